Background: an optimization exercise with open tools, aiming at small area and a short achievable clock period. Do not read the settings as production practice.
In this exercise RTL edits were held to simulation tests only and were not proved equivalent to the original.
The runs stand in the order in which they began. Some may have run side by side, so a run need not build on the results above it, and the first need not be the original design.
Not every run is shown, and edits may drop behaviour that the tests do not exercise.
No activity file was given, so power comes from the tool's default toggle rates.

==> flow/config.mk <==
export PLATFORM = sky130hd
export DESIGN_NAME = memoria_sync
export DESIGN_NICKNAME = memoria_sync
export VERILOG_FILES = /design/flow/design.v
export SDC_FILE = /design/flow/constraint.sdc
export NUM_CORES = 4
export LEC_CHECK = 0
export CAP_MARGIN = 20
export CORE_MARGIN = 2
export CORE_UTILIZATION = 60
export SETUP_SLACK_MARGIN = 2.2
export SLEW_MARGIN = 20
export SYNTH_HIERARCHICAL = 1
export SYNTH_MINIMUM_KEEP_SIZE = 0
export TNS_END_PERCENT = 5
==> flow/constraint.sdc <==
create_clock -name core_clock -period 4.5 [get_ports {clk}]
set_input_delay 0.9000 -clock core_clock [delete_from_list [all_inputs] [get_ports {clk}]]
set_output_delay 0.9000 -clock core_clock [all_outputs]
set_load 0.01 [all_outputs]
==> flow/run.sh <==
#!/bin/bash
# synth_recipe.tcl (not shown) runs the flow's synth.tcl, then flattens the netlist and writes it again
# the make line also repeats each setting of config.mk as NAME=value (left out here)
make -C /OpenROAD-flow-scripts/flow DESIGN_CONFIG=/design/flow/config.mk WORK_HOME=/design/flow/orfs CLKGATE_MAP_FILE= SYNTH_SCRIPT=/design/flow/synth_recipe.tcl finish
==> flow/design.v <==
package memoria_pkg;
   localparam int RD_LAT_MIN = 1;
   localparam int RD_LAT_MAX = 3;
endpackage
module memoria_rsp_pipe #(
   parameter int DATA_W = 32
) (
   input  logic              clk,
   input  logic              rst_n,
   input  logic              in_valid,
   input  logic              in_err,
   input  logic [DATA_W-1:0] in_rdata,
   output logic              out_valid,
   output logic              out_err,
   output logic [DATA_W-1:0] out_rdata
);
   always_ff @(posedge clk or negedge rst_n) begin
      if (!rst_n) begin
         out_valid <= 1'b0;
         out_err   <= 1'b0;
         out_rdata <= '0;
      end else begin
         out_valid <= in_valid;
         out_err   <= in_err;
         out_rdata <= in_rdata;
      end
   end
endmodule
module memoria_rd_aoi2 (
   input  logic s0, d0, s1, d1,
   output logic y_n
);
   assign y_n = ~((s0 & d0) | (s1 & d1));
endmodule
module memoria_rd_grp8 (
   input  logic [7:0] s, d,
   output logic       y
);
   assign y = |(s & d);
endmodule
module memoria_rd_nand4 (
   input  logic [3:0] a_n,
   output logic       y
);
   assign y = ~(&a_n);
endmodule
module memoria_rd_nor4 (
   input  logic [3:0] a,
   output logic       y_n
);
   assign y_n = ~(|a);
endmodule
module memoria_rd_out (
   input  logic [3:0] a_n,
   input  logic       rd_n,
   output logic       y
);
   assign y = ~((&a_n) | rd_n);
endmodule
module memoria_rd_bit #(
   parameter int DEPTH = 128
) (
   input  logic [DEPTH-1:0] sel,
   input  logic [DEPTH-1:0] d,
   input  logic             rd_n,
   output logic             y
);
   logic [63:0] p_n;
   logic [15:0] g;
   logic [3:0]  q_n;
   for (genvar k = 0; k < 16; k++) begin : g_grp
      memoria_rd_grp8 u_grp (.s(sel[8*k +: 8]), .d(d[8*k +: 8]), .y(g[k]));
   end
   for (genvar k = 0; k < 4; k++) begin : g_qtr
      memoria_rd_nor4 u_nor (.a(g[4*k +: 4]), .y_n(q_n[k]));
   end
   memoria_rd_out u_out (.a_n(q_n), .rd_n(rd_n), .y(y));
endmodule
module memoria_sel_gate (
   input  logic a_n, b_n, c_n,
   output logic y
);
   assign y = ~(a_n | b_n | c_n);
endmodule
module memoria_we_gate (
   input  logic sel_n, we_n,
   output logic en
);
   assign en = ~(sel_n | we_n);
endmodule
module memoria_flag #(
   parameter logic RST_VAL = 1'b0
) (
   input  logic clk,
   input  logic rst_n,
   input  logic d,
   output logic q
);
   always_ff @(posedge clk or negedge rst_n) begin
      if (!rst_n) begin
         q <= RST_VAL;
      end else begin
         q <= d;
      end
   end
endmodule
module memoria_sync #(
   parameter int DATA_W         = 32,
   parameter int ADDR_W         = 10,
   parameter int DEPTH          = 128,
   parameter int RD_LAT         = 2,
   parameter int CLEAR_ON_RESET = 1
) (
   input  logic                clk,
   input  logic                rst_n,
   input  logic                req_valid,
   output logic                req_ready,
   input  logic                req_write,
   input  logic [ADDR_W-1:0]   req_addr,
   input  logic [DATA_W-1:0]   req_wdata,
   input  logic [DATA_W/8-1:0] req_be,
   output logic                rsp_valid,
   output logic [DATA_W-1:0]   rsp_rdata,
   output logic                rsp_err,
   output logic                busy
);
   localparam int BE_W = DATA_W / 8;
   localparam int NB = 7;    
   localparam int B_CNT = 0, B_ACC = 1, B_DEC = 2, B_WD = 3;    
   logic [6:0]    clr_cnt;
   logic          busy_d;
   logic [NB-1:0] busy_q;
   assign busy_d = busy_q[B_CNT] && (clr_cnt != 7'd127);
   always_ff @(posedge clk or negedge rst_n) begin
      if (!rst_n) begin
         clr_cnt <= '0;
      end else if (busy_q[B_CNT]) begin
         clr_cnt <= clr_cnt + 1'b1;
      end
   end
   for (genvar k = 0; k < NB; k++) begin : g_busy
      memoria_flag #(.RST_VAL(1'b1)) u_busy (
         .clk (clk), .rst_n (rst_n), .d (busy_d), .q (busy_q[k])
      );
   end
   memoria_flag #(.RST_VAL(1'b1)) u_busy_port (
      .clk (clk), .rst_n (rst_n), .d (busy_d), .q (busy)
   );
   memoria_flag #(.RST_VAL(1'b0)) u_ready_port (
      .clk (clk), .rst_n (rst_n), .d (!busy_d), .q (req_ready)
   );
   logic             accept;
   logic             in_range;
   logic             rd_req;
   logic [BE_W-1:0]  we;       
   logic [DATA_W-1:0] wd;      
   assign accept   = req_valid && !busy_q[B_ACC];
   assign in_range = (req_addr[ADDR_W-1:7] == '0);
   assign rd_req   = accept && !req_write && in_range;
   always_comb begin
      for (int b = 0; b < BE_W; b++) begin
         we[b] = busy_q[B_DEC] || (accept && req_write && in_range && req_be[b]);
         wd[8*b +: 8] = busy_q[B_WD+b] ? 8'h00 : req_wdata[8*b +: 8];
      end
   end
   logic [3:0]       pd0_n, pd1_n, pw0_n, pw1_n;
   logic [7:0]       pd2_n, pw2_n;
   logic [BE_W-1:0]  we_n;
   logic [DEPTH-1:0] sel_r, sel_w_n;
   always_comb begin
      for (int i = 0; i < 4; i++) begin
         pd0_n[i] = (req_addr[1:0] != 2'(i));
         pd1_n[i] = (req_addr[3:2] != 2'(i));
         pw0_n[i] = !busy_q[B_DEC] && pd0_n[i];
         pw1_n[i] = !busy_q[B_DEC] && pd1_n[i];
      end
      for (int i = 0; i < 8; i++) begin
         pd2_n[i] = (req_addr[6:4] != 3'(i));
         pw2_n[i] = !busy_q[B_DEC] && pd2_n[i];
      end
      we_n = ~we;
   end
   logic [DEPTH-1:0][BE_W-1:0] en;
   for (genvar w = 0; w < DEPTH; w++) begin : g_sel
      memoria_sel_gate u_sel_r (
         .a_n (pd0_n[w % 4]), .b_n (pd1_n[(w / 4) % 4]), .c_n (pd2_n[w / 16]),
         .y   (sel_r[w])
      );
      assign sel_w_n[w] = !(!pw0_n[w % 4] && !pw1_n[(w / 4) % 4] && !pw2_n[w / 16]);
      for (genvar b = 0; b < BE_W; b++) begin : g_en
         memoria_we_gate u_en (
            .sel_n (sel_w_n[w]), .we_n (we_n[b]),
            .en    (en[w][b])
         );
      end
   end
   logic [DEPTH-1:0][DATA_W-1:0] mem;
   logic [DATA_W-1:0][DEPTH-1:0] mem_t;    
   for (genvar w = 0; w < DEPTH; w++) begin : g_word
      for (genvar b = 0; b < BE_W; b++) begin : g_lane
         always_ff @(posedge clk) begin
            if (en[w][b]) begin
               mem[w][8*b +: 8] <= wd[8*b +: 8];
            end
         end
      end
      for (genvar i = 0; i < DATA_W; i++) begin : g_bit
         assign mem_t[i][w] = mem[w][i];
      end
   end
   logic [DATA_W-1:0] rd_word;
   for (genvar i = 0; i < DATA_W; i++) begin : g_rd
      memoria_rd_bit #(
         .DEPTH (DEPTH)
      ) u_rd_bit (
         .sel (sel_r),
         .d   (mem_t[i]),
         .rd_n (!rd_req),
         .y   (rd_word[i])
      );
   end
   logic              acc1;
   logic              err1;
   logic [DATA_W-1:0] dat1;
   always_ff @(posedge clk or negedge rst_n) begin
      if (!rst_n) begin
         acc1 <= 1'b0;
         err1 <= 1'b0;
         dat1 <= '0;
      end else begin
         acc1 <= accept;
         err1 <= accept && !in_range;
         dat1 <= rd_word;
      end
   end
   memoria_rsp_pipe #(
      .DATA_W (DATA_W)
   ) u_rsp_pipe (
      .clk       (clk),
      .rst_n     (rst_n),
      .in_valid  (acc1),
      .in_err    (err1),
      .in_rdata  (dat1),
      .out_valid (rsp_valid),
      .out_err   (rsp_err),
      .out_rdata (rsp_rdata)
   );
endmodule
==> results of run 1 <==
-- metrics by stage --
stage / TNS [ns] / power (mW) / cells / cell area (um^2) / hold WS, ns
after floorplan: 0 / 44.29 / 7794 / 150400 / 0.3312
after global placement: -6.908 / 45.64 / 12010 / 164400 / 0.3359
after detailed placement: -2.075 / 45.71 / 12020 / 164600 / 0.3413
after CTS: 0 / 78.74 / 13040 / 184000 / 0.3552
after global routing: 0 / 80.32 / 13120 / 185200 / 0.3551
final: 0 / 78.62 / 13120 / 185200 / 0.3529
-- Yosys stat by module (local to each module, per instance), excerpt --
module	area, um^2	times used	flip-flops and latches	cells inside
memoria_rd_grp8	36.28	512	0	5
memoria_sync	125300	1	4137	4391
memoria_rd_out	16.27	32	0	1
memoria_sel_gate	10.01	128	0	1
memoria_we_gate	3.754	512	0	1
memoria_rd_nor4	12.51	128	0	1
-- routing by layer --
layer | wire (um) | track usage (%)
met1 | 168700 | 49.73
met2 | 225600 | 58.08
met3 | 51950 | 7.616
met4 | 25710 | 16.15
met5 | 80 | 0
-- cell type report --
cell class / instances / area [um^2] / share of cell area [%]
Antenna cell: 38 / 95.09 / 0.05135
Sequential cell: 4180 / 125100 / 67.57
Clock buffer: 518 / 10980 / 5.929
Multi-Input combinational cell: 3592 / 28920 / 15.62
Clock inverter: 217 / 2001 / 1.080
Timing Repair Buffer: 1242 / 13830 / 7.469
Tap cell: 3330 / 4167 / 2.250
Inverter: 7 / 60.06 / 0.03243
-- Yosys cell counts (all sizes together) --
master	n
a31oi	4
inv	7
nand2	135
a21o	11
edfxtp	4096
ha	1
xor2	3
a41oi	32
nor2b	38
nor4	128
buf	13
nor2	518
nand3b	3
nand3	1
nand2b	7
dfrtp	76
a31o	6
or3	1
xnor2	3
o21ai	1
clkbuf	6
and2	1
a22oi	2048
or3b	1
mux2	1
o21bai	1
nand4	515
nor3	129
dfstp	8
-- sequential cells by signal, summed over array words and instances (netlist names) --
signal                cells
u_rsp_pipe.out_rdata     32
dat1                     32
u_ready_port.q            1
mem                    4096
u_busy_port.q             1
u_rsp_pipe.out_err        1
g_busy.u_busy.q           7
err1                      1
clr_cnt                   7
acc1                      1
u_rsp_pipe.out_valid      1
-- power breakdown --
part / switching [mW] / internal, mW
registers: 0.0112 / 42.7
clock network: 14.2 / 19.2
logic: 1.82 / 0.722
-- how the worst max path moves through the flow --
stage,startpoint,end,slack (ns),depth (start not counted)
floorplan,req_valid,mem[1032],0.82,4
global placement,req_addr[1],dat1[4],-0.75,11
detailed placement,req_addr[1],dat1[4],-0.40,11
CTS,u_busy_port.q,busy,1.81,1
global route,req_addr[5],dat1[2],1.65,13
finish,req_addr[3],dat1[14],1.59,13
-- worst register-to-register path: stages (launching register included) --
cell and delay [ns]:
dfstp_4 0.63, buf_12 0.19, a21o_1 0.11, buf_4 0.29, nand2_1 0.60, nor2_2 0.56
-- kinds of logic after synthesis --
family / count (synthesis)
AOI/OAI and AO/OA: 2103
and+or+nand+nor: 1477
muxes: 1
xor gates and xnor gates: 6
DFF: 4180
buffers and inverters: 26
adders and majority gates: 1
-- timing repair --
action                                  in CTS  in global routing
gates resized for setup                    761                127
setup buffers                              250                 34
hold buffers                                 1                  0
hold endpoints to repair                    29                  0
endpoints found under the setup margin    4164               3925
pin swaps                                  255                114
gates cloned                                34                  8
==> impl_metrics.yaml, run 1 <==
floorplanning:
  dieArea_mm2: 0.2545
  die_h_um: 504.5
  io_pins: 86
  start_util_pct: 60.39
  rows: 183
  die_x_um: 504.5
  core-area_mm2: 0.2489
logic_synthesis:
  synthXorXnorAreaFrac_pct: 0.03497
  synth_top_area_cell: "edfxtp_1"
  synthMuxAreaShare_pct: 0.007493
  postSynthAreaPerCell_um2: 19.28
  ys_ff_latch: 4180
  yosys-top-cells-area: "edfxtp_1, a22oi_1, nand4_1"
  synth_cell_types: 34
  synth-simple-area-share_pct: 5.916
  synth_comb_area_leader: "compound AO/OA/AOI/OAI gates"
  synth_compound_area_share_pct: 10.69
  synth-seq-area-share_pct: 83.24
  synth_top_area_share_pct: 81.84
  syn_area_mm2: 0.1503
  yosysWarnings: 10
  synthCells: 7794
  synthAdderAreaFrac_pct: 0.008325
  syn_nets: 7845
drt:
  drtIter0Drc: 14010
  drtAntennaViolNets: 0
  remaining_drc_errors: 0
  routed_wirelength_mm: 472.1
  drt_first_pass_iters: 6
  viasPerCell: 6.837
  via_count: 89720
  wl_per_cell_um: 35.97
setup_path:
  cp.required_ns: 5.26
  worstPathArrival_ns: 3.68
  ff2ff_path_depth: 5
  path_class: "primary input to flip-flop"
  crit_chain: "buf_6 > buf_6 > nor2_4 > clkinv_4 > buf_12 > buf_16 > buf_4 > nor3_4 > buf_12 > a22oi_1 > nand4_1 > nor4_4 > a41oi_2"
  cpPeakStageDelay_ns: 0.90
  end_kind: "flip-flop"
  critPathMaxFanout: 32
  cp_top_family: "simple AND/OR/NAND/NOR gates"
  crit_buf_inv: 7
  rr_endpoint: "mem[583]"
  cp_slowest_cell: "nor4_4"
  r2r_slack_ns: 1.77
  r2r-start: "g_busy[2].u_busy.q"
  critPathLaunchType: "primary input"
placement:
  gp_congestion: 0.9286
  port-buffer-count: 85
  place_ws_ns: -0.3977
  post-dp-hpwl_mm: 308.7
clock_tree:
  htreeDepth: 5
  cts_sinks: 4180
  clk_pin_slew_ns: 0.06
  clk_latency_ns: 0.98
  cts_tree: "done"
  cts_buffers: 418
  root_buffer: "clkbuf_16"
  clockBufferDepth: 4
pwr:
  cellLeakagePower_nw: 59.25
  power_density_mw_per_mm2: 424.6
  ir_drop_mv: 0.4188
sta:
  post-route-period-util_pct: 64.76
  maxSlewHeadroom_pct: 17.68
  fin_skew_ns: 0.05735
  worst_pin_slew_ns: 1.235
  rsz0062_at_grt: "true"
  period_needed_ns: 2.914
  finalMaxSlewViolations: 0
  finalHoldViolations: 0
  finalSetupViolCount: 0
  fmax_mhz: 343.1
  fin_ws_ns: 1.586
global_route:
  grt_pass1_wl_mm: 655.3
  grt_pass1_vias: 86540
  antenna_found_initial: 24
  grt_start_max_net_pins: 129
  grtUsageTotal_pct: 36.63
  gr-total-overflow: 0
finish:
  syn_to_final_growth_pct: 23.21
  final_net_count: 9492
  postLayoutCoreUtil_pct: 74.40
  final_common_cell: "edfxtp_1"
  final_cell_mix: "edfxtp_1, a22oi_1, buf_4, nand4_1, clkbuf_16"
  fillers: 14630
  drive_gt1_share_pct: 25.49
outcome:
  status: "finished clean"
flow_run:
  max-cap-violations: 0
hold_path:
  worstHoldPathType: "flip-flop to flip-flop"
  min_to: "u_rsp_pipe.out_err"
  min_delay_path_depth: 0
  hold_path_startpoint: "err1"
==> inputs of run 2 (changes only) <==
--- a/flow/design.v
+++ b/flow/design.v
@@ -62,19 +62,16 @@
 ) (
    input  logic [DEPTH-1:0] sel,
    input  logic [DEPTH-1:0] d,
-   input  logic             rd_n,
-   output logic             y
+   output logic [3:0]       q_n
 );
    logic [63:0] p_n;
    logic [15:0] g;
-   logic [3:0]  q_n;
    for (genvar k = 0; k < 16; k++) begin : g_grp
       memoria_rd_grp8 u_grp (.s(sel[8*k +: 8]), .d(d[8*k +: 8]), .y(g[k]));
    end
    for (genvar k = 0; k < 4; k++) begin : g_qtr
       memoria_rd_nor4 u_nor (.a(g[4*k +: 4]), .y_n(q_n[k]));
    end
-   memoria_rd_out u_out (.a_n(q_n), .rd_n(rd_n), .y(y));
 endmodule
 module memoria_sel_gate (
    input  logic a_n, b_n, c_n,
@@ -88,9 +85,7 @@
 );
    assign en = ~(sel_n | we_n);
 endmodule
-module memoria_flag #(
-   parameter logic RST_VAL = 1'b0
-) (
+module memoria_flag (
    input  logic clk,
    input  logic rst_n,
    input  logic d,
@@ -98,7 +93,7 @@
 );
    always_ff @(posedge clk or negedge rst_n) begin
       if (!rst_n) begin
-         q <= RST_VAL;
+         q <= 1'b0;
       end else begin
          q <= d;
       end
@@ -125,42 +120,46 @@
    output logic                busy
 );
    localparam int BE_W = DATA_W / 8;
-   localparam int NB = 7;    
-   localparam int B_CNT = 0, B_ACC = 1, B_DEC = 2, B_WD = 3;    
+   localparam int NR = 11;   
+   localparam int R_CNT = 0, R_ACC = 1, R_DEC = 2, R_WD = 3;    
    logic [6:0]    clr_cnt;
-   logic          busy_d;
-   logic [NB-1:0] busy_q;
-   assign busy_d = busy_q[B_CNT] && (clr_cnt != 7'd127);
+   logic          ready_d;
+   logic [NR-1:0] ready_q;
+   logic          busy_n;
+   assign ready_d = ready_q[R_CNT] || (clr_cnt == 7'd127);
    always_ff @(posedge clk or negedge rst_n) begin
       if (!rst_n) begin
          clr_cnt <= '0;
-      end else if (busy_q[B_CNT]) begin
+      end else if (!ready_q[R_CNT]) begin
          clr_cnt <= clr_cnt + 1'b1;
       end
    end
-   for (genvar k = 0; k < NB; k++) begin : g_busy
-      memoria_flag #(.RST_VAL(1'b1)) u_busy (
-         .clk (clk), .rst_n (rst_n), .d (busy_d), .q (busy_q[k])
+   for (genvar k = 0; k < NR; k++) begin : g_ready
+      memoria_flag u_ready (
+         .clk (clk), .rst_n (rst_n), .d (ready_d), .q (ready_q[k])
       );
    end
-   memoria_flag #(.RST_VAL(1'b1)) u_busy_port (
-      .clk (clk), .rst_n (rst_n), .d (busy_d), .q (busy)
+   memoria_flag u_ready_port (
+      .clk (clk), .rst_n (rst_n), .d (ready_d), .q (req_ready)
    );
-   memoria_flag #(.RST_VAL(1'b0)) u_ready_port (
-      .clk (clk), .rst_n (rst_n), .d (!busy_d), .q (req_ready)
+   memoria_flag u_busy_port (
+      .clk (clk), .rst_n (rst_n), .d (ready_d), .q (busy_n)
    );
+   assign busy = !busy_n;
    logic             accept;
    logic             in_range;
    logic             rd_req;
    logic [BE_W-1:0]  we;       
    logic [DATA_W-1:0] wd;      
-   assign accept   = req_valid && !busy_q[B_ACC];
+   assign accept   = req_valid && ready_q[R_ACC];
    assign in_range = (req_addr[ADDR_W-1:7] == '0);
    assign rd_req   = accept && !req_write && in_range;
    always_comb begin
       for (int b = 0; b < BE_W; b++) begin
-         we[b] = busy_q[B_DEC] || (accept && req_write && in_range && req_be[b]);
-         wd[8*b +: 8] = busy_q[B_WD+b] ? 8'h00 : req_wdata[8*b +: 8];
+         we[b] = !ready_q[R_DEC] || (accept && req_write && in_range && req_be[b]);
+      end
+      for (int i = 0; i < DATA_W; i++) begin
+         wd[i] = ready_q[R_WD + i / 4] && req_wdata[i];
       end
    end
    logic [3:0]       pd0_n, pd1_n, pw0_n, pw1_n;
@@ -171,12 +170,12 @@
       for (int i = 0; i < 4; i++) begin
          pd0_n[i] = (req_addr[1:0] != 2'(i));
          pd1_n[i] = (req_addr[3:2] != 2'(i));
-         pw0_n[i] = !busy_q[B_DEC] && pd0_n[i];
-         pw1_n[i] = !busy_q[B_DEC] && pd1_n[i];
+         pw0_n[i] = ready_q[R_DEC] && pd0_n[i];
+         pw1_n[i] = ready_q[R_DEC] && pd1_n[i];
       end
       for (int i = 0; i < 8; i++) begin
          pd2_n[i] = (req_addr[6:4] != 3'(i));
-         pw2_n[i] = !busy_q[B_DEC] && pd2_n[i];
+         pw2_n[i] = ready_q[R_DEC] && pd2_n[i];
       end
       we_n = ~we;
    end
@@ -208,30 +207,36 @@
          assign mem_t[i][w] = mem[w][i];
       end
    end
-   logic [DATA_W-1:0] rd_word;
+   logic [DATA_W-1:0][3:0] qtr_n, qtr1_n;
    for (genvar i = 0; i < DATA_W; i++) begin : g_rd
       memoria_rd_bit #(
          .DEPTH (DEPTH)
       ) u_rd_bit (
          .sel (sel_r),
          .d   (mem_t[i]),
-         .rd_n (!rd_req),
-         .y   (rd_word[i])
+         .q_n (qtr_n[i])
       );
    end
    logic              acc1;
    logic              err1;
-   logic [DATA_W-1:0] dat1;
+   logic              rd1;
+   logic [DATA_W-1:0] rd_word;
    always_ff @(posedge clk or negedge rst_n) begin
       if (!rst_n) begin
          acc1 <= 1'b0;
          err1 <= 1'b0;
-         dat1 <= '0;
+         rd1  <= 1'b0;
       end else begin
          acc1 <= accept;
          err1 <= accept && !in_range;
-         dat1 <= rd_word;
-      end
+         rd1  <= rd_req;
+      end
+   end
+   always_ff @(posedge clk) begin
+      qtr1_n <= qtr_n;
+   end
+   for (genvar i = 0; i < DATA_W; i++) begin : g_rd_out
+      memoria_rd_out u_out (.a_n(qtr1_n[i]), .rd_n(!rd1), .y(rd_word[i]));
    end
    memoria_rsp_pipe #(
       .DATA_W (DATA_W)
@@ -240,7 +245,7 @@
       .rst_n     (rst_n),
       .in_valid  (acc1),
       .in_err    (err1),
-      .in_rdata  (dat1),
+      .in_rdata  (rd_word),
       .out_valid (rsp_valid),
       .out_err   (rsp_err),
       .out_rdata (rsp_rdata)
==> run 2 against run 1 <==
Compared with the run above:
- synthesized cell count increased by 1.2%
- wire length shrank 3.8%
- critical path type unchanged
- via count shrank 1.1%
- setup slack improved by 0.41 ns
- global-route usage down 1.5 points
- area after synthesis up 1.4%
- register-to-register slack better by 0.24 ns
- clock skew is 0.012 ns higher
- die area is 1.3% higher
- sequential cell count grew 101
- critical path depth decreased by 6
- core utilization is 2.2 points lower
- still clean on timing, DRC and antenna
==> impl_metrics.yaml, run 2 <==
logic_synthesis:
  synth-edff-count: 4096
  ys.flop_type: "edfxtp_1"
  synth_commonest_cells: "edfxtp_1, a22oi_1, nor2_1"
  synth.most_common_cell: "edfxtp_1"
  postSynthAreaPerCell_um2: 19.31
  yosysWarnings: 9
  syn_area_mm2: 0.1523
  yosys-top-cells-area: "edfxtp_1, a22oi_1, nand4_1"
  synthCells: 7888
  async_reset_ff_share_pct: 1.331
  synth_top_area_share_pct: 80.74
  synth_top_area_cell: "edfxtp_1"
  synth_cell_types: 37
  synth-seq-area-share_pct: 83.36
  ys_ff_latch: 4281
  syn_nets: 7939
finish:
  final_common_cell: "edfxtp_1"
  regMostFlops: "mem"
  fillers: 15550
  largest_reg_flops: 4096
  syn_to_final_growth_pct: 19.40
  final_cell_mix: "edfxtp_1, a22oi_1, buf_4, nand4_1, clkbuf_16"
  drive_gt1_share_pct: 22.54
  largestRegisters: "mem (4096), qtr1_n (128), u_rsp_pipe.out_rdata (32)"
  final_net_count: 9483
  fin_area_mm2: 0.1819
setup_path:
  cp.required_ns: 5.22
  worstPathArrival_ns: 3.22
  ff2ff_path_depth: 5
  critPathLaunchType: "primary input"
  r2r-start: "g_ready[2].u_ready.q"
  r2r_slack_ns: 2.01
  critPathMaxFanout: 88
  rr_endpoint: "mem[2824]"
  path_class: "primary input to flip-flop"
  end_kind: "flip-flop"
  cp-startpoint: "req_addr[8]"
  cp-endpoint: "mem[1169]"
clock_tree:
  clk_pin_slew_ns: 0.06
  htreeDepth: 5
  clockBufferDepth: 4
  root_buffer: "clkbuf_16"
  clk_latency_ns: 1.01
  cts_sinks: 4281
  cts_tree: "done"
  cts_buffers: 422
  ctsHoldBuffers: 0
floorplanning:
  rows: 184
  core-area_mm2: 0.2519
  io_pins: 86
  dieArea_mm2: 0.2579
  die_h_um: 507.9
  die_x_um: 507.9
  start_util_pct: 60.48
global_route:
  grt_pass1_vias: 85310
  grt_util_met3_pct: 8.595
  gr-total-overflow: 0
  grtUsageMet2_pct: 52.90
  use_met1_pct: 49.65
  antenna_found_initial: 17
  grt_pass1_wl_mm: 633.6
  grt_most_used_layer: "met2"
  grtUsageTotal_pct: 35.16
  grt_start_max_net_pins: 129
sta:
  worst_pin_slew_ns: 1.134
  maxSlewHeadroom_pct: 24.41
  fin_skew_ns: 0.06937
  period_needed_ns: 2.508
  finalHoldViolations: 0
  finalMaxSlewViolations: 0
  finalSetupViolCount: 0
  fmax_mhz: 398.8
  post-route-period-util_pct: 55.72
  rsz0062_at_grt: "true"
drt:
  viasPerCell: 6.758
  routed_wirelength_mm: 454.0
  remaining_drc_errors: 0
  wl_per_cell_um: 34.57
  drtIter0Drc: 13270
  drtAntennaViolNets: 0
  via_count: 88750
  drt_first_pass_iters: 6
placement:
  post-dp-hpwl_mm: 301.7
  dpl-instance-area_mm2: 0.1653
  port-buffer-count: 85
  gp_congestion: 0.9048
hold_path:
  worstHoldPathType: "primary input to async pin"
flow_run:
  max-cap-violations: 0
outcome:
  status: "finished clean"
[run 2: changes by cell type after synthesis, sizes merged, moves of 6 or more]
cell / change
nor2b: -37
dfxtp: +128
dfrtp: -19
and2: +32
clkbuf: -6
nand2: +7
dfstp: -8
a21o: -11
or2b: +6
o21ai: +15
[run 2: per-stage QoR]
stage	utilization (%)	TNS (ns)	hold slack, ns	setup WS (ns)	instances
3_3_place_gp	65.61	0	0.3360	0.04533	12140
6_report	72.21	0	0.02270	1.992	13130
3_5_place_dp	65.62	-0.3786	0.3505	-0.04751	12140
5_1_grt	72.21	0	0.04787	2.011	13130
4_1_cts	72.15	0	0.003683	1.968	13120
2_1_floorplan	-	0	0.3312	0.7835	7888
[run 2: cells by family after synthesis]
| group | Yosys count | synth area share (%) |
|---|---|---|
| DFF | 4281 | 83.36 |
| AOI/OAI and AO/OA | 2101 | 10.62 |
| and+or+nand+nor | 1485 | 5.900 |
| buffers and inverters | 13 | 0.06488 |
| xor gates and xnor gates | 6 | 0.03450 |
| muxes | 1 | 0.007392 |
| adders and majority gates | 1 | 0.008212 |
[run 2: worst min path at each step]
stage,start,end,cells after the start
after floorplan,err1,u_rsp_pipe.out_err,0
after global placement,err1,u_rsp_pipe.out_err,0
after detailed placement,acc1,u_rsp_pipe.out_valid,0
after CTS,rst_n,u_rsp_pipe.out_err,1
after global routing,rst_n,u_rsp_pipe.out_err,1
final,rst_n,u_rsp_pipe.out_err,1
[run 2: what timing repair did]
action / in CTS / in global routing
resized for setup: 318 / 65
setup buffers: 202 / 8
endpoints found under the setup margin: 4260 / 2455
endpoints found under the hold margin: 0 / 0
pin swaps: 98 / 6
gates cloned: 7 / 0
[run 2: per-layer routing]
| metal | wire length [um] | share of wire [%] |
|---|---|---|
| met2 | 207900 | 46 |
| met4 | 22280 | 4.9 |
| met3 | 52220 | 12 |
| met5 | 54 | 0.012 |
| met1 | 171500 | 38 |
[run 2: worst max-delay path, stage by stage]
cell and delay (ns):
clkdlybuf4s50_1 0.42, nor3_2 0.26, and3_4 0.31, a21boi_4 0.09, buf_12 0.19, nor2_2 0.50
buf_4 0.22
[run 2: area by class of cell]
type | count | area [um^2] | area share, %
Antenna cell | 10 | 25.02 | 0.01376
Clock buffer | 555 | 11410 | 6.274
Clock inverter | 212 | 2303 | 1.266
Inverter | 2 | 7.507 | 0.004128
Multi-Input combinational cell | 3599 | 26860 | 14.77
Sequential cell | 4281 | 127000 | 69.82
Tap cell | 3348 | 4189 | 2.303
Timing Repair Buffer | 1126 | 10090 | 5.545
[run 2: Yosys stat by module, one instance, submodules excluded, excerpt]
module,flops+latches,copies in the design
memoria_sync,4234,1
memoria_rd_grp8,0,512
memoria_flag,1,13
memoria_rd_out,0,32
memoria_rd_nor4,0,128
memoria_sel_gate,0,128
memoria_we_gate,0,512
Power of run 2 is not shown: the default activity estimate is doubtful for this run.
==> inputs of run 3 (changes only) <==
--- a/flow/config.mk
+++ b/flow/config.mk
@@ -8,6 +8,8 @@
 export CAP_MARGIN = 20
 export CORE_MARGIN = 2
 export CORE_UTILIZATION = 60
+export CTS_CLUSTER_DIAMETER = 60
+export CTS_CLUSTER_SIZE = 25
 export SETUP_SLACK_MARGIN = 2.2
 export SLEW_MARGIN = 20
 export SYNTH_HIERARCHICAL = 1
==> run 3 against run 2 <==
Compared with the run above:
- synthesized cell count is the same
- critical endpoint is now mem[1719]
- still clean on timing, DRC and antenna
- critical path depth is the same
- via count shrank 1.4%
- largest cell class unchanged
- clock skew shrank 0.033 ns
- setup slack lost 0.040 ns
- wire length shrank 0.67%
- core utilization shrank 2.2 points
==> impl_metrics.yaml, run 3 <==
drt:
  via_count: 87490
  drtIter0Drc: 13440
  drt_first_pass_iters: 6
  routed_wirelength_mm: 451.0
  drtAntennaViolNets: 0
  wl_per_cell_um: 35.22
  viasPerCell: 6.832
  remaining_drc_errors: 0
floorplanning:
  rows: 184
  start_util_pct: 60.48
  core-area_mm2: 0.2519
  die_h_um: 507.9
  die_x_um: 507.9
  dieArea_mm2: 0.2579
  io_pins: 86
finish:
  drive_gt1_share_pct: 21.06
  final_cells: 12810
  largestRegisters: "mem (4096), qtr1_n (128), u_rsp_pipe.out_rdata (32)"
  largest_reg_flops: 4096
  fillers: 16150
  regMostFlops: "mem"
  final_net_count: 9311
  final_cell_mix: "edfxtp_1, a22oi_1, buf_4, nand4_1, nor2_1"
  syn_to_final_growth_pct: 15.81
  final_common_cell: "edfxtp_1"
sta:
  fin_skew_ns: 0.03621
  maxSlewHeadroom_pct: 25.42
  finalSetupViolCount: 0
  worst_pin_slew_ns: 1.119
  post-route-period-util_pct: 56.60
  period_needed_ns: 2.547
  fmax_mhz: 392.6
  whs_ns: 0.1038
  rsz0062_at_grt: "true"
  finalHoldViolations: 0
  finalMaxSlewViolations: 0
logic_synthesis:
  yosys-top-cells-area: "edfxtp_1, a22oi_1, nand4_1"
  syn_nets: 7939
  async_reset_ff_share_pct: 1.331
  synth_top_area_share_pct: 80.74
  synth-edff-count: 4096
  ys.flop_type: "edfxtp_1"
  synth_commonest_cells: "edfxtp_1, a22oi_1, nor2_1"
  synth_top_area_cell: "edfxtp_1"
  syn_area_mm2: 0.1523
  synthCells: 7888
  postSynthAreaPerCell_um2: 19.31
  synth-seq-area-share_pct: 83.36
  yosysWarnings: 9
  synth.most_common_cell: "edfxtp_1"
  ys_ff_latch: 4281
  synth_cell_types: 37
global_route:
  grt_start_max_net_pins: 129
  gr-total-overflow: 0
  antenna_found_initial: 20
  grt_pass1_wl_mm: 623.6
  grtUsageTotal_pct: 34.65
  grt_pass1_vias: 83280
setup_path:
  crit_buf_inv: 3
  critPathLaunchType: "primary input"
  end_kind: "flip-flop"
  cp_top_family: "simple AND/OR/NAND/NOR gates"
  critPathMaxFanout: 88
  cp_slowest_cell: "nor2_1"
  cp.required_ns: 5.11
  path_class: "primary input to flip-flop"
  worst-path-stages: 7
  ff2ff_path_depth: 7
  crit_chain: "clkdlybuf4s50_1 > nor3_4 > and3_4 > a21boi_4 > buf_12 > nor2_1 > buf_4"
  cpPeakStageDelay_ns: 0.48
  worstPathArrival_ns: 3.16
placement:
  post-dp-hpwl_mm: 301.7
  dpl.cell_count: 12140
  gp_congestion: 0.9048
  port-buffer-count: 85
outcome:
  status: "finished clean"
flow_run:
  max-cap-violations: 0
clock_tree:
  htreeDepth: 4
  root_buffer: "clkbuf_16"
  ctsHoldBuffers: 0
  cts_buffers: 221
  cts_sinks: 4281
  cts_tree: "done"
  clk_pin_slew_ns: 0.09
  clk_latency_ns: 0.93
  clockBufferDepth: 3
hold_path:
  worstHoldPathType: "primary input to async pin"
==> run 3: changes by cell type in the layout (fill, tap and decap cells not counted), sizes merged <==
cell	previous run	this run
clkbuf	562	284
inv	8	44
dlygate4sd2	1	12
clkdlybuf4s15	3	14
clkinv	150	61
clkinvlp	10	14
diode	10	8
bufinv	46	21
buf	1072	1076
==> run 3: modules after synthesis, one instance, submodules excluded, excerpt <==
module / times used / flip-flops and latches / cells inside / cell area [um^2]
memoria_sync: 1 / 4234 / 4481 / 127300
memoria_rd_grp8: 512 / 0 / 5 / 36.28
memoria_flag: 13 / 1 / 1 / 25.02
memoria_rd_out: 32 / 0 / 1 / 16.27
memoria_rd_nor4: 128 / 0 / 1 / 12.51
memoria_sel_gate: 128 / 0 / 1 / 10.01
memoria_we_gate: 512 / 0 / 1 / 3.754
==> run 3: path summary, 6_finish.rpt <==
check | from | to | slack (ns)
worst max-delay path | req_addr[8] | mem[1719] | 1.95
worst min-delay path | rst_n | u_rsp_pipe.out_valid | 0.10
worst max register to register | g_ready[1].u_ready.q | mem[2016] | 2.06
worst min register to register | err1 | u_rsp_pipe.out_err | 0.37
max in group asynchronous | rst_n | u_rsp_pipe.out_rdata[20] | 3.69
min in group core_clock | err1 | u_rsp_pipe.out_err | 0.37
==> run 3: what timing repair did <==
action | 4_1_cts | 5_1_grt
pin swaps | 97 | 3
endpoints found under the setup margin | 4260 | 1964
setup buffers | 225 | 10
hold endpoints to repair | 0 | 0
resized for setup | 297 | 50
cloned | 7 | 4
==> run 3: final cells by class <==
class	count	area, um^2	area share (%)
well taps	3348	4189	2.375
flip-flops and latches	4281	127000	71.99
repair buffers	1155	10690	6.057
inverters	2	7.507	0.004255
diodes	8	20.02	0.01135
multi-input cells	3599	26890	15.24
clock buffers	274	5882	3.334
clock inverters	138	1748	0.9908
==> run 3: cells by family (layout without fill, tap and decap cells) <==
group,count (synthesis),after routing,synth area share (%)
DFF,4281,4281,83.36
AOI/OAI and AO/OA,2101,2101,10.62
xor gates and xnor gates,6,6,0.03450
muxes,1,1,0.007392
adders and majority gates,1,1,0.008212
buffers and inverters,13,1569,0.06488
other,0,8,0
and+or+nand+nor,1485,1490,5.900
==> run 3: through the flow <==
step | setup TNS [ns] | instance area [um^2] | setup slack, ns | util, %
after floorplan | 0 | 152400 | 0.7835 | -
after global placement | 0 | 165300 | 0.04533 | 65.61
after detailed placement | -0.3786 | 165300 | -0.04751 | 65.62
after CTS | 0 | 176200 | 1.977 | 69.94
after global routing | 0 | 176400 | 1.995 | 70.04
final | 0 | 176400 | 1.953 | 70.04
==> run 3: per-layer routing <==
metal  vias to the layer above  wire length [um]  global-route usage [%]
met4                        14             20960                   13.76
met2                      4897            208100                   52.85
met5                         -                89                       0
met1                     45280            171600                   49.56
met3                       656             50280                   7.424
li1                      36650                 -                       -
Power of run 3 is not shown: the default activity estimate is doubtful for this run.
==> inputs of run 4 (changes only) <==
--- a/flow/design.v
+++ b/flow/design.v
@@ -6,7 +6,6 @@
    parameter int DATA_W = 32
 ) (
    input  logic              clk,
-   input  logic              rst_n,
    input  logic              in_valid,
    input  logic              in_err,
    input  logic [DATA_W-1:0] in_rdata,
@@ -14,16 +13,10 @@
    output logic              out_err,
    output logic [DATA_W-1:0] out_rdata
 );
-   always_ff @(posedge clk or negedge rst_n) begin
-      if (!rst_n) begin
-         out_valid <= 1'b0;
-         out_err   <= 1'b0;
-         out_rdata <= '0;
-      end else begin
-         out_valid <= in_valid;
-         out_err   <= in_err;
-         out_rdata <= in_rdata;
-      end
+   always_ff @(posedge clk) begin
+      out_valid <= in_valid;
+      out_err   <= in_err;
+      out_rdata <= in_rdata;
    end
 endmodule
 module memoria_rd_aoi2 (
@@ -125,7 +118,6 @@
    logic [6:0]    clr_cnt;
    logic          ready_d;
    logic [NR-1:0] ready_q;
-   logic          busy_n;
    assign ready_d = ready_q[R_CNT] || (clr_cnt == 7'd127);
    always_ff @(posedge clk or negedge rst_n) begin
       if (!rst_n) begin
@@ -139,13 +131,10 @@
          .clk (clk), .rst_n (rst_n), .d (ready_d), .q (ready_q[k])
       );
    end
-   memoria_flag u_ready_port (
-      .clk (clk), .rst_n (rst_n), .d (ready_d), .q (req_ready)
-   );
-   memoria_flag u_busy_port (
-      .clk (clk), .rst_n (rst_n), .d (ready_d), .q (busy_n)
-   );
-   assign busy = !busy_n;
+   always_ff @(posedge clk) begin
+      req_ready <= rst_n && ready_d;
+      busy      <= !(rst_n && ready_d);
+   end
    logic             accept;
    logic             in_range;
    logic             rd_req;
@@ -236,15 +225,14 @@
       qtr1_n <= qtr_n;
    end
    for (genvar i = 0; i < DATA_W; i++) begin : g_rd_out
-      memoria_rd_out u_out (.a_n(qtr1_n[i]), .rd_n(!rd1), .y(rd_word[i]));
+      memoria_rd_out u_out (.a_n(qtr1_n[i]), .rd_n(!(rd1 && rst_n)), .y(rd_word[i]));
    end
    memoria_rsp_pipe #(
       .DATA_W (DATA_W)
    ) u_rsp_pipe (
       .clk       (clk),
-      .rst_n     (rst_n),
-      .in_valid  (acc1),
-      .in_err    (err1),
+      .in_valid  (acc1 && rst_n),
+      .in_err    (err1 && rst_n),
       .in_rdata  (rd_word),
       .out_valid (rsp_valid),
       .out_err   (rsp_err),
==> run 4 against run 3 <==
Compared with the run above:
- still clean on timing, DRC and antenna
- global-route usage fell by 0.94 points
- cell area fell by 1.0%
- first-iteration DRC count fell by 5.4%
- register-to-register slack got worse by 0.12 ns
- hold slack gained 0.35 ns
==> impl_metrics.yaml, run 4 <==
outcome:
  status: "finished clean"
drt:
  top_layer_used: "met5"
  via_count: 85670
  routed_wirelength_mm: 435.1
  drt_first_pass_iters: 6
  wl_met1_mm: 170.7
  drtIter0Drc: 12720
  drtAntennaViolNets: 0
  wl_met2_mm: 203.0
  viasPerCell: 6.849
  wl_per_cell_um: 34.78
  wl_met3_mm: 44.87
  remaining_drc_errors: 0
sta:
  finalHoldViolations: 0
  worst_pin_slew_ns: 1.079
  period_needed_ns: 2.558
  fin_tns_setup_ns: 0
  fmax_mhz: 390.9
  finalSetupViolCount: 0
  maxSlewHeadroom_pct: 27.86
  finalMaxSlewViolations: 0
  rsz0062_at_grt: "true"
  fin_skew_ns: 0.04239
  post-route-period-util_pct: 56.85
finish:
  final_cell_mix: "edfxtp_1, a22oi_1, buf_4, nand4_1, nor2_1"
  largestRegisters: "mem (4096), qtr1_n (128), u_rsp_pipe.out_rdata (32)"
  final_net_count: 8998
  drive_gt1_share_pct: 19.68
  final_common_cell: "edfxtp_1"
  largest_reg_flops: 4096
  syn_to_final_growth_pct: 14.74
  regMostFlops: "mem"
logic_synthesis:
  postSynthAreaPerCell_um2: 19.28
  syn_area_mm2: 0.1522
  synthCells: 7891
  synth_top_area_cell: "edfxtp_1"
  yosys-top-cells-area: "edfxtp_1, a22oi_1, dfxtp_1"
  synth.most_common_cell: "edfxtp_1"
  synth_cell_types: 36
  yosysWarnings: 9
  synth-edff-count: 4096
  synth-seq-area-share_pct: 83.33
  ys.flop_type: "edfxtp_1"
  synth_commonest_cells: "edfxtp_1, a22oi_1, nor2_1"
  ys_ff_latch: 4281
  synth_top_area_share_pct: 80.83
  syn_nets: 7942
  async_reset_ff_share_pct: 0.4905
setup_path:
  critPathLaunchType: "flip-flop"
  path_class: "flip-flop to flip-flop"
  critPathMaxFanout: 15
  worstPathArrival_ns: 3.13
  cp.required_ns: 5.07
  end_kind: "flip-flop"
flow_run:
  max-cap-violations: 0
floorplanning:
  die_x_um: 507.6
  rows: 184
  dieArea_mm2: 0.2577
  io_pins: 86
  start_util_pct: 60.42
  die_h_um: 507.6
  core-area_mm2: 0.2519
placement:
  gp_congestion: 0.8970
  post-dp-hpwl_mm: 296.3
  port-buffer-count: 85
global_route:
  gr-total-overflow: 0
  antenna_found_initial: 10
  grtUsageTotal_pct: 33.71
  grt_start_max_net_pins: 129
  grt_pass1_wl_mm: 609.0
  grt_pass1_vias: 81470
clock_tree:
  ctsHoldBuffers: 0
  htreeDepth: 4
  cts_tree: "done"
  clk_latency_ns: 0.94
  root_buffer: "clkbuf_16"
  cts_sinks: 4281
  clockBufferDepth: 3
  cts_buffers: 228
  clk_pin_slew_ns: 0.10
hold_path:
  worstHoldPathType: "flip-flop to flip-flop"
run 4: cell types whose count changed in the layout (fill, tap and decap cells not counted), moves of 30 or more:
| cell | change |
|---|---|
| buf_4 | -294 |
| dfrtp_1 | -33 |
| dfxtp_1 | +30 |
| nor2_1 | -113 |
| nor2_2 | +48 |
| nor2_4 | +65 |
run 4: Yosys stat by module, one instance, submodules excluded, excerpt:
module / copies in the design / cell area (um^2)
memoria_flag: 11 / 25.02
memoria_rd_grp8: 512 / 36.28
memoria_rd_nor4: 128 / 12.51
memoria_rd_out: 32 / 16.27
memoria_sel_gate: 128 / 10.01
memoria_sync: 1 / 127300
memoria_we_gate: 512 / 3.754
run 4: path summary, 6_finish.rpt:
path	from	cells past startpoint	endpoint	slack (ns)
worst min register to register	err1	1	u_rsp_pipe.out_err	0.46
max in group asynchronous	rst_n	2	g_ready[2].u_ready.q	3.68
worst max register to register	g_ready[2].u_ready.q	5	mem[731]	1.94
min in group asynchronous	rst_n	2	g_ready[2].u_ready.q	0.53
worst min-delay path	err1	1	u_rsp_pipe.out_err	0.46
worst max-delay path	g_ready[2].u_ready.q	5	mem[731]	1.94
run 4: cells by family (layout without fill, tap and decap cells):
group | after synthesis | after routing | synth area share, %
AOI/OAI and AO/OA | 2101 | 2101 | 10.63
muxes | 1 | 1 | 0.007400
and+or+nand+nor | 1490 | 1494 | 5.923
adders and majority gates | 1 | 1 | 0.008221
xor gates and xnor gates | 6 | 6 | 0.03453
DFF | 4281 | 4281 | 83.33
buffers and inverters | 11 | 1262 | 0.06002
other | 0 | 15 | 0
run 4: layout make-up:
class,instances,area [um^2]
Fill cell,16170,77260
Sequential cell,4281,126800
Clock inverter,154,1876
Clock buffer,275,6103
Multi-Input combinational cell,3603,27590
Antenna cell,15,37.54
Tap cell,3348,4189
Timing Repair Buffer,833,7970
run 4: layer usage:
layer | vias up | GRT usage, %
met4 | 6 | 11.31
met3 | 569 | 6.421
met1 | 44370 | 49.05
met2 | 4674 | 52.11
li1 | 36050 | -
met5 | - | 0
run 4: stage by stage:
step / cell area (um^2) / cells / util (%) / hold WS [ns] / setup slack, ns
finish: 174600 / 12510 / 69.32 / 0.4560 / 1.942
global route: 174600 / 12500 / 69.31 / 0.4663 / 1.998
CTS: 174100 / 12490 / 69.13 / 0.4598 / 2.003
detailed placement: 163600 / 11930 / 64.95 / 0.4361 / -0.2219
global placement: 163600 / 11930 / 64.95 / 0.4293 / -0.1718
floorplan: 152200 / 7891 / - / 0.4201 / 0.7833
run 4: worst max-delay path: stages (launching register included):
cell and delay (ns):
dfrtp_4 0.63, buf_12 0.25, o21ai_4 0.14, buf_4 0.19
nand2_1 0.34, nor2_2 0.59
run 4: timing repair:
| action | 4_1_cts | 5_1_grt |
|---|---|---|
| pin swaps | 71 | 11 |
| endpoints found under the setup margin | 4260 | 3544 |
| setup buffers | 121 | 4 |
| gates resized for setup | 443 | 93 |
| endpoints found under the hold margin | 0 | 0 |
| cloned | 5 | 1 |
Power of run 4 is not shown: the default activity estimate is doubtful for this run.
==> inputs of run 5 (changes only) <==
--- a/flow/design.v
+++ b/flow/design.v
@@ -73,10 +73,10 @@
    assign y = ~(a_n | b_n | c_n);
 endmodule
 module memoria_we_gate (
-   input  logic sel_n, we_n,
+   input  logic sel, we,
    output logic en
 );
-   assign en = ~(sel_n | we_n);
+   assign en = sel & we;
 endmodule
 module memoria_flag (
    input  logic clk,
@@ -153,8 +153,7 @@
    end
    logic [3:0]       pd0_n, pd1_n, pw0_n, pw1_n;
    logic [7:0]       pd2_n, pw2_n;
-   logic [BE_W-1:0]  we_n;
-   logic [DEPTH-1:0] sel_r, sel_w_n;
+   logic [DEPTH-1:0] sel_r, sel_w;
    always_comb begin
       for (int i = 0; i < 4; i++) begin
          pd0_n[i] = (req_addr[1:0] != 2'(i));
@@ -166,7 +165,6 @@
          pd2_n[i] = (req_addr[6:4] != 3'(i));
          pw2_n[i] = ready_q[R_DEC] && pd2_n[i];
       end
-      we_n = ~we;
    end
    logic [DEPTH-1:0][BE_W-1:0] en;
    for (genvar w = 0; w < DEPTH; w++) begin : g_sel
@@ -174,10 +172,13 @@
          .a_n (pd0_n[w % 4]), .b_n (pd1_n[(w / 4) % 4]), .c_n (pd2_n[w / 16]),
          .y   (sel_r[w])
       );
-      assign sel_w_n[w] = !(!pw0_n[w % 4] && !pw1_n[(w / 4) % 4] && !pw2_n[w / 16]);
+      memoria_sel_gate u_sel_w (
+         .a_n (pw0_n[w % 4]), .b_n (pw1_n[(w / 4) % 4]), .c_n (pw2_n[w / 16]),
+         .y   (sel_w[w])
+      );
       for (genvar b = 0; b < BE_W; b++) begin : g_en
          memoria_we_gate u_en (
-            .sel_n (sel_w_n[w]), .we_n (we_n[b]),
+            .sel (sel_w[w]), .we (we[b]),
             .en    (en[w][b])
          );
       end
==> run 5 against run 4 <==
Compared with the run above:
- synthesized cell count decreased by 0.25%
- core utilization decreased by 0.43 points
- wire length decreased by 3.2%
- hold slack got worse by 0.036 ns
- critical path type is now primary input to flip-flop
- clock skew decreased by 0.0073 ns
- sequential cell count unchanged
==> impl_metrics.yaml, run 5 <==
global_route:
  grt_pass1_wl_mm: 587.3
  grt_util_met3_pct: 5.513
  gr-total-overflow: 0
  grt_pass1_vias: 80040
  grtUsageTotal_pct: 31.97
  grt_start_max_net_pins: 129
  antenna_found_initial: 13
  grtUsageMet2_pct: 49.76
  use_met1_pct: 47.83
  grt_most_used_layer: "met2"
logic_synthesis:
  synthAdderAreaFrac_pct: 0.008129
  ys_ff_latch: 4281
  synthCells: 7871
  syn_nets: 7922
  synth.most_common_cell: "edfxtp_1"
  synth-edff-count: 4096
  synth_top_area_share_pct: 79.91
  async_reset_ff_share_pct: 0.4905
  postSynthAreaPerCell_um2: 19.55
  synth_cell_types: 28
  synth_comb_area_leader: "compound AO/OA/AOI/OAI gates"
  synth_commonest_cells: "edfxtp_1, a22oi_1, and2_1"
  synth_compound_area_share_pct: 10.35
  yosys-top-cells-area: "edfxtp_1, a22oi_1, and2_1"
  synth_top_area_cell: "edfxtp_1"
  synthXorXnorAreaFrac_pct: 0.03414
  synth-simple-area-share_pct: 7.200
  synth-seq-area-share_pct: 82.39
  yosysWarnings: 9
  ys.flop_type: "edfxtp_1"
  syn_area_mm2: 0.1539
  synthMuxAreaShare_pct: 0.007316
hold_path:
  worstHoldPathType: "primary input to async pin"
clock_tree:
  clockBufferDepth: 3
  cts_buffers: 225
  root_buffer: "clkbuf_16"
  ctsHoldBuffers: 0
  clk_latency_ns: 0.93
  cts_sinks: 4281
  clk_pin_slew_ns: 0.09
  cts_tree: "done"
  htreeDepth: 4
floorplanning:
  die_x_um: 510.5
  io_pins: 86
  dieArea_mm2: 0.2606
  start_util_pct: 60.45
  die_h_um: 510.5
  core-area_mm2: 0.2546
  rows: 185
sta:
  fin_skew_ns: 0.03508
  maxSlewHeadroom_pct: 23.65
  finalMaxSlewViolations: 0
  fmax_mhz: 407.6
  fin_tns_setup_ns: 0
  finalHoldViolations: 0
  period_needed_ns: 2.453
  finalSetupViolCount: 0
  post-route-period-util_pct: 54.52
  rsz0062_at_grt: "true"
  worst_pin_slew_ns: 1.139
placement:
  dpl.cell_count: 11800
  port-buffer-count: 85
  post-dp-hpwl_mm: 282.8
  gp_congestion: 0.8613
finish:
  regMostFlops: "mem"
  final_cells: 12330
  final_net_count: 8819
  final_cell_mix: "edfxtp_1, a22oi_1, nand4_1, buf_4, and2_2"
  drive_gt1_share_pct: 20.28
  final_common_cell: "edfxtp_1"
  largestRegisters: "mem (4096), qtr1_n (128), u_rsp_pipe.out_rdata (32)"
  syn_to_final_growth_pct: 13.97
  largest_reg_flops: 4096
drt:
  viasPerCell: 6.814
  drtAntennaViolNets: 0
  routed_wirelength_mm: 421.0
  wl_per_cell_um: 34.16
  remaining_drc_errors: 0
  drtIter0Drc: 11850
  via_count: 83990
  drt_first_pass_iters: 5
setup_path:
  worstPathArrival_ns: 3.31
  cp-startpoint: "req_addr[0]"
  critPathMaxFanout: 9
  cp.required_ns: 5.36
  path_class: "primary input to flip-flop"
  ff2ff_path_depth: 6
  r2r-start: "g_ready[2].u_ready.q"
  critPathLaunchType: "primary input"
  end_kind: "flip-flop"
outcome:
  status: "finished clean"
flow_run:
  max-cap-violations: 0
[run 5: through the flow]
| step | hold slack [ns] | worst slack [ns] | area (um^2) | util (%) |
|---|---|---|---|---|
| 2_1_floorplan | 0.4201 | 1.278 | 154200 | - |
| 3_3_place_gp | 0.4347 | 0.1450 | 165500 | 64.98 |
| 3_5_place_dp | 0.4423 | 0.02624 | 165500 | 64.99 |
| 4_1_cts | 0.3615 | 2.057 | 175000 | 68.75 |
| 5_1_grt | 0.4115 | 2.056 | 175400 | 68.89 |
| 6_report | 0.4203 | 2.047 | 175400 | 68.89 |
[run 5: repair_timing]
item,CTS,global route
setup endpoints to repair,4260,3486
setup buffers,87,7
gates cloned,13,3
gates resized for setup,461,97
pin swaps,55,6
[run 5: path summary, 6_finish.rpt]
path                                              to  slack (ns)
max in group asynchronous       g_ready[2].u_ready.q        3.79
worst max-delay path                      qtr1_n[14]        2.05
worst max register to register              mem[607]        2.08
min in group core_clock           u_rsp_pipe.out_err        0.45
worst min register to register    u_rsp_pipe.out_err        0.45
worst min-delay path            g_ready[7].u_ready.q        0.42
[run 5: cell families after synthesis]
logic type | after synthesis
muxes | 1
and+or+nand+nor | 1491
buffers and inverters | 6
DFF | 4281
AOI/OAI and AO/OA | 2085
adders and majority gates | 1
xor gates and xnor gates | 6
[run 5: area by class of cell]
cell class / instances / area (um^2)
clock inverter: 150 / 1813
inverter: 4 / 15.01
fill: 16310 / 79210
timing repair buffer: 659 / 7363
tap: 3366 / 4212
clock buffer: 265 / 5896
antenna: 3 / 7.507
sequential: 4281 / 126800
multi-input combinational: 3597 / 29270
[run 5: Yosys stat by module (local to each module, per instance), excerpt]
module            flip-flops and latches  cells  cell area [um^2]
memoria_sync                        4236   4338            126500
memoria_we_gate                        0      1             6.256
memoria_rd_grp8                        0      5             36.28
memoria_rd_out                         0      1             16.27
memoria_sel_gate                       0      1             10.01
memoria_rd_nor4                        0      1             12.51
memoria_flag                           1      1             25.02
[run 5: metal layers]
metal	wire, um	vias up
met5	27	-
met4	10710	4
met3	41980	419
met2	198000	4140
met1	170200	43600
li1	-	35820
[run 5: worst max-delay path: stages]
cell and delay (ns):
clkdlybuf4s15_2 0.29, or2_4 0.25, buf_12 0.19, nor3_4 0.07
buf_12 0.14, buf_4 0.14, a22oi_2 0.20, nand4_1 0.39
nor4_4 0.52, buf_4 0.18
Power of run 5 is not shown: the default activity estimate is doubtful for this run.
==> inputs of run 6 (changes only) <==
==> flow/flow/run.sh (new file) <==
#!/bin/bash
# The standard layout (standard.sh, unchanged synthesis, floorplan,
# power grid, placement, CTS and routing), except that the buffers put on the
# input and output ports are buf_4 cells instead of the delay-buffer cell
# buffer_ports picks by default. make's full output goes to flow_make.log.
set -euo pipefail
bash standard.sh "BUFFER_PORTS_ARGS=-buffer_cell sky130_fd_sc_hd__buf_4" finish > flow_make.log 2>&1
==> flow/standard.sh (new file) <==
#!/bin/bash
# synth_recipe.tcl (not shown) runs the flow's synth.tcl, then flattens the netlist and writes it again
# the make line also repeats each setting of config.mk as NAME=value (left out here)
make -C /OpenROAD-flow-scripts/flow DESIGN_CONFIG=/design/flow/config.mk WORK_HOME=/design/flow/orfs CLKGATE_MAP_FILE= SYNTH_SCRIPT=/design/flow/synth_recipe.tcl "${@:-finish}"
removed: flow/run.sh
==> run 6 against run 5 <==
Compared with the run above:
- still clean on timing, DRC and antenna
- wire length shrank 0.60%
- setup slack gained 0.016 ns
- non-clock buffer count shrank 142
- highest routed layer unchanged
==> impl_metrics.yaml, run 6 <==
finish:
  drive_gt1_share_pct: 19.94
  final_cells: 12200
  largest_reg_flops: 4096
  regMostFlops: "mem"
  final_cell_mix: "edfxtp_1, a22oi_1, nand4_1, buf_4, and2_2"
  final_net_count: 8678
  final_common_cell: "edfxtp_1"
  syn_to_final_growth_pct: 13.12
  largestRegisters: "mem (4096), qtr1_n (128), u_rsp_pipe.out_rdata (32)"
floorplanning:
  die_x_um: 510.5
  die_h_um: 510.5
  io_pins: 86
  core-area_mm2: 0.2546
  start_util_pct: 60.45
  dieArea_mm2: 0.2606
  rows: 185
setup_path:
  cpPeakStageDelay_ns: 0.43
  cp_top_family: "simple AND/OR/NAND/NOR gates"
  path_class: "primary input to flip-flop"
  worstPathArrival_ns: 2.97
  cp.required_ns: 5.04
  critPathMaxFanout: 16
  end_kind: "flip-flop"
  cp_slowest_cell: "and2_1"
  path_common_cell: "buf_4"
  crit_buf_inv: 4
  critPathLaunchType: "primary input"
  crit_chain: "buf_4 > or2_4 > buf_12 > buf_4 > and2_4 > nor3_2 > buf_4 > and2_1"
logic_synthesis:
  synthAdderAreaFrac_pct: 0.008129
  synthCells: 7871
  ys.flop_type: "edfxtp_1"
  postSynthAreaPerCell_um2: 19.55
  synth_cell_types: 28
  yosysWarnings: 9
  async_reset_ff_share_pct: 0.4905
  syn_area_mm2: 0.1539
  synth_commonest_cells: "edfxtp_1, a22oi_1, and2_1"
  synthMuxAreaShare_pct: 0.007316
  synth.most_common_cell: "edfxtp_1"
  synth_top_area_share_pct: 79.91
  ys_ff_latch: 4281
  synth_comb_area_leader: "compound AO/OA/AOI/OAI gates"
  yosys-top-cells-area: "edfxtp_1, a22oi_1, and2_1"
  synth_top_area_cell: "edfxtp_1"
  synth-edff-count: 4096
  synth-simple-area-share_pct: 7.200
  synth_compound_area_share_pct: 10.35
  synthXorXnorAreaFrac_pct: 0.03414
  synth-seq-area-share_pct: 82.39
  syn_nets: 7922
drt:
  via_count: 83510
  drtIter0Drc: 11020
  viasPerCell: 6.843
  remaining_drc_errors: 0
  drtAntennaViolNets: 0
  routed_wirelength_mm: 418.5
  drt_first_pass_iters: 6
  wl_per_cell_um: 34.29
sta:
  finalHoldViolations: 0
  rsz0062_at_grt: "true"
  worst_pin_slew_ns: 1.107
  period_needed_ns: 2.437
  post-route-period-util_pct: 54.15
  fin_tns_setup_ns: 0
  finalSetupViolCount: 0
  finalMaxSlewViolations: 0
  fin_skew_ns: 0.04336
  maxSlewHeadroom_pct: 26.21
  fmax_mhz: 410.4
clock_tree:
  cts_tree: "done"
  clk_latency_ns: 0.92
  root_buffer: "clkbuf_16"
  htreeDepth: 4
  cts_buffers: 230
  clockBufferDepth: 3
  clk_pin_slew_ns: 0.09
  cts_sinks: 4281
global_route:
  gr-total-overflow: 0
  grt_start_max_net_pins: 129
  grtUsageTotal_pct: 31.77
  grt_pass1_wl_mm: 583.3
  grt_pass1_vias: 79150
  antenna_found_initial: 12
outcome:
  status: "finished clean"
placement:
  post-dp-hpwl_mm: 280.6
  dpl.cell_count: 11610
  gp_congestion: 0.8696
  port-buffer-count: 85
flow_run:
  max-cap-violations: 0
hold_path:
  worstHoldPathType: "primary input to flip-flop"
run 6: worst paths after layout:
| check | from | end | slack [ns] | cells past startpoint |
|---|---|---|---|---|
| max | req_addr[0] | mem[6] | 2.06 | 8 |
| max reg2reg | g_ready[2].u_ready.q | mem[1502] | 2.09 | 6 |
| min reg2reg | qtr1_n[105] | u_rsp_pipe.out_rdata[26] | 0.45 | 1 |
| min | req_write | rd1 | 0.18 | 2 |
| max in group asynchronous | rst_n | g_ready[2].u_ready.q | 3.03 | 2 |
| min in group asynchronous | rst_n | clr_cnt[2] | 0.76 | 2 |
run 6: modules after synthesis (local to each module, per instance), excerpt:
| module | flip-flops and latches | cells | cell area (um^2) | copies in the design |
|---|---|---|---|---|
| memoria_flag | 1 | 1 | 25.02 | 11 |
| memoria_rd_grp8 | 0 | 5 | 36.28 | 512 |
| memoria_rd_nor4 | 0 | 1 | 12.51 | 128 |
| memoria_sel_gate | 0 | 1 | 10.01 | 256 |
| memoria_sync | 4236 | 4338 | 126500 | 1 |
| memoria_rd_out | 0 | 1 | 16.27 | 32 |
| memoria_we_gate | 0 | 1 | 6.256 | 512 |
run 6: layer usage:
layer / GRT usage [%] / wire length [um] / vias to the layer above
met5: 0 / 13 / -
met4: 6.550 / 8676 / 2
met3: 5.146 / 39270 / 406
met2: 49.70 / 198300 / 3955
met1: 48.08 / 172200 / 43600
li1: - / - / 35550
run 6: final cells by class:
type | instances | area, um^2
clock buffers | 270 | 6008
diodes | 15 | 37.54
multi-input cells | 3593 | 29570
fillers | 16360 | 80510
flip-flops and latches | 4281 | 126800
repair buffers | 517 | 5520
clock inverters | 158 | 1921
well taps | 3366 | 4212
inverters | 4 | 15.01
run 6: cell families after synthesis:
family / after synthesis
compound gates: 2085
fa+ha+maj: 1
flops: 4281
buf+inv: 6
simple gates: 1491
xor+xnor: 6
mux: 1
run 6: timing repair:
action / CTS / global route
endpoints found under the hold margin: 21 / 0
resized for setup: 396 / 133
pin swaps: 31 / 58
setup endpoints to repair: 4237 / 3495
cloned: 8 / 7
hold buffers: 1 / 0
setup buffers: 65 / 75
run 6: through the flow:
step	cell area, um^2	hold WS [ns]	utilization [%]	setup slack, ns
4_1_cts	172700	0.1337	67.82	2.003
5_1_grt	174100	0.1391	68.37	2.048
3_3_place_gp	162700	0.4324	63.90	0.6730
2_1_floorplan	154200	0.4201	-	1.278
6_report	174100	0.1828	68.38	2.063
3_5_place_dp	162700	0.4401	63.90	0.6717
Power of run 6 is not shown: the default activity estimate is doubtful for this run.
==> inputs of run 7 (changes only) <==
--- a/flow/design.v
+++ b/flow/design.v
@@ -67,10 +67,16 @@
    end
 endmodule
 module memoria_sel_gate (
-   input  logic a_n, b_n, c_n,
+   input  logic a_n, b_n,
    output logic y
 );
-   assign y = ~(a_n | b_n | c_n);
+   assign y = ~(a_n | b_n);
+endmodule
+module memoria_selw_gate (
+   input  logic a_n, b_n, ready,
+   output logic y
+);
+   assign y = ~((a_n | b_n) & ready);
 endmodule
 module memoria_we_gate (
    input  logic sel, we,
@@ -113,8 +119,10 @@
    output logic                busy
 );
    localparam int BE_W = DATA_W / 8;
-   localparam int NR = 11;   
-   localparam int R_CNT = 0, R_ACC = 1, R_DEC = 2, R_WD = 3;    
+   localparam int NR = 19;   
+   localparam int R_CNT = 0, R_ACC = 1, R_WE = 2,
+                  R_WD = 3,     
+                  R_SW = 11;    
    logic [6:0]    clr_cnt;
    logic          ready_d;
    logic [NR-1:0] ready_q;
@@ -145,35 +153,31 @@
    assign rd_req   = accept && !req_write && in_range;
    always_comb begin
       for (int b = 0; b < BE_W; b++) begin
-         we[b] = !ready_q[R_DEC] || (accept && req_write && in_range && req_be[b]);
+         we[b] = !ready_q[R_WE] || (accept && req_write && in_range && req_be[b]);
       end
       for (int i = 0; i < DATA_W; i++) begin
          wd[i] = ready_q[R_WD + i / 4] && req_wdata[i];
       end
    end
-   logic [3:0]       pd0_n, pd1_n, pw0_n, pw1_n;
-   logic [7:0]       pd2_n, pw2_n;
+   logic [15:0]      pa_n;    
+   logic [7:0]       pb_n;    
    logic [DEPTH-1:0] sel_r, sel_w;
    always_comb begin
-      for (int i = 0; i < 4; i++) begin
-         pd0_n[i] = (req_addr[1:0] != 2'(i));
-         pd1_n[i] = (req_addr[3:2] != 2'(i));
-         pw0_n[i] = ready_q[R_DEC] && pd0_n[i];
-         pw1_n[i] = ready_q[R_DEC] && pd1_n[i];
+      for (int i = 0; i < 16; i++) begin
+         pa_n[i] = (req_addr[3:0] != 4'(i));
       end
       for (int i = 0; i < 8; i++) begin
-         pd2_n[i] = (req_addr[6:4] != 3'(i));
-         pw2_n[i] = ready_q[R_DEC] && pd2_n[i];
+         pb_n[i] = (req_addr[6:4] != 3'(i));
       end
    end
    logic [DEPTH-1:0][BE_W-1:0] en;
    for (genvar w = 0; w < DEPTH; w++) begin : g_sel
       memoria_sel_gate u_sel_r (
-         .a_n (pd0_n[w % 4]), .b_n (pd1_n[(w / 4) % 4]), .c_n (pd2_n[w / 16]),
+         .a_n (pa_n[w % 16]), .b_n (pb_n[w / 16]),
          .y   (sel_r[w])
       );
-      memoria_sel_gate u_sel_w (
-         .a_n (pw0_n[w % 4]), .b_n (pw1_n[(w / 4) % 4]), .c_n (pw2_n[w / 16]),
+      memoria_selw_gate u_sel_w (
+         .a_n (pa_n[w % 16]), .b_n (pb_n[w / 16]), .ready (ready_q[R_SW + w / 16]),
          .y   (sel_w[w])
       );
       for (genvar b = 0; b < BE_W; b++) begin : g_en
==> run 7 against run 6 <==
Compared with the run above:
- critical endpoint is now qtr1_n[23]
- maximum frequency shrank 1.2%
- sequential cell count grew 8
- wire length rose by 1.0%
- die area decreased by 0.83%
- setup slack worse by 0.029 ns
- still clean
- area after synthesis shrank 0.84%
- core utilization down 1.5 points
- largest cell class unchanged
- global-route usage increased by 0.25 points
- clock-buffer cell count grew 15
- via count fell by 0.87%
- critical path depth rose by 1
==> impl_metrics.yaml, run 7 <==
outcome:
  status: "finished clean"
logic_synthesis:
  synth_top_area_share_pct: 80.59
  synth-simple-area-share_pct: 5.868
  syn_area_mm2: 0.1526
  synth_top_area_cell: "edfxtp_1"
  synthAdderAreaFrac_pct: 0.008198
  synth_cell_types: 26
  synthMuxAreaShare_pct: 0.007378
  synth.most_common_cell: "edfxtp_1"
  synthXorXnorAreaFrac_pct: 0.03443
  yosys-top-cells-area: "edfxtp_1, a22oi_1, and2_1"
  synth-seq-area-share_pct: 83.22
  synth_comb_area_leader: "compound AO/OA/AOI/OAI gates"
  postSynthAreaPerCell_um2: 19.38
  async_reset_ff_share_pct: 0.6761
  yosysWarnings: 9
  synth_compound_area_share_pct: 10.86
  synth_commonest_cells: "edfxtp_1, a22oi_1, and2_1"
  ys_ff_latch: 4289
  synth-edff-count: 4096
  ys.flop_type: "edfxtp_1"
  syn_nets: 7927
  synthCells: 7876
setup_path:
  ff2ff_path_depth: 5
  cp.required_ns: 5.29
  cp_top_family: "simple AND/OR/NAND/NOR gates"
  rr_endpoint: "mem[3671]"
  r2r_slack_ns: 2.13
  cp-startpoint: "req_addr[3]"
  cp-endpoint: "qtr1_n[23]"
  cp_slowest_cell: "buf_4"
  worstPathArrival_ns: 3.26
  path_common_cell: "buf_4"
  worst-path-stages: 9
  cpPeakStageDelay_ns: 0.40
  end_kind: "flip-flop"
  r2r-start: "g_ready[1].u_ready.q"
  path_class: "primary input to flip-flop"
  crit_buf_inv: 3
  crit_chain: "buf_4 > nor2b_4 > nand2_2 > buf_6 > nor2_2 > buf_4 > a22oi_1 > nand4_1 > nor4_4"
  critPathLaunchType: "primary input"
  critPathMaxFanout: 26
finish:
  final_common_cell: "edfxtp_1"
  drive_gt1_share_pct: 15.10
  largest_reg_flops: 4096
  fin_area_mm2: 0.1696
  multi_input_area_mm2: 0.02695
  final_net_count: 8559
  final_cell_mix: "edfxtp_1, a22oi_1, nand4_1, and2_1, buf_4"
  ff_latch_area_mm2: 0.1270
  regMostFlops: "mem"
  fillers: 16790
  largestRegisters: "mem (4096), qtr1_n (128), u_rsp_pipe.out_rdata (32)"
  syn_to_final_growth_pct: 11.14
drt:
  remaining_drc_errors: 0
  drtIter0Drc: 11880
  drt_first_pass_iters: 7
  via_count: 82790
  viasPerCell: 6.855
  routed_wirelength_mm: 422.8
  wl_per_cell_um: 35.01
  drtAntennaViolNets: 0
floorplanning:
  die_x_um: 508.4
  core-area_mm2: 0.2535
  die_h_um: 508.4
  start_util_pct: 60.21
  dieArea_mm2: 0.2584
  io_pins: 86
  rows: 185
global_route:
  gr-total-overflow: 0
  antenna_found_initial: 15
  grt_pass1_wl_mm: 583.0
  grtUsageTotal_pct: 32.02
  grt_pass1_vias: 78390
  grt_start_max_net_pins: 129
clock_tree:
  cts_sinks: 4289
  clk_pin_slew_ns: 0.09
  clockBufferDepth: 3
  cts_buffers: 224
  htreeDepth: 4
  root_buffer: "clkbuf_16"
  ctsHoldBuffers: 0
  cts_tree: "done"
  clk_latency_ns: 0.93
sta:
  fmax_mhz: 405.6
  finalSetupViolCount: 0
  finalMaxSlewViolations: 0
  rsz0062_at_grt: "true"
  fin_skew_ns: 0.04333
  maxSlewHeadroom_pct: 27.31
  post-route-period-util_pct: 54.78
  fin_tns_setup_ns: 0
  worst_pin_slew_ns: 1.090
  finalHoldViolations: 0
  period_needed_ns: 2.465
  whs_ns: 0.04734
placement:
  port-buffer-count: 85
  dpl-instance-area_mm2: 0.1607
  post-dp-hpwl_mm: 275.8
  gp_congestion: 0.8932
flow_run:
  max-cap-violations: 0
hold_path:
  worstHoldPathType: "primary input to async pin"
run 7: changes by cell type in the layout (fill, tap and decap cells not counted), sizes merged, moves of 9 or more:
| cell | change |
|---|---|
| bufinv | -12 |
| o21ai | +128 |
| nor3 | -258 |
| clkbuf | +14 |
| buf | -115 |
| nor2 | +137 |
| diode | -9 |
| and2 | -23 |
run 7: worst register-to-register path: stages (launching register included):
cell and delay [ns]:
dfrtp_1 0.33, and2_1 0.21, nand3_4 0.16, o21ai_4 0.24, clkbuf_16 0.35, and2_1 0.73
run 7: layout make-up:
| cell class | instances | area share [%] |
|---|---|---|
| clock buffer | 285 | 3.531 |
| inverter | 4 | 0.008852 |
| multi-input combinational | 3589 | 15.89 |
| antenna | 6 | 0.008852 |
| timing repair buffer | 400 | 2.355 |
| clock inverter | 137 | 0.8461 |
| tap | 3366 | 2.483 |
| sequential | 4289 | 74.88 |
run 7: how the worst min path moves through the flow:
| stage | start | end | slack (ns) | cells past startpoint |
|---|---|---|---|---|
| finish | rst_n | g_ready[5].u_ready.q | 0.05 | 1 |
| global route | rst_n | g_ready[12].u_ready.q | 0.03 | 1 |
| CTS | rst_n | g_ready[12].u_ready.q | 0.001 | 1 |
| detailed placement | err1 | u_rsp_pipe.out_err | 0.43 | 1 |
| global placement | acc1 | u_rsp_pipe.out_valid | 0.44 | 1 |
| floorplan | qtr1_n[1] | u_rsp_pipe.out_rdata[0] | 0.42 | 1 |
run 7: per-module statistics from Yosys, one instance, submodules excluded, excerpt:
| module | times used | area, um^2 | cells inside |
|---|---|---|---|
| memoria_flag | 19 | 25.02 | 1 |
| memoria_rd_grp8 | 512 | 36.28 | 5 |
| memoria_rd_nor4 | 128 | 12.51 | 1 |
| memoria_rd_out | 32 | 16.27 | 1 |
| memoria_sel_gate | 128 | 3.754 | 1 |
| memoria_selw_gate | 128 | 5.005 | 1 |
| memoria_sync | 1 | 126400 | 4335 |
| memoria_we_gate | 512 | 6.256 | 1 |
run 7: layer usage:
| layer | GRT usage [%] | up-vias | share of wire [%] | wire [um] |
|---|---|---|---|---|
| met2 | 49.60 | 4171 | 46 | 196300 |
| li1 | - | 35100 | - | - |
| met4 | 9.154 | 2 | 3.3 | 13880 |
| met5 | 0 | - | 0.0090 | 38 |
| met1 | 47.16 | 43010 | 40 | 170400 |
| met3 | 6.039 | 502 | 10 | 42270 |
run 7: stage by stage:
step / setup slack, ns / cells / utilization [%]
2_1_floorplan: 1.267 / 7876 / -
3_3_place_gp: 0.6198 / 11580 / 63.40
3_5_place_dp: 0.5457 / 11580 / 63.40
4_1_cts: 2.025 / 12030 / 66.60
5_1_grt: 2.026 / 12070 / 66.92
6_report: 2.035 / 12080 / 66.92
run 7: logic make-up after synthesis:
logic type,Yosys count
AO/OA/AOI/OAI,2213
XOR/XNOR,6
adder cells (fa/ha/maj),1
buffers and inverters,4
flip-flops,4289
multiplexers,1
AND/OR/NAND/NOR,1362
run 7: timing repair:
| action | CTS | global route |
|---|---|---|
| resized for setup | 123 | 132 |
| pin swaps | 12 | 19 |
| setup buffers | 15 | 37 |
| gates cloned | 5 | 6 |
| hold endpoints to repair | 0 | 0 |
| setup endpoints to repair | 3602 | 3607 |
Power of run 7 is not shown: the default activity estimate is doubtful for this run.
==> inputs of run 8 (changes only) <==
--- a/flow/config.mk
+++ b/flow/config.mk
@@ -10,7 +10,7 @@
 export CORE_UTILIZATION = 60
 export CTS_CLUSTER_DIAMETER = 60
 export CTS_CLUSTER_SIZE = 25
-export SETUP_SLACK_MARGIN = 2.2
+export SETUP_SLACK_MARGIN = 2.35
 export SLEW_MARGIN = 20
 export SYNTH_HIERARCHICAL = 1
 export SYNTH_MINIMUM_KEEP_SIZE = 0
==> run 8 against run 7 <==
Compared with the run above:
- still clean
- critical path depth is 8 lower
- cell area is 0.79% higher
- sequential cell count stayed put
- wire length is 2.8% higher
- clock skew is 0.0014 ns higher
- die area stayed put
- via count is 1.7% higher
- synthesized cell count stayed put
- critical endpoint is now rsp_rdata[19]
==> impl_metrics.yaml, run 8 <==
setup_path:
  critPathLaunchType: "flip-flop"
  end_kind: "primary output"
  r2r_slack_ns: 2.15
  cp_top_family: "flip-flops"
  critPathMaxFanout: 1
  cpPeakStageDelay_ns: 0.43
  path_class: "flip-flop to primary output"
  worstPathArrival_ns: 1.49
  cp.required_ns: 3.60
  rr_endpoint: "mem[3532]"
  crit_chain: "buf_6"
  r2r-start: "g_ready[1].u_ready.q"
  cp_slowest_cell: "dfxtp_4"
  crit_buf_inv: 1
  ff2ff_path_depth: 6
finish:
  regMostFlops: "mem"
  final_net_count: 8630
  largestRegisters: "mem (4096), qtr1_n (128), u_rsp_pipe.out_rdata (32)"
  final_cell_mix: "edfxtp_1, a22oi_1, nand4_1, and2_1, buf_4"
  final_common_cell: "edfxtp_1"
  largest_reg_flops: 4096
  syn_to_final_growth_pct: 12.01
  drive_gt1_share_pct: 15.77
global_route:
  antenna_found_initial: 17
  gr-total-overflow: 0
  grtUsageTotal_pct: 32.62
  grt_start_max_net_pins: 129
  grt_pass1_wl_mm: 591.5
  grt_pass1_vias: 79100
sta:
  fin_skew_ns: 0.04471
  worst_pin_slew_ns: 1.065
  fmax_mhz: 418.5
  maxSlewHeadroom_pct: 28.97
  fin_tns_setup_ns: 0
  post-route-period-util_pct: 53.11
  finalSetupViolCount: 0
  rsz0062_at_grt: "true"
  finalHoldViolations: 0
  period_needed_ns: 2.390
  finalMaxSlewViolations: 0
logic_synthesis:
  ys.flop_type: "edfxtp_1"
  synth_commonest_cells: "edfxtp_1, a22oi_1, and2_1"
  synth-edff-count: 4096
  postSynthAreaPerCell_um2: 19.38
  yosysWarnings: 9
  yosys-top-cells-area: "edfxtp_1, a22oi_1, and2_1"
  syn_area_mm2: 0.1526
  async_reset_ff_share_pct: 0.6761
  synth_top_area_share_pct: 80.59
  synth-seq-area-share_pct: 83.22
  ys_ff_latch: 4289
  syn_nets: 7927
  synth_top_area_cell: "edfxtp_1"
  synth_cell_types: 26
  synth.most_common_cell: "edfxtp_1"
  synthCells: 7876
clock_tree:
  cts_sinks: 4289
  htreeDepth: 4
  ctsHoldBuffers: 0
  root_buffer: "clkbuf_16"
  clockBufferDepth: 3
  clk_pin_slew_ns: 0.10
  cts_buffers: 224
  cts_tree: "done"
  clk_latency_ns: 0.94
floorplanning:
  dieArea_mm2: 0.2584
  die_x_um: 508.4
  core-area_mm2: 0.2535
  rows: 185
  io_pins: 86
  die_h_um: 508.4
  start_util_pct: 60.21
drt:
  routed_wirelength_mm: 434.7
  via_count: 84150
  top_layer_used: "met5"
  wl_met3_mm: 44.00
  drtIter0Drc: 12920
  drtAntennaViolNets: 0
  wl_met2_mm: 201.6
  drt_first_pass_iters: 6
  wl_met1_mm: 174.0
  viasPerCell: 6.926
  wl_per_cell_um: 35.78
  remaining_drc_errors: 0
placement:
  gp_congestion: 0.8932
  port-buffer-count: 85
  post-dp-hpwl_mm: 275.8
outcome:
  status: "finished clean"
hold_path:
  worstHoldPathType: "primary input to async pin"
flow_run:
  max-cap-violations: 0
## run 8: changes by cell type in the layout (fill, tap and decap cells not counted), moves of 5 or more
cell	previous run	this run
buf_8	3	10
buf_6	24	38
and2_1	363	380
and2_4	88	121
a22oi_2	4	18
clkbuf_16	233	238
a22oi_1	2044	2030
and2_2	97	47
buf_16	2	9
buf_12	60	85
## run 8: worst max path at each step
stage | slack (ns) | cells after the start | from | end
floorplan | 1.27 | 5 | req_addr[4] | qtr1_n[103]
global placement | 0.62 | 9 | req_addr[3] | qtr1_n[29]
detailed placement | 0.55 | 9 | req_addr[0] | qtr1_n[29]
CTS | 2.06 | 1 | u_rsp_pipe.out_rdata[19] | rsp_rdata[19]
global route | 2.10 | 5 | g_ready[1].u_ready.q | mem[2438]
finish | 2.11 | 1 | u_rsp_pipe.out_rdata[19] | rsp_rdata[19]
## run 8: timing repair
item | CTS | global route
gates resized for setup | 209 | 148
cloned | 11 | 21
endpoints found under the setup margin | 4084 | 4393
setup buffers | 61 | 41
hold endpoints to repair | 0 | 0
pin swaps | 34 | 31
## run 8: modules after synthesis (local to each module, per instance), a selection
module,area [um^2],cells,flip-flops and latches
memoria_rd_grp8,36.28,5,0
memoria_rd_nor4,12.51,1,0
memoria_rd_out,16.27,1,0
memoria_sel_gate,3.754,1,0
memoria_selw_gate,5.005,1,0
memoria_we_gate,6.256,1,0
## run 8: cell families after synthesis
logic type | Yosys count | synth area share, %
AOI/OAI and AO/OA | 2213 | 10.86
xor gates and xnor gates | 6 | 0.03443
DFF | 4289 | 83.22
buffers and inverters | 4 | 0.009835
and+or+nand+nor | 1362 | 5.868
adders and majority gates | 1 | 0.008197
muxes | 1 | 0.007378
## run 8: area by class of cell
type	count	area (um^2)
Clock inverter	137	1435
Sequential cell	4289	127000
Tap cell	3366	4212
Antenna cell	10	25.02
Fill cell	16650	82510
Inverter	4	15.01
Timing Repair Buffer	462	5111
Clock buffer	285	5989
Multi-Input combinational cell	3598	27150
## run 8: per-stage QoR
| stage | cell area (um^2) | setup WS (ns) | cells | utilization [%] | hold slack (ns) |
|---|---|---|---|---|---|
| floorplan | 153100 | 1.267 | 7876 | - | 0.4201 |
| global placement | 160700 | 0.6198 | 11580 | 63.40 | 0.4369 |
| detailed placement | 160700 | 0.5457 | 11580 | 63.40 | 0.4341 |
| CTS | 169700 | 2.058 | 12080 | 66.96 | 0.001077 |
| global route | 170900 | 2.103 | 12140 | 67.44 | 0.03210 |
| finish | 171000 | 2.110 | 12150 | 67.45 | 0.05478 |
## run 8: layer usage
| metal | GRT usage [%] | vias to the layer above |
|---|---|---|
| met5 | 0 | - |
| met4 | 9.411 | 2 |
| met3 | 6.338 | 578 |
| met2 | 50.29 | 4485 |
| met1 | 48.08 | 43820 |
| li1 | - | 35270 |
Power of run 8 is not shown: the default activity estimate is doubtful for this run.
==> inputs of run 9 (changes only) <==
--- a/flow/design.v
+++ b/flow/design.v
@@ -77,6 +77,12 @@
    output logic y
 );
    assign y = ~((a_n | b_n) & ready);
+endmodule
+module memoria_we_lane (
+   input  logic wr, ready,
+   output logic we
+);
+   assign we = wr | ~ready;
 endmodule
 module memoria_we_gate (
    input  logic sel, we,
@@ -119,10 +125,10 @@
    output logic                busy
 );
    localparam int BE_W = DATA_W / 8;
-   localparam int NR = 19;   
-   localparam int R_CNT = 0, R_ACC = 1, R_WE = 2,
-                  R_WD = 3,     
-                  R_SW = 11;    
+   localparam int NR = 18;   
+   localparam int R_CNT = 0, R_ACC = 1,
+                  R_WD = 2,     
+                  R_SW = 10;    
    logic [6:0]    clr_cnt;
    logic          ready_d;
    logic [NR-1:0] ready_q;
@@ -146,14 +152,14 @@
    logic             accept;
    logic             in_range;
    logic             rd_req;
-   logic [BE_W-1:0]  we;       
+   logic [BE_W-1:0]  wr_be;    
    logic [DATA_W-1:0] wd;      
    assign accept   = req_valid && ready_q[R_ACC];
    assign in_range = (req_addr[ADDR_W-1:7] == '0);
    assign rd_req   = accept && !req_write && in_range;
    always_comb begin
       for (int b = 0; b < BE_W; b++) begin
-         we[b] = !ready_q[R_WE] || (accept && req_write && in_range && req_be[b]);
+         wr_be[b] = accept && req_write && in_range && req_be[b];
       end
       for (int i = 0; i < DATA_W; i++) begin
          wd[i] = ready_q[R_WD + i / 4] && req_wdata[i];
@@ -171,6 +177,14 @@
       end
    end
    logic [DEPTH-1:0][BE_W-1:0] en;
+   logic [7:0][BE_W-1:0]       we;    
+   for (genvar g = 0; g < 8; g++) begin : g_we
+      for (genvar b = 0; b < BE_W; b++) begin : g_lane
+         memoria_we_lane u_we (
+            .wr (wr_be[b]), .ready (ready_q[R_SW + g]), .we (we[g][b])
+         );
+      end
+   end
    for (genvar w = 0; w < DEPTH; w++) begin : g_sel
       memoria_sel_gate u_sel_r (
          .a_n (pa_n[w % 16]), .b_n (pb_n[w / 16]),
@@ -182,7 +196,7 @@
       );
       for (genvar b = 0; b < BE_W; b++) begin : g_en
          memoria_we_gate u_en (
-            .sel (sel_w[w]), .we (we[b]),
+            .sel (sel_w[w]), .we (we[w / 16][b]),
             .en    (en[w][b])
          );
       end
==> run 9 against run 8 <==
Compared with the run above:
- synthesized cell count grew 0.33%
- critical path depth is the same
- maximum frequency grew 2.0%
- register-to-register slack is essentially flat
- highest routed layer unchanged
==> impl_metrics.yaml, run 9 <==
outcome:
  status: "finished clean"
logic_synthesis:
  syn_area_mm2: 0.1528
  synth_top_area_cell: "edfxtp_1"
  syn_nets: 7953
  synthAdderAreaFrac_pct: 0.008189
  yosysWarnings: 9
  ys_ff_latch: 4288
  synth-seq-area-share_pct: 83.11
  synth_compound_area_share_pct: 10.83
  synthMuxAreaShare_pct: 0.007370
  synthCells: 7902
  synth-edff-count: 4096
  postSynthAreaPerCell_um2: 19.33
  synth_cell_types: 25
  synth-simple-area-share_pct: 6.008
  synth.most_common_cell: "edfxtp_1"
  synthXorXnorAreaFrac_pct: 0.03440
  synth_top_area_share_pct: 80.51
  yosys-top-cells-area: "edfxtp_1, a22oi_1, and2_1"
  synth_comb_area_leader: "compound AO/OA/AOI/OAI gates"
  ys.flop_type: "edfxtp_1"
  synth_commonest_cells: "edfxtp_1, a22oi_1, and2_1"
  async_reset_ff_share_pct: 0.6530
floorplanning:
  die_h_um: 508.6
  core-area_mm2: 0.2537
  dieArea_mm2: 0.2587
  start_util_pct: 60.22
  rows: 185
  io_pins: 86
  die_x_um: 508.6
setup_path:
  worstPathArrival_ns: 1.44
  r2r_slack_ns: 2.16
  rr_endpoint: "mem[2044]"
  cpPeakStageDelay_ns: 0.41
  r2r-start: "g_ready[1].u_ready.q"
  cp_slowest_cell: "dfxtp_4"
  path_class: "flip-flop to primary output"
  crit_buf_inv: 1
  cp.required_ns: 3.60
  crit_chain: "buf_6"
  ff2ff_path_depth: 6
  critPathLaunchType: "flip-flop"
  end_kind: "primary output"
  critPathMaxFanout: 1
  cp_top_family: "flip-flops"
placement:
  port-buffer-count: 85
  dpl-instance-area_mm2: 0.1602
  post-dp-hpwl_mm: 276.8
  dpl.cell_count: 11560
  gp_congestion: 0.8816
sta:
  worst_pin_slew_ns: 1.105
  finalSetupViolCount: 0
  fmax_mhz: 426.7
  finalMaxSlewViolations: 0
  fin_tns_setup_ns: 0
  rsz0062_at_grt: "true"
  fin_skew_ns: 0.03415
  post-route-period-util_pct: 52.07
  whs_ns: 0.1446
  period_needed_ns: 2.343
  maxSlewHeadroom_pct: 26.30
  finalHoldViolations: 0
clock_tree:
  htreeDepth: 4
  clk_pin_slew_ns: 0.09
  clk_latency_ns: 0.92
  cts_tree: "done"
  cts_sinks: 4288
  root_buffer: "clkbuf_16"
  clockBufferDepth: 3
  cts_buffers: 230
finish:
  drive_gt1_share_pct: 19.57
  fillers: 16560
  largest_reg_flops: 4096
  largestRegisters: "mem (4096), qtr1_n (128), u_rsp_pipe.out_rdata (32)"
  final_common_cell: "edfxtp_1"
  ff_latch_area_mm2: 0.1270
  final_net_count: 8675
  final_cell_mix: "edfxtp_1, a22oi_1, nand4_1, and2_2, buf_4"
  regMostFlops: "mem"
  fin_area_mm2: 0.1721
  final_cells: 12200
  multi_input_area_mm2: 0.02826
  syn_to_final_growth_pct: 12.67
drt:
  wl_met2_mm: 195.4
  top_layer_used: "met5"
  routed_wirelength_mm: 419.0
  remaining_drc_errors: 0
  drt_first_pass_iters: 6
  drtAntennaViolNets: 0
  wl_per_cell_um: 34.36
  via_count: 83340
  drtIter0Drc: 10750
  viasPerCell: 6.834
  wl_met3_mm: 40.76
  wl_met1_mm: 169.9
global_route:
  grt_pass1_vias: 77980
  grtUsageTotal_pct: 31.64
  antenna_found_initial: 12
  grt_pass1_wl_mm: 580.1
  gr-total-overflow: 0
  grt_start_max_net_pins: 129
hold_path:
  min_delay_path_depth: 2
  worstHoldPathType: "primary input to flip-flop"
  min_to: "rd1"
  hold_path_startpoint: "req_write"
flow_run:
  max-cap-violations: 0
run 9: cell count changes after synthesis, moves of 2 or more:
cell | previous run | this run
o21ai_0 | 2 | 0
or3b_1 | 2 | 0
and2_1 | 548 | 552
nand2b_1 | 1 | 33
o21ai_1 | 130 | 128
inv_1 | 4 | 0
or3b_2 | 0 | 2
and3_1 | 0 | 2
run 9: area by class of cell:
| class | instances | share of cell area, % |
|---|---|---|
| diodes | 8 | 0.01163 |
| clock buffers | 264 | 3.472 |
| clock inverters | 165 | 1.079 |
| multi-input cells | 3650 | 16.42 |
| flip-flops and latches | 4288 | 73.78 |
| well taps | 3366 | 2.447 |
| repair buffers | 454 | 2.798 |
run 9: what timing repair did:
| item | 4_1_cts | 5_1_grt |
|---|---|---|
| pin swaps | 28 | 66 |
| resized for setup | 373 | 381 |
| cloned | 23 | 20 |
| endpoints found under the hold margin | 8 | 0 |
| setup buffers | 19 | 126 |
| setup endpoints to repair | 4415 | 4379 |
| hold buffers | 1 | 0 |
run 9: kinds of logic (layout without fill, tap and decap cells):
family / Yosys count / after routing
flip-flops: 4288 / 4288
other: 0 / 8
XOR/XNOR: 6 / 6
adder cells (fa/ha/maj): 1 / 1
buffers and inverters: 0 / 883
multiplexers: 1 / 1
AO/OA/AOI/OAI: 2209 / 2209
AND/OR/NAND/NOR: 1397 / 1433
run 9: worst max-delay path by stage:
| stage | startpoint | end | slack (ns) | cells past startpoint |
|---|---|---|---|---|
| 2_1_floorplan | req_addr[4] | qtr1_n[103] | 1.27 | 5 |
| 3_3_place_gp | req_addr[1] | qtr1_n[42] | 0.71 | 9 |
| 3_5_place_dp | req_addr[1] | mem[2752] | 0.70 | 7 |
| 4_1_cts | u_rsp_pipe.out_rdata[27] | rsp_rdata[27] | 2.07 | 1 |
| 5_1_grt | g_ready[1].u_ready.q | mem[1490] | 2.11 | 6 |
| 6_report | u_rsp_pipe.out_rdata[27] | rsp_rdata[27] | 2.16 | 1 |
run 9: metrics by stage:
stage | utilization [%] | setup WS, ns
6_report | 67.85 | 2.157
5_1_grt | 67.85 | 2.109
4_1_cts | 66.73 | 2.065
3_5_place_dp | 63.13 | 0.6959
3_3_place_gp | 63.13 | 0.7122
2_1_floorplan | - | 1.267
run 9: layer usage:
layer,track usage (%),up-vias
li1,-,35460
met1,46.89,43420
met2,48.29,3958
met3,6.765,499
met4,8.557,8
met5,0,-
run 9: Yosys stat by module, one instance, submodules excluded, excerpt:
| module | flops+latches | copies in the design | cells inside | cell area [um^2] |
|---|---|---|---|---|
| memoria_we_gate | 0 | 512 | 1 | 6.256 |
| memoria_rd_grp8 | 0 | 512 | 5 | 36.28 |
| memoria_rd_nor4 | 0 | 128 | 1 | 12.51 |
| memoria_flag | 1 | 18 | 1 | 25.02 |
| memoria_sel_gate | 0 | 128 | 1 | 3.754 |
| memoria_rd_out | 0 | 32 | 1 | 16.27 |
| memoria_selw_gate | 0 | 128 | 1 | 5.005 |
| memoria_sync | 4236 | 1 | 4330 | 126400 |
| memoria_we_lane | 0 | 32 | 1 | 6.256 |
Power of run 9 is not shown: the default activity estimate is doubtful for this run.

==> what the ideal ports hide <==
No port has a modelled driver above. Below, the same layouts with a new extraction and two added sets of constraints.
Step 1 assumes that a clkbuf_16 drives the clock port and a buf_2 every other input.
Step 2 times the ports against the registers' clock, not the clock port: input delays grow and output delays shrink by t, the midpoint of the rising clock arrivals with the driver on.
a / b / c = ideal / step 1 / step 2; a / b = the first two.
run | shift t [ns] | slack for setup (ns) | worst hold slack (ns) | latest minus earliest clock arrival (ns) | worst register clock-pin slew, ns | worst slew at a driven data input, ns
run 1 | 1.060 | 1.586 / 1.527 / 0.467 | 0.353 / 0.353 / 0.353 | 0.061 / 0.061 | 0.07 / 0.07 | 0.16
run 2 | 1.074 | 1.992 / 1.941 / 0.882 | 0.023 / -0.045 / 0.360 | 0.077 / 0.077 | 0.07 / 0.07 | 0.18
run 3 | 1.005 | 1.953 / 1.933 / 0.931 | 0.104 / 0.035 / 0.366 | 0.042 / 0.042 | 0.10 / 0.10 | 0.17
run 4 | 1.018 | 1.942 / 1.942 / 1.014 | 0.456 / 0.455 / 0.456 | 0.052 / 0.052 | 0.10 / 0.10 | 0.06
run 5 | 1.006 | 2.047 / 1.948 / 0.942 | 0.420 / 0.358 / 0.455 | 0.043 / 0.042 | 0.10 / 0.10 | 0.21
run 6 | 0.982 | 2.063 / 1.982 / 1.000 | 0.183 / 0.144 / 0.453 | 0.053 / 0.053 | 0.10 / 0.10 | 0.22
run 7 | 1.009 | 2.035 / 1.980 / 1.013 | 0.047 / -0.018 / 0.456 | 0.057 / 0.056 | 0.10 / 0.10 | 0.15
run 8 | 1.014 | 2.110 / 2.010 / 1.066 | 0.055 / -0.008 / 0.456 | 0.053 / 0.053 | 0.10 / 0.10 | 0.17
run 9 | 1.002 | 2.157 / 2.056 / 1.119 | 0.145 / 0.080 / 0.460 | 0.045 / 0.045 | 0.10 / 0.10 | 0.22
After both steps setup and hold are still met in every run listed. The setup slack of run 1, which loses most, moves by -0.059 ns with the drivers and by -1.119 ns with both steps.
